Background: an optimization exercise with open tools, aiming at small area, a short achievable clock period and few clock cycles per item. Do not read the settings as production practice. RTL that was checked went through simulation tests only; none was proved equivalent to the original. Runs are listed by start time; runs that overlapped did not see each other's results, and the first one shown may already differ from the original design. Some runs may be left out. An edit can pass the tests and still lose a function that they never use. For run 2, only the layout was checked, not whether the RTL still works. Power figures rest on the tool's default switching activity, not on a simulated workload.

==> flow/design.v <==
`timescale 1ns/1ns
package fp2_calc_pkg;
    localparam int WORD_W    = 16;
    localparam int ADDR_W    = 6;
    localparam int RAM_DEPTH = 1 << ADDR_W;    
    localparam int OP_W      = 2;
    localparam int CMD_W     = OP_W + 3 * ADDR_W;
    localparam int RET_LSB = 0;
    localparam int OPB_LSB = ADDR_W;
    localparam int OPA_LSB = 2 * ADDR_W;
    localparam int OP_LSB  = 3 * ADDR_W;
    typedef logic [WORD_W-1:0] word_t;
    typedef logic [ADDR_W-1:0] addr_t;
    typedef logic [CMD_W-1:0]  cmd_t;
    typedef enum logic [OP_W-1:0] {
        ADD  = 2'd0,
        SUB  = 2'd1,
        DBL  = 2'd2,     
        CONJ = 2'd3      
    } alu_op_t;
    typedef enum logic [1:0] {
        IN_IDLE   = 2'd0,
        IN_LOAD   = 2'd1,
        IN_EXEC   = 2'd2,
        IN_RESULT = 2'd3
    } input_mode_t;
endpackage
`timescale 1ns/1ns
module fp_add_sub #(
    parameter int unsigned MODULUS = 65521
) (
    input  fp2_calc_pkg::word_t x,
    input  fp2_calc_pkg::word_t y,
    input  logic                sub,
    output fp2_calc_pkg::word_t z
);
    localparam logic [fp2_calc_pkg::WORD_W:0] MOD_EXT = (fp2_calc_pkg::WORD_W + 1)'(MODULUS);
    logic [fp2_calc_pkg::WORD_W:0] sum;
    logic [fp2_calc_pkg::WORD_W:0] diff;
    logic            borrow;
    logic            over;
    logic [fp2_calc_pkg::WORD_W:0] diff_wrap;
    logic [fp2_calc_pkg::WORD_W:0] sum_wrap;
    assign sum    = {1'b0, x} + {1'b0, y};
    assign diff   = {1'b0, x} - {1'b0, y};
    assign borrow = diff[fp2_calc_pkg::WORD_W];    
    assign over   = (sum >= MOD_EXT);
    assign diff_wrap = diff + MOD_EXT;
    assign sum_wrap  = sum - MOD_EXT;
    always_comb begin
        if (sub) begin
            if (borrow) begin
                z = diff_wrap[fp2_calc_pkg::WORD_W-1:0];
            end else begin
                z = diff[fp2_calc_pkg::WORD_W-1:0];
            end
        end else begin
            if (over) begin
                z = sum_wrap[fp2_calc_pkg::WORD_W-1:0];
            end else begin
                z = sum[fp2_calc_pkg::WORD_W-1:0];
            end
        end
    end
endmodule
`timescale 1ns/1ns
module operand_ram (
    input  logic                      clk,
    input  logic                      rst_n,
    input  fp2_calc_pkg::input_mode_t input_mode,
    input  fp2_calc_pkg::addr_t       waddr1,
    input  fp2_calc_pkg::addr_t       waddr2,
    input  fp2_calc_pkg::word_t       wdata1,
    input  fp2_calc_pkg::word_t       wdata2,
    input  fp2_calc_pkg::addr_t       raddr1,
    input  fp2_calc_pkg::addr_t       raddr2,
    input  fp2_calc_pkg::addr_t       rd_addr1,
    input  fp2_calc_pkg::addr_t       rd_addr2,
    output fp2_calc_pkg::word_t       rd_data1,
    output fp2_calc_pkg::word_t       rd_data2,
    input  logic                      wr_we1,
    input  logic                      wr_we2,
    input  fp2_calc_pkg::addr_t       wr_addr1,
    input  fp2_calc_pkg::addr_t       wr_addr2,
    input  fp2_calc_pkg::word_t       wr_data1,
    input  fp2_calc_pkg::word_t       wr_data2,
    output fp2_calc_pkg::word_t       outdata1,
    output fp2_calc_pkg::word_t       outdata2
);
    logic [fp2_calc_pkg::WORD_W-1:0] mem [0:fp2_calc_pkg::RAM_DEPTH-1];
    logic  load;
    logic  exec;
    logic  result;
    logic  we1;
    logic  we2;
    fp2_calc_pkg::addr_t wa1;
    fp2_calc_pkg::addr_t wa2;
    fp2_calc_pkg::word_t wd1;
    fp2_calc_pkg::word_t wd2;
    fp2_calc_pkg::addr_t ra1;
    fp2_calc_pkg::addr_t ra2;
    fp2_calc_pkg::word_t q1;
    fp2_calc_pkg::word_t q2;
    assign load   = (input_mode == fp2_calc_pkg::IN_LOAD);
    assign exec   = (input_mode == fp2_calc_pkg::IN_EXEC);
    assign result = (input_mode == fp2_calc_pkg::IN_RESULT);
    assign we1 = load || (exec && wr_we1);
    assign we2 = load || (exec && wr_we2);
    assign wa1 = load ? waddr1 : wr_addr1;
    assign wa2 = load ? waddr2 : wr_addr2;
    assign wd1 = load ? wdata1 : wr_data1;
    assign wd2 = load ? wdata2 : wr_data2;
    always_ff @(posedge clk) begin
        if (we1) begin
            mem[wa1] <= wd1;
        end
        if (we2) begin
            mem[wa2] <= wd2;    
        end
    end
    assign ra1 = result ? raddr1 : rd_addr1;
    assign ra2 = result ? raddr2 : rd_addr2;
    always_ff @(posedge clk) begin
        q1 <= mem[ra1];
        q2 <= mem[ra2];
    end
    assign rd_data1 = q1;
    assign rd_data2 = q2;
    assign outdata1 = result ? q1 : '0;
    assign outdata2 = result ? q2 : '0;
endmodule
`timescale 1ns/1ns
module fp2_alu #(
    parameter int unsigned MODULUS = 65521
) (
    input  logic                  clk,
    input  logic                  rst_n,
    input  logic                  capture_a,
    input  logic                  capture_b,
    input  logic                  compute,
    input  fp2_calc_pkg::alu_op_t op,
    input  fp2_calc_pkg::word_t   rd_data1,
    input  fp2_calc_pkg::word_t   rd_data2,
    output fp2_calc_pkg::word_t   wr_data1,
    output fp2_calc_pkg::word_t   wr_data2
);
    fp2_calc_pkg::word_t a0;
    fp2_calc_pkg::word_t a1;
    fp2_calc_pkg::word_t b0;
    fp2_calc_pkg::word_t b1;
    fp2_calc_pkg::word_t b0_op;
    fp2_calc_pkg::word_t b1_op;
    fp2_calc_pkg::word_t x0;
    fp2_calc_pkg::word_t y0;
    fp2_calc_pkg::word_t x1;
    fp2_calc_pkg::word_t y1;
    logic  sub0;
    logic  sub1;
    fp2_calc_pkg::word_t z0;
    fp2_calc_pkg::word_t z1;
    fp2_calc_pkg::word_t r0;
    fp2_calc_pkg::word_t r1;
    always_ff @(posedge clk or negedge rst_n) begin
        if (!rst_n) begin
            a0 <= '0;
            a1 <= '0;
            b0 <= '0;
            b1 <= '0;
            r0 <= '0;
            r1 <= '0;
        end else begin
            if (capture_a) begin
                a0 <= rd_data1;
                a1 <= rd_data2;
            end
            if (capture_b) begin
                b0 <= rd_data1;
                b1 <= rd_data2;
            end
            if (compute) begin
                r0 <= z0;
                r1 <= z1;
            end
        end
    end
    assign b0_op = capture_b ? rd_data1 : b0;
    assign b1_op = capture_b ? rd_data2 : b1;
    always_comb begin
        x0   = a0;
        y0   = b0_op;
        sub0 = 1'b0;
        x1   = a1;
        y1   = b1_op;
        sub1 = 1'b0;
        case (op)
            fp2_calc_pkg::ADD, fp2_calc_pkg::SUB: begin
                sub0 = (op == fp2_calc_pkg::SUB);
                sub1 = (op == fp2_calc_pkg::SUB);
            end
            fp2_calc_pkg::DBL: begin
                y0 = a0;
                y1 = a1;
            end
            fp2_calc_pkg::CONJ: begin
                y0   = '0;    
                x1   = '0;    
                y1   = a1;
                sub1 = 1'b1;
            end
            default: begin
                sub0 = 1'b0;
                sub1 = 1'b0;
            end
        endcase
    end
    fp_add_sub #(.MODULUS(MODULUS)) lane0 (.x(x0), .y(y0), .sub(sub0), .z(z0));
    fp_add_sub #(.MODULUS(MODULUS)) lane1 (.x(x1), .y(y1), .sub(sub1), .z(z1));
    assign wr_data1 = r0;
    assign wr_data2 = r1;
endmodule
`timescale 1ns/1ns
module calc_sequencer (
    input  logic                      clk,
    input  logic                      rst_n,
    input  fp2_calc_pkg::input_mode_t input_mode,
    input  fp2_calc_pkg::cmd_t        top_cmd,
    output fp2_calc_pkg::addr_t       rd_addr1,
    output fp2_calc_pkg::addr_t       rd_addr2,
    output logic                      wr_we1,
    output logic                      wr_we2,
    output fp2_calc_pkg::addr_t       wr_addr1,
    output fp2_calc_pkg::addr_t       wr_addr2,
    output logic                      capture_a,
    output logic                      capture_b,
    output logic                      compute,
    output fp2_calc_pkg::alu_op_t     op,
    output logic                      finished_flag
);
    typedef enum logic [2:0] {
        IDLE,
        RD_A,
        RD_B,
        CALC,
        WR,
        DONE
    } calc_state_t;
    calc_state_t state;
    calc_state_t state_nxt;
    fp2_calc_pkg::cmd_t        cmd_q;
    fp2_calc_pkg::addr_t       opr_a;
    fp2_calc_pkg::addr_t       opr_b;
    fp2_calc_pkg::addr_t       ret;
    fp2_calc_pkg::addr_t       rd_base;
    logic        exec;
    assign exec = (input_mode == fp2_calc_pkg::IN_EXEC);
    always_ff @(posedge clk) begin
        if (state == IDLE) begin
            cmd_q <= top_cmd;    
        end
    end
    assign op    = fp2_calc_pkg::alu_op_t'(cmd_q[fp2_calc_pkg::OP_LSB +: fp2_calc_pkg::OP_W]);
    assign opr_a = cmd_q[fp2_calc_pkg::OPA_LSB +: fp2_calc_pkg::ADDR_W];
    assign opr_b = cmd_q[fp2_calc_pkg::OPB_LSB +: fp2_calc_pkg::ADDR_W];
    assign ret   = cmd_q[fp2_calc_pkg::RET_LSB +: fp2_calc_pkg::ADDR_W];
    always_comb begin
        state_nxt = state;
        if (!exec) begin
            state_nxt = IDLE;    
        end else begin
            case (state)
                IDLE:    state_nxt = RD_A;
                RD_A:    state_nxt = RD_B;
                RD_B:    state_nxt = CALC;
                CALC:    state_nxt = WR;
                WR:      state_nxt = DONE;
                DONE:    state_nxt = DONE;
                default: state_nxt = IDLE;
            endcase
        end
    end
    always_ff @(posedge clk or negedge rst_n) begin
        if (!rst_n) begin
            state <= IDLE;
        end else begin
            state <= state_nxt;
        end
    end
    assign rd_base  = (state == RD_B) ? opr_b : opr_a;
    assign rd_addr1 = rd_base;
    assign rd_addr2 = rd_base + fp2_calc_pkg::addr_t'(1);    
    assign capture_a = (state == RD_B);
    assign capture_b = (state == CALC);
    assign compute   = (state == CALC);
    assign wr_we1   = (state == WR) && exec;
    assign wr_we2   = (state == WR) && exec;
    assign wr_addr1 = ret;
    assign wr_addr2 = ret + fp2_calc_pkg::addr_t'(1);
    assign finished_flag = (state == DONE);
endmodule
`timescale 1ns/1ns
module fp2_calc_core #(
    parameter int unsigned MODULUS = 65521
) (
    input  logic        clk,
    input  logic        rst_n,
    input  logic [1:0]  input_mode,
    input  logic [19:0] top_cmd,
    input  logic [5:0]  waddr1,
    input  logic [5:0]  waddr2,
    input  logic [15:0] wdata1,
    input  logic [15:0] wdata2,
    input  logic [5:0]  raddr1,
    input  logic [5:0]  raddr2,
    output logic [15:0] outdata1,
    output logic [15:0] outdata2,
    output logic        finished_flag
);
    fp2_calc_pkg::input_mode_t mode;
    fp2_calc_pkg::addr_t   rd_addr1;
    fp2_calc_pkg::addr_t   rd_addr2;
    fp2_calc_pkg::word_t   rd_data1;
    fp2_calc_pkg::word_t   rd_data2;
    logic    wr_we1;
    logic    wr_we2;
    fp2_calc_pkg::addr_t   wr_addr1;
    fp2_calc_pkg::addr_t   wr_addr2;
    fp2_calc_pkg::word_t   wr_data1;
    fp2_calc_pkg::word_t   wr_data2;
    logic    capture_a;
    logic    capture_b;
    logic    compute;
    fp2_calc_pkg::alu_op_t op;
    assign mode = fp2_calc_pkg::input_mode_t'(input_mode);
    operand_ram u_ram (
        .clk        (clk),
        .rst_n      (rst_n),
        .input_mode (mode),
        .waddr1     (waddr1),
        .waddr2     (waddr2),
        .wdata1     (wdata1),
        .wdata2     (wdata2),
        .raddr1     (raddr1),
        .raddr2     (raddr2),
        .rd_addr1   (rd_addr1),
        .rd_addr2   (rd_addr2),
        .rd_data1   (rd_data1),
        .rd_data2   (rd_data2),
        .wr_we1     (wr_we1),
        .wr_we2     (wr_we2),
        .wr_addr1   (wr_addr1),
        .wr_addr2   (wr_addr2),
        .wr_data1   (wr_data1),
        .wr_data2   (wr_data2),
        .outdata1   (outdata1),
        .outdata2   (outdata2)
    );
    fp2_alu #(.MODULUS(MODULUS)) u_alu (
        .clk       (clk),
        .rst_n     (rst_n),
        .capture_a (capture_a),
        .capture_b (capture_b),
        .compute   (compute),
        .op        (op),
        .rd_data1  (rd_data1),
        .rd_data2  (rd_data2),
        .wr_data1  (wr_data1),
        .wr_data2  (wr_data2)
    );
    calc_sequencer u_seq (
        .clk           (clk),
        .rst_n         (rst_n),
        .input_mode    (mode),
        .top_cmd       (top_cmd),
        .rd_addr1      (rd_addr1),
        .rd_addr2      (rd_addr2),
        .wr_we1        (wr_we1),
        .wr_we2        (wr_we2),
        .wr_addr1      (wr_addr1),
        .wr_addr2      (wr_addr2),
        .capture_a     (capture_a),
        .capture_b     (capture_b),
        .compute       (compute),
        .op            (op),
        .finished_flag (finished_flag)
    );
endmodule
==> flow/run.sh <==
#!/bin/bash
# synth_recipe.tcl (not shown) runs the flow's synth.tcl, then flattens the netlist and writes it again
# the make line also repeats each setting of config.mk as NAME=value (left out here)
make -C /OpenROAD-flow-scripts/flow DESIGN_CONFIG=/design/flow/config.mk WORK_HOME=/design/flow/orfs CLKGATE_MAP_FILE= SYNTH_SCRIPT=/design/flow/synth_recipe.tcl finish
==> flow/config.mk <==
export PLATFORM = sky130hd
export DESIGN_NAME = fp2_calc_core
export DESIGN_NICKNAME = fp2_calc_core
export VERILOG_FILES = /design/flow/design.v
export SDC_FILE = /design/flow/constraint.sdc
export NUM_CORES = 4
export LEC_CHECK = 0
export CAP_MARGIN = 20
export CORE_MARGIN = 2
export CORE_UTILIZATION = 40
export SLEW_MARGIN = 20
==> flow/constraint.sdc <==
create_clock -name core_clock -period 5.0 [get_ports {clk}]
set_input_delay 1.0000 -clock core_clock [delete_from_list [all_inputs] [get_ports {clk}]]
set_output_delay 1.0000 -clock core_clock [all_outputs]
set_load 0.01 [all_outputs]
==> impl_results.md, run 1 <==
- Post-synthesis area per instance: 11.1 um^2
- Clock Path Buffers: 3
- Final hold vios: 0
- # setup viols final: 0
- Multi-input logic area: 35,300 um^2
- Clk latency of the worst-skew pair: 0.83 ns
- Drt total wl: 280,000 um
- Core area: 178,000 um^2
- Routed len/inst: 31.1 um
- Net Count, Synth: 6,603
- Max_cap viols: 0
- First-pass GRT wire length: 399,000 um
- Status: no timing/DRC/antenna violations
- Vias in the first global route: 55.3k
- Gr ovfl total: 0
- Critical path class: reg -> reg
- Drt pass-1 iters: 8
- Max Freq: 0.209 GHz
- Fill count: 16.1k
- Initial antenna violation count: 12
- R2R depth: 14
- Final Cycle Share: 95.7%
- Slack of the critical path: 0.213 ns
- CTS tree: done
- RSZ-0062 raised after global routing: no
- DP HPWL: 193,000 um
- DP Worst Slack: -0.319 ns
- Leakage: 0.0305 uW
- Share of layout cells above drive strength 1: 21.0%
- Min Hold Slack: 0.135 ns
- Die footprint: 182,000 um^2
- Synth warn: 4
- CTS sink cnt: 1,175
- Arr. time, crit path: 5.45 ns
- Primary FF master, synth: edfxtp_1
- Area Growth Syn to Fin: 15.4%
- Cell count after synthesis: 6,444
- CTS clk-pin slew, worst paths: 0.06 ns
- Final Max Tran Viols: 0
- Startpoint types: register
- Die Ht: 427 um
- Vias per std cell: 6.45
- Sequential area share after synthesis: 48.2%
- Worst-Margin Slew: 1.14 ns
- Gp weighted congestion: 0.997
- Crit path time final: 4.79 ns
- Worst-path maximum fanout: 23
- Top-level I/O count: 113
- H-tree levels: 4
- Pwr dens: 494 nW/um^2
- Post-Syn Area: 71,600 um^2
- CTS buffer count: 136
- # DRC: 0
- Initial DRC count: 8,398
- FF+latch area: 34,500 um^2
- Post-synth EDFFs: 1,044
- Clock Skew: 0.0473 ns
- Peak VDD IR: 0.399 mV
- WP data required: 5.66 ns
- Seq cells post-synth: 1,175
- Total GRT Usage: 30.3%
- Commonest cells after routing, fill and taps aside: 1,136 x nor2_1, 1,092 x a21oi_1, 1,044 x edfxtp_1
- Die Wd: 427 um
- # rows: 155
- Largest net degree at the start of global routing: 68
- Share of synthesized registers carrying an async set or reset: 8.43%
- Initial Util: 40.2%
- Port Buffers: 112
- Vias: 58.0k
- Root buf cell: clkbuf_16
- Cts hold-fix bufs: 0
- Min-Delay Path Class: in -> async
- Post-layout nets: 6,685
- Most common cell after layout, fill and taps aside: nor2_1
- Post-synth cell types: 92
- Critical Path Sink Type: register
- Worst rel slew slack: 24.2%
- Detail Route Antenna Nets: 0
## synth_stat cells (74+ instances only)
master | instances | area (um^2)
dfrtp_1 | 99 | 2480
buf_1 | 98 | 368
nand2_1 | 416 | 1560
ha_1 | 75 | 938
a21oi_1 | 1097 | 5490
nor2_1 | 1160 | 4350
clkbuf_1 | 445 | 1670
mux2_2 | 85 | 957
mux4_2 | 512 | 11500
mux2i_1 | 345 | 3450
edfxtp_1 | 1044 | 31400
inv_1 | 96 | 360
nand3_1 | 74 | 370
o21ai_0 | 111 | 556
## path summary, 6_finish.rpt
kind	from	to	slack [ns]
setup / recovery	u_seq.state[1]	u_ram.q2[9]	0.21
hold / removal	rst_n	u_alu.b0[3]	0.13
setup reg to reg	u_seq.state[1]	u_ram.q2[9]	0.21
hold reg to reg	u_alu.b1[14]	u_alu.b1[14]	0.47
max in group asynchronous	rst_n	u_alu.r1[5]	3.80
min in group core_clock	u_alu.b1[14]	u_alu.b1[14]	0.47
## area by class of cell
class	instances	area share (%)
multi-input cells	4555	42.7
flip-flops and latches	1175	41.8
repair buffers	560	6.31
clock buffers	190	4.45
well taps	2355	3.57
clock inverters	59	0.752
inverters	98	0.446
diodes	3	0.00909
## report_power, final
group | switching [uW] | internal, uW | leakage, uW | total, uW
clock network | 4430 | 5420 | 0.00207 | 9860
logic | 11600 | 6580 | 0.0173 | 18100
registers | 775 | 12000 | 0.0111 | 12800
total | 16800 | 24000 | 0.0305 | 40800
## registers in the layout (all words and copies together), names as in the netlist
register	count
u_ram.mem	1024
u_seq.cmd_q	20
u_alu.a0	16
u_alu.a1	16
u_alu.b0	16
u_alu.b1	16
u_alu.r0	16
u_alu.r1	16
u_ram.q1	16
u_ram.q2	16
u_seq.state	3
## worst max-delay path: stages, from the launching register on
cell and delay [ns]:
dfrtp_1 0.49, nor3b_2 0.34, buf_4 0.30, mux2i_1 0.23, buf_4 0.27, inv_1 0.07, ha_1 0.33, mux2i_4 0.27
buf_12 0.25, buf_12 0.25, mux4_2 0.34, mux2i_2 0.38, nand2_1 0.18, a32oi_1 0.58, o221ai_1 0.25
## routing by layer
layer | wire length [um] | GRT usage, % | vias up
met4 | 19100 | 18.0 | 6
li1 | - | - | 24300
met5 | 41 | 0 | -
met1 | 97800 | 37.4 | 28700
met3 | 34300 | 8.09 | 777
met2 | 129000 | 47.6 | 4209
## timing repair
item,CTS,global route
resized for setup,0,18
setup buffers,0,1
setup endpoints to repair,0,22
## through the flow
step	power [uW]	instances	setup TNS (ns)	area, um^2	utilization (%)
2_1_floorplan	23400	6444	0	71600	-
3_3_place_gp	30200	8740	-0.306	78100	43.9
3_5_place_dp	30500	8742	-0.457	78200	43.9
4_1_cts	40300	8991	0	82500	46.3
5_1_grt	42400	8992	0	82500	46.4
6_report	40800	8995	0	82600	46.4
## cell families after synthesis
kind of cell	after synthesis	share of synthesized area (%)
and+or+nand+nor	1941	11.4
AOI/OAI and AO/OA	1527	12.0
DFF	1175	48.2
muxes	942	22.3
buffers and inverters	714	3.88
adders and majority gates	79	1.42
xor gates and xnor gates	66	0.808
Testbench counts, summed over its fixed seeds: cycles 56,000, commands 8,000.
==> run 2: changes to the inputs <==
==> flow/design.v (replaced) <==
`timescale 1ns/1ns
package fp2_calc_pkg;
    localparam int WORD_W    = 16;
    localparam int ADDR_W    = 6;
    localparam int RAM_DEPTH = 1 << ADDR_W;    
    localparam int OP_W      = 2;
    localparam int CMD_W     = OP_W + 3 * ADDR_W;
    localparam int RET_LSB = 0;
    localparam int OPB_LSB = ADDR_W;
    localparam int OPA_LSB = 2 * ADDR_W;
    localparam int OP_LSB  = 3 * ADDR_W;
    typedef logic [WORD_W-1:0] word_t;
    typedef logic [ADDR_W-1:0] addr_t;
    typedef logic [CMD_W-1:0]  cmd_t;
    typedef enum logic [OP_W-1:0] {
        ADD  = 2'd0,
        SUB  = 2'd1,
        DBL  = 2'd2,     
        CONJ = 2'd3      
    } alu_op_t;
    typedef enum logic [1:0] {
        IN_IDLE   = 2'd0,
        IN_LOAD   = 2'd1,
        IN_EXEC   = 2'd2,
        IN_RESULT = 2'd3
    } input_mode_t;
endpackage
`timescale 1ns/1ns
module fp_add_sub #(
    parameter int unsigned MODULUS = 65521
) (
    input  fp2_calc_pkg::word_t x,
    input  fp2_calc_pkg::word_t y,
    input  logic                sub,
    output fp2_calc_pkg::word_t z
);
    localparam int W = fp2_calc_pkg::WORD_W;
    localparam logic [W-1:0] K_ADD = W'((1 << W) - MODULUS);
    localparam logic [W-1:0] K_SUB = W'(MODULUS + 1);
    logic [W-1:0] yx;
    logic [W-1:0] k;
    logic [W-1:0] cs_s;
    logic [W:0]   cs_c;
    logic [W+1:0] s1_full;
    logic [W:0]   s1;
    logic [W:0]   s2;
    logic         wrap;
    assign yx = sub ? ~y : y;
    assign k  = sub ? K_SUB : K_ADD;
    assign s1_full = {1'b0, x, 1'b1} + {1'b0, yx, sub};
    assign s1      = s1_full[W+1:1];
    assign cs_s = x ^ yx ^ k;
    assign cs_c = {(x & yx) | (x & k) | (yx & k), 1'b0};
    assign s2   = {1'b0, cs_s} + cs_c;
    assign wrap = sub ? ~s1[W] : s2[W];
    assign z    = wrap ? s2[W-1:0] : s1[W-1:0];
endmodule
`timescale 1ns/1ns
module operand_ram (
    input  logic                      clk,
    input  logic                      load,
    input  fp2_calc_pkg::addr_t       xa,
    input  fp2_calc_pkg::addr_t       xb,
    output fp2_calc_pkg::word_t       ea,
    output fp2_calc_pkg::word_t       oa,
    output fp2_calc_pkg::word_t       eb,
    output fp2_calc_pkg::word_t       ob,
    input  fp2_calc_pkg::addr_t       waddr1,
    input  fp2_calc_pkg::addr_t       waddr2,
    input  fp2_calc_pkg::word_t       wdata1,
    input  fp2_calc_pkg::word_t       wdata2,
    input  logic                      dwe_e,
    input  logic                      dwe_o,
    input  logic [4:0]                didx_e,
    input  logic [4:0]                didx_o,
    input  fp2_calc_pkg::word_t       ddata_e,
    input  fp2_calc_pkg::word_t       ddata_o
);
    localparam int HW = fp2_calc_pkg::ADDR_W - 1;
    localparam int HD = fp2_calc_pkg::RAM_DEPTH / 2;
    logic [fp2_calc_pkg::WORD_W-1:0] mem_e [0:HD-1];
    logic [fp2_calc_pkg::WORD_W-1:0] mem_o [0:HD-1];
    logic [HW-1:0] ae_idx, ao_idx, be_idx, bo_idx;
    assign ae_idx = xa[HW:1] + HW'(xa[0]);
    assign ao_idx = xa[HW:1];
    assign be_idx = xb[HW:1] + HW'(xb[0]);
    assign bo_idx = xb[HW:1];
    assign ea = mem_e[ae_idx];
    assign oa = mem_o[ao_idx];
    assign eb = mem_e[be_idx];
    assign ob = mem_o[bo_idx];
    fp2_calc_pkg::word_t d1_e, d1_o;
    assign d1_e = load ? wdata1 : ddata_e;
    assign d1_o = load ? wdata1 : ddata_o;
    for (genvar i = 0; i < HD; i++) begin : g_word
        logic we1_e, we2_e, we1_o, we2_o;
        assign we2_e = load && !waddr2[0] && (waddr2[HW:1] == HW'(i));
        assign we2_o = load &&  waddr2[0] && (waddr2[HW:1] == HW'(i));
        assign we1_e = (load && !waddr1[0] && (waddr1[HW:1] == HW'(i))) ||
                       (dwe_e && (didx_e == HW'(i)));
        assign we1_o = (load &&  waddr1[0] && (waddr1[HW:1] == HW'(i))) ||
                       (dwe_o && (didx_o == HW'(i)));
        always_ff @(posedge clk) begin
            if (we2_e) begin
                mem_e[i] <= wdata2;
            end else if (we1_e) begin
                mem_e[i] <= d1_e;
            end
            if (we2_o) begin
                mem_o[i] <= wdata2;
            end else if (we1_o) begin
                mem_o[i] <= d1_o;
            end
        end
    end
endmodule
`timescale 1ns/1ns
module fp2_alu #(
    parameter int unsigned MODULUS = 65521
) (
    input  fp2_calc_pkg::alu_op_t op,
    input  fp2_calc_pkg::word_t   a0,
    input  fp2_calc_pkg::word_t   a1,
    input  fp2_calc_pkg::word_t   b0,
    input  fp2_calc_pkg::word_t   b1,
    output fp2_calc_pkg::word_t   r0,
    output fp2_calc_pkg::word_t   r1
);
    fp2_calc_pkg::word_t x0;
    fp2_calc_pkg::word_t y0;
    fp2_calc_pkg::word_t x1;
    fp2_calc_pkg::word_t y1;
    logic  sub0;
    logic  sub1;
    always_comb begin
        x0   = a0;
        y0   = b0;
        sub0 = 1'b0;
        x1   = a1;
        y1   = b1;
        sub1 = 1'b0;
        case (op)
            fp2_calc_pkg::ADD: begin
            end
            fp2_calc_pkg::SUB: begin
                sub0 = 1'b1;
                sub1 = 1'b1;
            end
            fp2_calc_pkg::DBL: begin
                y0 = a0;
                y1 = a1;
            end
            fp2_calc_pkg::CONJ: begin
                y0   = '0;    
                x1   = '0;    
                y1   = a1;
                sub1 = 1'b1;
            end
            default: begin
            end
        endcase
    end
    fp_add_sub #(.MODULUS(MODULUS)) lane0 (.x(x0), .y(y0), .sub(sub0), .z(r0));
    fp_add_sub #(.MODULUS(MODULUS)) lane1 (.x(x1), .y(y1), .sub(sub1), .z(r1));
endmodule
`timescale 1ns/1ns
module calc_sequencer (
    input  logic                      clk,
    input  logic                      rst_n,
    input  fp2_calc_pkg::input_mode_t input_mode,
    output logic                      exec,
    output logic                      first,
    output logic                      finished_flag
);
    logic exec_q;
    assign exec = (input_mode == fp2_calc_pkg::IN_EXEC);
    always_ff @(posedge clk or negedge rst_n) begin
        if (!rst_n) begin
            exec_q <= 1'b0;
        end else begin
            exec_q <= exec;
        end
    end
    assign first         = exec && !exec_q;
    assign finished_flag = exec;
endmodule
`timescale 1ns/1ns
module fp2_calc_core #(
    parameter int unsigned MODULUS = 65521
) (
    input  logic        clk,
    input  logic        rst_n,
    input  logic [1:0]  input_mode,
    input  logic [19:0] top_cmd,
    input  logic [5:0]  waddr1,
    input  logic [5:0]  waddr2,
    input  logic [15:0] wdata1,
    input  logic [15:0] wdata2,
    input  logic [5:0]  raddr1,
    input  logic [5:0]  raddr2,
    output logic [15:0] outdata1,
    output logic [15:0] outdata2,
    output logic        finished_flag
);
    localparam int W = fp2_calc_pkg::WORD_W;
    fp2_calc_pkg::input_mode_t mode;
    logic                  load;
    logic                  exec;
    logic                  first;
    fp2_calc_pkg::addr_t   xa;
    fp2_calc_pkg::addr_t   xb;
    fp2_calc_pkg::word_t   ea, oa, eb, ob;
    assign mode = fp2_calc_pkg::input_mode_t'(input_mode);
    assign load = (mode == fp2_calc_pkg::IN_LOAD);
    assign xa = input_mode[0] ? raddr1 : top_cmd[fp2_calc_pkg::OPA_LSB +: fp2_calc_pkg::ADDR_W];
    assign xb = input_mode[0] ? raddr2 : top_cmd[fp2_calc_pkg::OPB_LSB +: fp2_calc_pkg::ADDR_W];
    fp2_calc_pkg::word_t pd_e, pd_o;       
    logic [4:0]          pi_e, pi_o;       
    logic                pv_e, pv_o;       
    fp2_calc_pkg::word_t ea_q, oa_q, eb_q, ob_q;
    logic                xa0_q, xb0_q;
    logic                hae_q, hao_q, hbe_q, hbo_q;    
    logic [19:0]         cmd_q;
    logic                calc_q;                         
    logic [4:0] ni_e, ni_o;
    logic       nv_e, nv_o;
    logic [4:0] ae_idx, ao_idx, be_idx, bo_idx;
    fp2_calc_pkg::addr_t ret_q;
    assign ret_q = cmd_q[fp2_calc_pkg::RET_LSB +: fp2_calc_pkg::ADDR_W];
    assign ni_e  = calc_q ? (ret_q[5:1] + 5'(ret_q[0])) : pi_e;
    assign ni_o  = calc_q ? ret_q[5:1] : pi_o;
    assign nv_e  = calc_q | pv_e;
    assign nv_o  = calc_q | pv_o;
    assign ae_idx = xa[5:1] + 5'(xa[0]);
    assign ao_idx = xa[5:1];
    assign be_idx = xb[5:1] + 5'(xb[0]);
    assign bo_idx = xb[5:1];
    always_ff @(posedge clk) begin
        ea_q   <= ea;
        oa_q   <= oa;
        eb_q   <= eb;
        ob_q   <= ob;
        xa0_q  <= xa[0];
        xb0_q  <= xb[0];
        hae_q  <= nv_e && (ae_idx == ni_e);
        hao_q  <= nv_o && (ao_idx == ni_o);
        hbe_q  <= nv_e && (be_idx == ni_e);
        hbo_q  <= nv_o && (bo_idx == ni_o);
        cmd_q  <= top_cmd;
        calc_q <= first;
    end
    fp2_calc_pkg::word_t ea_b, oa_b, eb_b, ob_b;
    fp2_calc_pkg::word_t a0, a1, b0, b1;
    fp2_calc_pkg::word_t r0, r1;
    assign ea_b = hae_q ? pd_e : ea_q;
    assign oa_b = hao_q ? pd_o : oa_q;
    assign eb_b = hbe_q ? pd_e : eb_q;
    assign ob_b = hbo_q ? pd_o : ob_q;
    assign a0 = xa0_q ? oa_b : ea_b;
    assign a1 = xa0_q ? ea_b : oa_b;
    assign b0 = xb0_q ? ob_b : eb_b;
    assign b1 = xb0_q ? eb_b : ob_b;
    fp2_alu #(.MODULUS(MODULUS)) u_alu (
        .op (fp2_calc_pkg::alu_op_t'(cmd_q[fp2_calc_pkg::OP_LSB +: fp2_calc_pkg::OP_W])),
        .a0 (a0),
        .a1 (a1),
        .b0 (b0),
        .b1 (b1),
        .r0 (r0),
        .r1 (r1)
    );
    logic [4:0] w1_idx, w2_idx;
    logic       lk_e, lk_o;      
    assign w1_idx = waddr1[5:1];
    assign w2_idx = waddr2[5:1];
    assign lk_e = (!waddr1[0] && (w1_idx == ni_e)) || (!waddr2[0] && (w2_idx == ni_e));
    assign lk_o = ( waddr1[0] && (w1_idx == ni_o)) || ( waddr2[0] && (w2_idx == ni_o));
    always_ff @(posedge clk) begin
        if (calc_q) begin
            pd_e <= ret_q[0] ? r1 : r0;
            pd_o <= ret_q[0] ? r0 : r1;
            pi_e <= ni_e;
            pi_o <= ni_o;
        end
    end
    always_ff @(posedge clk) begin
        pv_e <= calc_q ? !(load && lk_e) : (pv_e && load && !lk_e);
        pv_o <= calc_q ? !(load && lk_o) : (pv_o && load && !lk_o);
    end
    operand_ram u_ram (
        .clk     (clk),
        .load    (load),
        .xa      (xa),
        .xb      (xb),
        .ea      (ea),
        .oa      (oa),
        .eb      (eb),
        .ob      (ob),
        .waddr1  (waddr1),
        .waddr2  (waddr2),
        .wdata1  (wdata1),
        .wdata2  (wdata2),
        .dwe_e   (pv_e && !load),
        .dwe_o   (pv_o && !load),
        .didx_e  (pi_e),
        .didx_o  (pi_o),
        .ddata_e (pd_e),
        .ddata_o (pd_o)
    );
    calc_sequencer u_seq (
        .clk           (clk),
        .rst_n         (rst_n),
        .input_mode    (mode),
        .exec          (exec),
        .first         (first),
        .finished_flag (finished_flag)
    );
    logic result;
    assign result   = (mode == fp2_calc_pkg::IN_RESULT);
    assign outdata1 = result ? a0 : '0;
    assign outdata2 = result ? b0 : '0;
endmodule
==> impl_results.md, run 2 <==
- Status: no timing/DRC/antenna violations
- Gr ovfl total: 0 (unchanged)
- Most common cell after layout, fill and taps aside: nor2_1
- Max Freq: 0.210 GHz (+0.31%)
- Total GRT Usage: 47.1% (+17 points)
- Share of layout cells above drive strength 1: 16.1% (-4.8 points)
- Slowest stage cell, crit path: o21ai_0
- Die footprint: 168,000 um^2 (-7.6%)
- Routed len/inst: 43.8 um (+41%)
- Arr. time, crit path: 5.31 ns (-0.14 ns)
- Vias per std cell: 7.38 (+14%)
- Primary FF master, synth: edfxtp_1
- Top-level I/O count: 113 (unchanged)
- Critical path cell sequence: buf_4 > mux2_2 > o21ai_0 > buf_4 > nor2_1 > buf_4 > o22ai_1 > ha_1 > xnor2_1 > ha_1 > and3_1 > a21oi_1 > nand4_1 > and3_1 > a31oi_1 > o211a_1 > buf_12 > buf_4 > mux2i_1 > buf_4 > mux2i_1
- Worst-path maximum fanout: 14 (-39%)
- Pwr dens: 430 nW/um^2 (-13%)
- Post-synthesis area per instance: 9.70 um^2 (-13%)
- Top post-synthesis cells by count: 1,310 x nor2_1, 1,198 x a21oi_1, 1,066 x edfxtp_1
- # setup viols final: 0 (unchanged)
- FF+latch area: 33,700 um^2 (-2.3%)
- Worst path max stage delay: 0.52 ns (-0.06 ns)
- Sequential area share after synthesis: 50.9% (+2.8 points)
- Core area: 165,000 um^2 (-7.5%)
- Flop-to-flop setup slack: 0.23 ns (about the same)
- Drt total wl: 410,000 um (+46%)
- DP Area: 73,500 um^2 (-5.9%)
- Final instance area: 78,200 um^2 (-5.3%)
- Cell count after synthesis: 6,813 (+5.7%)
- Critical Path Sink Type: register
- R2R depth: 21 (+7)
- Clock Path Buffers: 3 (unchanged)
- Min-Delay Path Class: in -> async
- CTS tree: done
- Initial Util: 40.1% (-0.048 points)
- Fill count: 15.2k (-5.5%)
- Vias in the first global route: 61.4k (+11%)
- Post-Syn Area: 66,100 um^2 (-7.6%)
- Post-synth cell types: 81 (-12%)
- First-pass GRT wire length: 539,000 um (+35%)
- Share of synthesized registers carrying an async set or reset: 0.0871% (-8.3 points)
- # rows: 149 (-3.9%)
- Detail Route Antenna Nets: 0 (unchanged)
- CTS clk-pin slew, worst paths: 0.07 ns (about the same)
- Area Growth Syn to Fin: 18.3%
- # DRC: 0 (unchanged)
- Worst rel slew slack: 6.88% (-17 points)
- RR Endpoint: pd_o[11]
- Pint: 22,000 uW (-8.5%)
- Worst-Margin Slew: 1.39 ns (+0.257 ns)
- Peak VDD IR: 0.409 mV (+2.4%)
- Die Wd: 410 um (-3.9%)
- Clk latency of the worst-skew pair: 0.83 ns (about the same)
- H-tree levels: 4 (unchanged)
- Synth warn: 6 (+2)
- Vias: 69.2k (+19%)
- Initial antenna violation count: 37 (+25)
- CTS sink cnt: 1,148 (-2.3%)
- Commonest cells after routing, fill and taps aside: 1,225 x nor2_1, 1,165 x a21oi_1, 1,066 x edfxtp_1
- Sw Pwr: 11,700 uW (-30%)
- Post-synth EDFFs: 1,066 (+2.1%)
- Cell taking the most area after synthesis: edfxtp_1
- Multi-input logic area: 30,300 um^2 (-14%)
- Post-layout nets: 7,193 (+7.6%)
- Net Count, Synth: 6,965 (+5.5%)
- Top flop regs: u_ram.mem_e: 512 flops, u_ram.mem_o: 512 flops
- Most frequent cell after synthesis: nor2_1
- Port Buffers: 112 (unchanged)
- CTS buffer count: 135 (-0.74%)
- Setup TNS: 0 ns (unchanged)
- Proportion of netlist area held by the largest area contributor: 48.4% (+4.6 points)
- Comb pwr share: 32.6% (-12 points)
- Seq cells post-synth: 1,148 (-2.3%)
- Startpoint types: register
- Clock Skew: 0.0377 ns (-0.00955 ns)
- Final hold vios: 0 (unchanged)
- Critical path class: reg -> reg
- Leakage: 0.0280 uW (-8.2%)
- Final Cycle Share: 95.5% (-0.29 points)
- DP HPWL: 259,000 um (+34%)
- Clock power frac: 31.0% (+6.8 points)
- Die Ht: 410 um (-3.9%)
- Crit path time final: 4.77 ns (-0.0146 ns)
- Most common cell on crit path: buf_4
- R2r startpoint: hbo_q
- Initial DRC count: 16.3k (+94%)
- Switching Share: 34.7% (-6.4 points)
- Drt pass-1 iters: 9 (+1)
- Root buf cell: clkbuf_16
- WP data required: 5.53 ns (-0.13 ns)
- Top cells by area, synth: edfxtp_1 48%, a21oi_1 9.1%, nor2_1 7.4%
- Cts hold-fix bufs: 0 (unchanged)
- Flop pwr share: 36.3% (+4.9 points)
- Gp weighted congestion: 1.04 (+4.5%)
- Final Max Tran Viols: 0 (unchanged)
- Max_cap viols: 0 (unchanged)
- Largest net degree at the start of global routing: 65 (-4.4%)
-- run 2: changes by cell type after synthesis, moves of 40 or more --
cell	before	now
a221oi_1	9	368
dfrtp_1	99	1
nand2_1	416	310
mux2i_1	345	127
a22o_1	1	341
a22oi_1	4	295
nor2_1	1160	1310
dfxtp_1	32	81
nand4_1	13	92
a21oi_1	1097	1198
xnor2_1	45	107
mux4_2	512	0
and3_1	55	15
-- run 2: area by class of cell --
class / count / area share, %
Inverter: 59 / 0.288
Clock inverter: 75 / 1.05
Antenna cell: 25 / 0.0800
Clock buffer: 171 / 4.70
Sequential cell: 1148 / 43.1
Tap cell: 2189 / 3.50
Timing Repair Buffer: 748 / 8.58
Multi-Input combinational cell: 4949 / 38.7
-- run 2: metrics by stage --
| stage | utilization [%] | hold slack, ns | setup WS (ns) | total power, uW | cells |
|---|---|---|---|---|---|
| after floorplan | - | 0.384 | 0.0661 | 18300 | 6813 |
| after global placement | 44.7 | 0.377 | -0.149 | 22800 | 9087 |
| after detailed placement | 44.7 | 0.380 | -0.113 | 22800 | 9089 |
| after CTS | 47.4 | 0.287 | 0.116 | 33100 | 9335 |
| after global routing | 47.5 | 0.313 | -0.0436 | 34500 | 9340 |
| final | 47.5 | 0.314 | 0.227 | 33700 | 9364 |
-- run 2: power groups by stage --
stage | registers, uW | clock network, uW | logic (uW)
2_1_floorplan | 11900 | 0 | 6330
3_3_place_gp | 12400 | 0 | 10400
3_5_place_dp | 12400 | 0 | 10500
4_1_cts | 12200 | 10400 | 10500
5_1_grt | 12200 | 10700 | 11600
6_report | 12200 | 10400 | 11000
-- run 2: worst max-delay path, delay by kind of cell, from the launching register on --
family	cells	cell delay, ns
AO/OA/AOI/OAI	5	1.22
buffers and inverters	6	1.05
multiplexers	3	0.58
AND/OR/NAND/NOR	4	0.54
adder cells (fa/ha/maj)	2	0.51
flip-flops	1	0.43
XOR/XNOR	1	0.14
-- run 2: layer usage --
| metal | vias up | track usage [%] | wire (um) |
|---|---|---|---|
| met3 | 2099 | 26.8 | 76000 |
| li1 | 26300 | - | - |
| met1 | 33000 | 58.3 | 144000 |
| met2 | 7712 | 62.4 | 157000 |
| met5 | - | 1.61 | 783 |
| met4 | 60 | 29.0 | 33000 |
-- run 2: kinds of logic after synthesis --
kind of cell             after synthesis  share of synthesized area (%)
AO/OA/AOI/OAI                       2468                           24.7
XOR/XNOR                             152                           2.06
multiplexers                         198                           3.15
buffers and inverters                716                           4.32
AND/OR/NAND/NOR                     2059                           13.5
flip-flops                          1148                           50.9
adder cells (fa/ha/maj)               72                           1.39
-- run 2: what timing repair did --
action,in CTS,in global routing
setup buffers,0,4
pin swaps,0,1
endpoints found under the setup margin,27,29
resized for setup,2,21
-- run 2: worst max-delay path by stage --
stage | start | end | slack [ns]
finish | hbo_q | pd_o[11] | 0.23
global route | hao_q | pd_e[5] | -0.04
CTS | hbo_q | pd_e[7] | 0.12
detailed placement | hbo_q | pd_e[11] | -0.11
global placement | raddr1[0] | ea_q[2] | -0.15
floorplan | input_mode[0] | u_ram.mem_o[19][0] | 0.07
==> run 3: changes to the inputs <==
==> flow/design.v (replaced) <==
`timescale 1ns/1ns
package fp2_calc_pkg;
    localparam int WORD_W    = 16;
    localparam int ADDR_W    = 6;
    localparam int RAM_DEPTH = 1 << ADDR_W;    
    localparam int OP_W      = 2;
    localparam int CMD_W     = OP_W + 3 * ADDR_W;
    localparam int RET_LSB = 0;
    localparam int OPB_LSB = ADDR_W;
    localparam int OPA_LSB = 2 * ADDR_W;
    localparam int OP_LSB  = 3 * ADDR_W;
    typedef logic [WORD_W-1:0] word_t;
    typedef logic [ADDR_W-1:0] addr_t;
    typedef logic [CMD_W-1:0]  cmd_t;
    typedef enum logic [OP_W-1:0] {
        ADD  = 2'd0,
        SUB  = 2'd1,
        DBL  = 2'd2,     
        CONJ = 2'd3      
    } alu_op_t;
    typedef enum logic [1:0] {
        IN_IDLE   = 2'd0,
        IN_LOAD   = 2'd1,
        IN_EXEC   = 2'd2,
        IN_RESULT = 2'd3
    } input_mode_t;
endpackage
`timescale 1ns/1ns
module ks_adder #(
    parameter int N = 16,
    parameter int L = 4           
) (
    input  logic [N-1:0] a,
    input  logic [N-1:0] b,
    input  logic         cin,
    output logic [N:0]   s
);
    logic [N-1:0] p;
    logic [N-1:0] g [0:L];
    logic [N-1:0] t [0:L];
    assign p    = a ^ b;
    assign t[0] = p;
    assign g[0] = (a & b) | {{(N-1){1'b0}}, p[0] & cin};
    for (genvar l = 0; l < L; l++) begin : g_lvl
        for (genvar i = 0; i < N; i++) begin : g_bit
            if (i >= (1 << l)) begin : g_op
                assign g[l+1][i] = g[l][i] | (t[l][i] & g[l][i-(1<<l)]);
                assign t[l+1][i] = t[l][i] & t[l][i-(1<<l)];
            end else begin : g_pass
                assign g[l+1][i] = g[l][i];
                assign t[l+1][i] = t[l][i];
            end
        end
    end
    assign s = {g[L][N-1], p ^ {g[L][N-2:0], cin}};
endmodule
module fp_add_sub #(
    parameter int unsigned MODULUS = 65521
) (
    input  fp2_calc_pkg::word_t x,
    input  fp2_calc_pkg::word_t y,
    input  logic                sub,
    output fp2_calc_pkg::word_t z
);
    localparam int W = fp2_calc_pkg::WORD_W;
    localparam logic [W-1:0] K_ADD = W'((1 << W) - MODULUS);
    localparam logic [W-1:0] K_SUB = W'(MODULUS + 1);
    logic [W-1:0] yx;
    logic [W-1:0] k;
    logic [W-1:0] cs_s;
    logic [W-1:0] cs_c;
    logic [W:0]   s1;
    logic [W+1:0] s2;
    logic         wrap;
    assign yx = sub ? ~y : y;
    assign k  = sub ? K_SUB : K_ADD;
    ks_adder #(.N(W), .L(4)) u_s1 (.a(x), .b(yx), .cin(sub), .s(s1));
    assign cs_s = x ^ yx ^ k;
    assign cs_c = (x & yx) | (x & k) | (yx & k);
    ks_adder #(.N(W + 1), .L(5)) u_s2 (.a({1'b0, cs_s}), .b({cs_c, 1'b0}), .cin(1'b0), .s(s2));
    assign wrap = sub ? ~s1[W] : s2[W];
    assign z    = wrap ? s2[W-1:0] : s1[W-1:0];
endmodule
`timescale 1ns/1ns
module operand_ram (
    input  logic                      clk,
    input  logic                      load,
    input  fp2_calc_pkg::addr_t       xa,
    input  fp2_calc_pkg::addr_t       xb,
    output fp2_calc_pkg::word_t       ea,
    output fp2_calc_pkg::word_t       oa,
    output fp2_calc_pkg::word_t       eb,
    output fp2_calc_pkg::word_t       ob,
    input  fp2_calc_pkg::addr_t       waddr1,
    input  fp2_calc_pkg::addr_t       waddr2,
    input  fp2_calc_pkg::word_t       wdata1,
    input  fp2_calc_pkg::word_t       wdata2,
    input  logic                      dwe_e,
    input  logic                      dwe_o,
    input  logic [4:0]                didx_e,
    input  logic [4:0]                didx_o,
    input  fp2_calc_pkg::word_t       ddata_e,
    input  fp2_calc_pkg::word_t       ddata_o
);
    localparam int HW = fp2_calc_pkg::ADDR_W - 1;
    localparam int HD = fp2_calc_pkg::RAM_DEPTH / 2;
    logic [fp2_calc_pkg::WORD_W-1:0] mem_e [0:HD-1];
    logic [fp2_calc_pkg::WORD_W-1:0] mem_o [0:HD-1];
    logic [HD-1:0] deca, decb;      
    logic [HD-1:0] wea, woa, web, wob;
    always_comb begin
        for (int j = 0; j < HD; j++) begin
            deca[j] = (xa[HW:1] == HW'(j));
            decb[j] = (xb[HW:1] == HW'(j));
        end
    end
    assign woa = deca;
    assign wob = decb;
    assign wea = xa[0] ? {deca[HD-2:0], deca[HD-1]} : deca;
    assign web = xb[0] ? {decb[HD-2:0], decb[HD-1]} : decb;
    always_comb begin
        ea = '0;
        oa = '0;
        eb = '0;
        ob = '0;
        for (int j = 0; j < HD; j++) begin
            ea = ea | ({fp2_calc_pkg::WORD_W{wea[j]}} & mem_e[j]);
            oa = oa | ({fp2_calc_pkg::WORD_W{woa[j]}} & mem_o[j]);
            eb = eb | ({fp2_calc_pkg::WORD_W{web[j]}} & mem_e[j]);
            ob = ob | ({fp2_calc_pkg::WORD_W{wob[j]}} & mem_o[j]);
        end
    end
    fp2_calc_pkg::word_t d1_e, d1_o;
    assign d1_e = load ? wdata1 : ddata_e;
    assign d1_o = load ? wdata1 : ddata_o;
    for (genvar i = 0; i < HD; i++) begin : g_word
        logic we1_e, we2_e, we1_o, we2_o;
        assign we2_e = load && !waddr2[0] && (waddr2[HW:1] == HW'(i));
        assign we2_o = load &&  waddr2[0] && (waddr2[HW:1] == HW'(i));
        assign we1_e = (load && !waddr1[0] && (waddr1[HW:1] == HW'(i))) ||
                       (dwe_e && (didx_e == HW'(i)));
        assign we1_o = (load &&  waddr1[0] && (waddr1[HW:1] == HW'(i))) ||
                       (dwe_o && (didx_o == HW'(i)));
        always_ff @(posedge clk) begin
            if (we2_e) begin
                mem_e[i] <= wdata2;
            end else if (we1_e) begin
                mem_e[i] <= d1_e;
            end
            if (we2_o) begin
                mem_o[i] <= wdata2;
            end else if (we1_o) begin
                mem_o[i] <= d1_o;
            end
        end
    end
endmodule
`timescale 1ns/1ns
module fp2_alu #(
    parameter int unsigned MODULUS = 65521
) (
    input  fp2_calc_pkg::word_t x0,
    input  fp2_calc_pkg::word_t y0,
    input  logic                sub0,
    input  fp2_calc_pkg::word_t x1,
    input  fp2_calc_pkg::word_t y1,
    input  logic                sub1,
    output fp2_calc_pkg::word_t r0,
    output fp2_calc_pkg::word_t r1
);
    fp_add_sub #(.MODULUS(MODULUS)) lane0 (.x(x0), .y(y0), .sub(sub0), .z(r0));
    fp_add_sub #(.MODULUS(MODULUS)) lane1 (.x(x1), .y(y1), .sub(sub1), .z(r1));
endmodule
`timescale 1ns/1ns
module calc_sequencer (
    input  logic                      clk,
    input  logic                      rst_n,
    input  fp2_calc_pkg::input_mode_t input_mode,
    output logic                      exec,
    output logic                      first,
    output logic                      finished_flag
);
    logic exec_q;
    assign exec = (input_mode == fp2_calc_pkg::IN_EXEC);
    always_ff @(posedge clk or negedge rst_n) begin
        if (!rst_n) begin
            exec_q <= 1'b0;
        end else begin
            exec_q <= exec;
        end
    end
    assign first         = exec && !exec_q;
    assign finished_flag = exec;
endmodule
`timescale 1ns/1ns
module fp2_calc_core #(
    parameter int unsigned MODULUS = 65521
) (
    input  logic        clk,
    input  logic        rst_n,
    input  logic [1:0]  input_mode,
    input  logic [19:0] top_cmd,
    input  logic [5:0]  waddr1,
    input  logic [5:0]  waddr2,
    input  logic [15:0] wdata1,
    input  logic [15:0] wdata2,
    input  logic [5:0]  raddr1,
    input  logic [5:0]  raddr2,
    output logic [15:0] outdata1,
    output logic [15:0] outdata2,
    output logic        finished_flag
);
    localparam int W = fp2_calc_pkg::WORD_W;
    localparam int S_EA = 0;
    localparam int S_OA = 1;
    localparam int S_EB = 2;
    localparam int S_OB = 3;
    localparam int S_P0 = 4;
    localparam int S_P1 = 5;
    localparam int NS   = 6;
    fp2_calc_pkg::input_mode_t mode;
    logic                  load;
    logic                  result;
    logic                  exec;
    logic                  first;
    fp2_calc_pkg::addr_t   xa;
    fp2_calc_pkg::addr_t   xb;
    fp2_calc_pkg::word_t   ea, oa, eb, ob;
    fp2_calc_pkg::alu_op_t op;
    assign mode   = fp2_calc_pkg::input_mode_t'(input_mode);
    assign load   = (mode == fp2_calc_pkg::IN_LOAD);
    assign result = (mode == fp2_calc_pkg::IN_RESULT);
    assign xa = input_mode[0] ? raddr1 : top_cmd[fp2_calc_pkg::OPA_LSB +: fp2_calc_pkg::ADDR_W];
    assign xb = input_mode[0] ? raddr2 : top_cmd[fp2_calc_pkg::OPB_LSB +: fp2_calc_pkg::ADDR_W];
    assign op = input_mode[0] ? fp2_calc_pkg::ADD
                              : fp2_calc_pkg::alu_op_t'(top_cmd[fp2_calc_pkg::OP_LSB +: fp2_calc_pkg::OP_W]);
    fp2_calc_pkg::word_t p0, p1;      
    fp2_calc_pkg::addr_t pret;
    logic                pv0, pv1;    
    fp2_calc_pkg::word_t ea_q, oa_q, eb_q, ob_q;
    logic [NS-1:0]       sx0_q, sy0_q, sx1_q, sy1_q;
    logic                sub0_q, sub1_q;
    fp2_calc_pkg::addr_t ret_q;
    logic                calc_q;       
    fp2_calc_pkg::addr_t nret, nret_p1, nret_m1;
    logic                nv0, nv1;
    assign nret    = calc_q ? ret_q : pret;
    assign nret_p1 = nret + 6'd1;
    assign nret_m1 = nret - 6'd1;
    assign nv0     = calc_q | pv0;
    assign nv1     = calc_q | pv1;
    logic [NS-1:0] sa0, sa1, sb0, sb1;
    logic a_eq, a_eqp, a_eqm, b_eq, b_eqp, b_eqm;
    logic a0p0, a0p1, a1p0, a1p1, b0p0, b0p1, b1p0, b1p1;
    assign a_eq  = (xa == nret);
    assign a_eqp = (xa == nret_p1);
    assign a_eqm = (xa == nret_m1);
    assign b_eq  = (xb == nret);
    assign b_eqp = (xb == nret_p1);
    assign b_eqm = (xb == nret_m1);
    assign a0p0 = nv0 && a_eq;        
    assign a0p1 = nv1 && a_eqp;       
    assign a1p0 = nv0 && a_eqm;       
    assign a1p1 = nv1 && a_eq;        
    assign b0p0 = nv0 && b_eq;
    assign b0p1 = nv1 && b_eqp;
    assign b1p0 = nv0 && b_eqm;
    assign b1p1 = nv1 && b_eq;
    always_comb begin
        sa0 = '0;
        sa1 = '0;
        sb0 = '0;
        sb1 = '0;
        sa0[S_P0] = a0p0;
        sa0[S_P1] = a0p1;
        sa0[S_EA] = !a0p0 && !a0p1 && !xa[0];
        sa0[S_OA] = !a0p0 && !a0p1 &&  xa[0];
        sa1[S_P0] = a1p0;
        sa1[S_P1] = a1p1;
        sa1[S_EA] = !a1p0 && !a1p1 &&  xa[0];
        sa1[S_OA] = !a1p0 && !a1p1 && !xa[0];
        sb0[S_P0] = b0p0;
        sb0[S_P1] = b0p1;
        sb0[S_EB] = !b0p0 && !b0p1 && !xb[0];
        sb0[S_OB] = !b0p0 && !b0p1 &&  xb[0];
        sb1[S_P0] = b1p0;
        sb1[S_P1] = b1p1;
        sb1[S_EB] = !b1p0 && !b1p1 &&  xb[0];
        sb1[S_OB] = !b1p0 && !b1p1 && !xb[0];
    end
    logic [NS-1:0] sx0, sy0, sx1, sy1;
    logic          sub0, sub1;
    always_comb begin
        sx0  = sa0;
        sy0  = sb0;
        sx1  = sa1;
        sy1  = sb1;
        sub0 = 1'b0;
        sub1 = 1'b0;
        case (op)
            fp2_calc_pkg::ADD: begin
            end
            fp2_calc_pkg::SUB: begin
                sub0 = 1'b1;
                sub1 = 1'b1;
            end
            fp2_calc_pkg::DBL: begin
                sy0 = sa0;
                sy1 = sa1;
            end
            fp2_calc_pkg::CONJ: begin
                sy0  = '0;    
                sx1  = '0;    
                sy1  = sa1;
                sub1 = 1'b1;
            end
            default: begin
            end
        endcase
    end
    always_ff @(posedge clk) begin
        ea_q   <= ea;
        oa_q   <= oa;
        eb_q   <= eb;
        ob_q   <= ob;
        sx0_q  <= sx0;
        sy0_q  <= sy0;
        sx1_q  <= sx1;
        sy1_q  <= sy1;
        sub0_q <= sub0;
        sub1_q <= sub1;
        ret_q  <= top_cmd[fp2_calc_pkg::RET_LSB +: fp2_calc_pkg::ADDR_W];
        calc_q <= first;
    end
    function automatic fp2_calc_pkg::word_t pick(
        input logic [NS-1:0]     s,
        input fp2_calc_pkg::word_t v_ea, input fp2_calc_pkg::word_t v_oa,
        input fp2_calc_pkg::word_t v_eb, input fp2_calc_pkg::word_t v_ob,
        input fp2_calc_pkg::word_t v_p0, input fp2_calc_pkg::word_t v_p1);
        pick = ({W{s[S_EA]}} & v_ea) | ({W{s[S_OA]}} & v_oa) |
               ({W{s[S_EB]}} & v_eb) | ({W{s[S_OB]}} & v_ob) |
               ({W{s[S_P0]}} & v_p0) | ({W{s[S_P1]}} & v_p1);
    endfunction
    fp2_calc_pkg::word_t x0, y0, x1, y1;
    fp2_calc_pkg::word_t r0, r1;
    assign x0 = pick(sx0_q, ea_q, oa_q, eb_q, ob_q, p0, p1);
    assign y0 = pick(sy0_q, ea_q, oa_q, eb_q, ob_q, p0, p1);
    assign x1 = pick(sx1_q, ea_q, oa_q, eb_q, ob_q, p0, p1);
    assign y1 = pick(sy1_q, ea_q, oa_q, eb_q, ob_q, p0, p1);
    fp2_alu #(.MODULUS(MODULUS)) u_alu (
        .x0   (x0),
        .y0   (y0),
        .sub0 (sub0_q),
        .x1   (x1),
        .y1   (y1),
        .sub1 (sub1_q),
        .r0   (r0),
        .r1   (r1)
    );
    logic lk0, lk1;
    assign lk0 = (waddr1 == nret)    || (waddr2 == nret);
    assign lk1 = (waddr1 == nret_p1) || (waddr2 == nret_p1);
    always_ff @(posedge clk) begin
        if (calc_q) begin
            p0   <= r0;
            p1   <= r1;
            pret <= ret_q;
        end
    end
    always_ff @(posedge clk) begin
        pv0 <= calc_q ? !(load && lk0) : (pv0 && load && !lk0);
        pv1 <= calc_q ? !(load && lk1) : (pv1 && load && !lk1);
    end
    logic [4:0]          de_idx, do_idx;
    fp2_calc_pkg::word_t de_data, do_data;
    logic                dwe_e, dwe_o;
    assign de_idx  = pret[5:1] + 5'(pret[0]);
    assign do_idx  = pret[5:1];
    assign de_data = pret[0] ? p1 : p0;
    assign do_data = pret[0] ? p0 : p1;
    assign dwe_e   = !load && (pret[0] ? pv1 : pv0);
    assign dwe_o   = !load && (pret[0] ? pv0 : pv1);
    operand_ram u_ram (
        .clk     (clk),
        .load    (load),
        .xa      (xa),
        .xb      (xb),
        .ea      (ea),
        .oa      (oa),
        .eb      (eb),
        .ob      (ob),
        .waddr1  (waddr1),
        .waddr2  (waddr2),
        .wdata1  (wdata1),
        .wdata2  (wdata2),
        .dwe_e   (dwe_e),
        .dwe_o   (dwe_o),
        .didx_e  (de_idx),
        .didx_o  (do_idx),
        .ddata_e (de_data),
        .ddata_o (do_data)
    );
    calc_sequencer u_seq (
        .clk           (clk),
        .rst_n         (rst_n),
        .input_mode    (mode),
        .exec          (exec),
        .first         (first),
        .finished_flag (finished_flag)
    );
    assign outdata1 = result ? x0 : '0;
    assign outdata2 = result ? y0 : '0;
endmodule
==> impl_results.md, run 3 <==
- Die footprint: 167,000 um^2 (-1.1%)
- Top cells by area, synth: edfxtp_1 49%, o21ai_0 8.9%, a22oi_1 7.6%
- Post-synth EDFFs: 1,056 (-0.94%)
- Core area: 163,000 um^2 (-1.2%)
- DP HPWL: 269,000 um (+3.9%)
- Post-synthesis area per instance: 9.67 um^2 (-0.30%)
- Fill count: 15.2k (+0.12%)
- Max_cap viols: 0 (unchanged)
- Setup bufs post-CTS: 0 (unchanged)
- Post-Syn Area: 65,400 um^2 (-1.1%)
- Worst-path maximum fanout: 6 (-8)
- Critical Path Sink Type: register
- Initial DRC count: 15.1k (-7.2%)
- Final Cycle Share: 95.3% (-0.13 points)
- Initial antenna violation count: 25 (-32%)
- Initial Util: 40.2% (+0.057 points)
- Post-synth cell types: 86 (+6.2%)
- # setup viols final: 0 (unchanged)
- Setup TNS: 0 ns (unchanged)
- Vias in the first global route: 58.5k (-4.7%)
- Worst-Margin Slew: 1.35 ns (-0.0442 ns)
- DP Worst Slack: 0.130 ns (+0.243 ns)
- Final Max Tran Viols: 0 (unchanged)
- Sequential area share after synthesis: 51.6% (+0.72 points)
- Worst rel slew slack: 9.96% (+3.1 points)
- Final hold vios: 0 (unchanged)
- Primary FF master, synth: edfxtp_1
- Clock Skew: 0.0367 ns (-0.00101 ns)
- H-tree levels: 4 (unchanged)
- Drt total wl: 393,000 um (-4.2%)
- WP data required: 5.68 ns (+0.15 ns)
- Crit path time final: 4.77 ns (-0.00648 ns)
- Top post-synthesis cells by count: 1,177 x nand2_1, 1,157 x o21ai_0, 1,056 x edfxtp_1
- Slack of the critical path: 0.234 ns (+0.00648 ns)
- Peak VDD IR: 0.390 mV (-4.6%)
- CTS sink cnt: 1,158 (+0.87%)
- CTS buffer count: 137 (+1.5%)
- Most frequent cell after synthesis: nand2_1
- Status: no timing/DRC/antenna violations
- Top-level I/O count: 113 (unchanged)
- Routed len/inst: 43.0 um (-1.8%)
- Root buf cell: clkbuf_16
- Clk latency of the worst-skew pair: 0.83 ns (about the same)
- Startpoint types: register
- Leakage: 0.0242 uW (-14%)
- CTS tree: done
- Gp weighted congestion: 1.05 (+0.35%)
- Commonest cells after routing, fill and taps aside: 1,177 x nand2_1, 1,061 x o21ai_0, 1,056 x edfxtp_1
- Drt pass-1 iters: 14 (+5)
- Cell count after synthesis: 6,759 (-0.79%)
- Min-Delay Path Class: in -> async
- Die Wd: 408 um (-0.54%)
- Post-layout nets: 6,975 (-3.0%)
- Max Freq: 0.210 GHz (+0.14%)
- Share of synthesized registers carrying an async set or reset: 0.0864% (-0.00075 points)
- Gr ovfl total: 0 (unchanged)
- Proportion of netlist area held by the largest area contributor: 48.5% (+0.076 points)
- Critical path class: reg -> reg
- Most common cell after layout, fill and taps aside: nand2_1
- CTS clk-pin slew, worst paths: 0.06 ns (about the same)
- Area Growth Syn to Fin: 16.2%
- # DRC: 0 (unchanged)
- Share of layout cells above drive strength 1: 14.6% (-1.6 points)
- Arr. time, crit path: 5.44 ns (+0.13 ns)
- Clock Path Buffers: 3 (unchanged)
- Synth warn: 11 (+5)
- Top flop regs: u_ram.mem_e: 512 flops, u_ram.mem_o: 512 flops
- Die Ht: 408 um (-0.54%)
- # rows: 148 (-0.67%)
- Vias per std cell: 7.28 (-1.5%)
- Vias: 66.5k (-3.9%)
- Cell taking the most area after synthesis: edfxtp_1
- Port Buffers: 112 (unchanged)
- Detail Route Antenna Nets: 0 (unchanged)
- Largest net degree at the start of global routing: 65 (unchanged)
- Pwr dens: 418 nW/um^2 (-2.8%)
- Seq cells post-synth: 1,158 (+0.87%)
- Net Count, Synth: 6,909 (-0.80%)
- RSZ-0062 raised after global routing: no
- First-pass GRT wire length: 523,000 um (-3.0%)
- Total GRT Usage: 45.6% (-1.6 points)
==> run 3: changes by cell type after synthesis, sizes merged, moves of 59 or more <==
cell    delta
clkbuf   +113
buf      -129
a22o     -123
a221oi   -152
a21oi   -1129
nor2     -943
nand2    +868
o21ai   +1084
a222oi    +59
nand3    +128
a22oi    +368
==> run 3: metal layers <==
| metal | up-vias | track usage [%] | share of wire [%] |
|---|---|---|---|
| li1 | 26000 | - | - |
| met1 | 31900 | 61.7 | 38 |
| met2 | 7012 | 59.3 | 38 |
| met3 | 1510 | 23.2 | 18 |
| met4 | 42 | 21.5 | 6.1 |
| met5 | - | 1.41 | 0.11 |
==> run 3: what timing repair did <==
action,CTS,global route
setup endpoints to repair,0,1
resized for setup,0,3
hold buffers,0,0
==> run 3: worst max-delay path, cell delays in order, from the launching register on <==
cell and delay, ns:
dfxtp_1 0.86, a22oi_1 0.18, nand3_1 0.23, xor2_1 0.33
inv_1 0.13, ha_1 0.28, inv_1 0.08, ha_1 0.23
a211oi_1 0.29, o21ai_0 0.19, a31oi_1 0.20, buf_4 0.17
o21bai_1 0.10, a31oi_1 0.22, xnor2_1 0.14, nor2_1 0.06
a31oi_2 0.15, buf_4 0.20, buf_4 0.17, mux2i_1 0.23
buf_4 0.16
==> run 3: logic make-up (layout without fill, tap and decap cells) <==
logic type / Yosys count / after routing / synth area share, %
adder cells (fa/ha/maj): 70 / 70 / 1.39
AO/OA/AOI/OAI: 2514 / 2514 / 25.4
AND/OR/NAND/NOR: 2075 / 2075 / 13.6
other: 0 / 23 / 0
flip-flops: 1158 / 1158 / 51.6
buffers and inverters: 677 / 855 / 4.06
multiplexers: 114 / 114 / 1.87
XOR/XNOR: 151 / 151 / 2.02
==> run 3: where the power goes <==
part | switching (uW) | internal [uW]
clock | 4550 | 5640
combinational | 5720 | 3170
sequential | 857 | 11900
==> run 3: worst paths after layout <==
| kind | start | end | slack (ns) | depth (start not counted) |
|---|---|---|---|---|
| min in group core_clock | u_seq.exec_q | calc_q | 0.41 | 1 |
| max in group asynchronous | rst_n | u_seq.exec_q | 4.56 | 1 |
| worst max register to register | ob_q[1] | p0[2] | 0.23 | 20 |
| worst min register to register | u_seq.exec_q | calc_q | 0.41 | 1 |
| worst max-delay path | ob_q[1] | p0[2] | 0.23 | 20 |
| worst min-delay path | rst_n | u_seq.exec_q | 0.35 | 1 |
==> run 3: per-stage QoR <==
| step | instances | util (%) | instance area (um^2) | total power, uW | hold slack, ns |
|---|---|---|---|---|---|
| 4_1_cts | 9110 | 46.7 | 75900 | 31300 | 0.308 |
| 2_1_floorplan | 6759 | - | 65400 | 17700 | 0.384 |
| 5_1_grt | 9113 | 46.7 | 75900 | 32600 | 0.341 |
| 6_report | 9135 | 46.7 | 76000 | 31800 | 0.345 |
| 3_5_place_dp | 8859 | 44.0 | 71500 | 21400 | 0.384 |
| 3_3_place_gp | 8858 | 43.9 | 71400 | 21300 | 0.392 |
==> run 3: area by class of cell <==
type,instances,area (um^2),area share (%)
Sequential cell,1158,33800,44.4
Multi-Input combinational cell,4924,30100,39.6
Timing Repair Buffer,568,4840,6.38
Clock buffer,179,3700,4.87
Tap cell,2175,2720,3.58
Clock inverter,72,688,0.906
Inverter,36,135,0.178
Antenna cell,23,57.6,0.0757
Testbench counts for the RTL of run 3, summed over its fixed seeds: cycles 16,000, commands 8,000.
==> run 4: changes to the inputs <==
--- a/flow/design.v
+++ b/flow/design.v
@@ -35,12 +35,11 @@
     input  logic         cin,
     output logic [N:0]   s
 );
-    logic [N-1:0] p;
     logic [N-1:0] g [0:L];
     logic [N-1:0] t [0:L];
-    assign p    = a ^ b;
-    assign t[0] = p;
-    assign g[0] = (a & b) | {{(N-1){1'b0}}, p[0] & cin};
+    logic [N:0]   c;
+    assign t[0] = a | b;
+    assign g[0] = (a & b) | {{(N-1){1'b0}}, t[0][0] & cin};
     for (genvar l = 0; l < L; l++) begin : g_lvl
         for (genvar i = 0; i < N; i++) begin : g_bit
             if (i >= (1 << l)) begin : g_op
@@ -52,34 +51,35 @@
             end
         end
     end
-    assign s = {g[L][N-1], p ^ {g[L][N-2:0], cin}};
+    assign c = {g[L], cin};
+    assign s = {c[N], a ^ b ^ c[N-1:0]};
 endmodule
 module fp_add_sub #(
     parameter int unsigned MODULUS = 65521
 ) (
     input  fp2_calc_pkg::word_t x,
-    input  fp2_calc_pkg::word_t y,
+    input  fp2_calc_pkg::word_t yx,
     input  logic                sub,
-    output fp2_calc_pkg::word_t z
+    output fp2_calc_pkg::word_t s1,
+    output fp2_calc_pkg::word_t s2,
+    output logic                wrap
 );
     localparam int W = fp2_calc_pkg::WORD_W;
     localparam logic [W-1:0] K_ADD = W'((1 << W) - MODULUS);
     localparam logic [W-1:0] K_SUB = W'(MODULUS + 1);
-    logic [W-1:0] yx;
     logic [W-1:0] k;
     logic [W-1:0] cs_s;
     logic [W-1:0] cs_c;
-    logic [W:0]   s1;
-    logic [W+1:0] s2;
-    logic         wrap;
-    assign yx = sub ? ~y : y;
-    assign k  = sub ? K_SUB : K_ADD;
-    ks_adder #(.N(W), .L(4)) u_s1 (.a(x), .b(yx), .cin(sub), .s(s1));
+    logic [W:0]   t1;
+    logic [W+1:0] t2;
+    assign k = sub ? K_SUB : K_ADD;
+    ks_adder #(.N(W), .L(4)) u_s1 (.a(x), .b(yx), .cin(sub), .s(t1));
     assign cs_s = x ^ yx ^ k;
     assign cs_c = (x & yx) | (x & k) | (yx & k);
-    ks_adder #(.N(W + 1), .L(5)) u_s2 (.a({1'b0, cs_s}), .b({cs_c, 1'b0}), .cin(1'b0), .s(s2));
-    assign wrap = sub ? ~s1[W] : s2[W];
-    assign z    = wrap ? s2[W-1:0] : s1[W-1:0];
+    ks_adder #(.N(W + 1), .L(5)) u_s2 (.a({1'b0, cs_s}), .b({cs_c, 1'b0}), .cin(1'b0), .s(t2));
+    assign s1 = t1[W-1:0];
+    assign s2 = t2[W-1:0];
+    assign wrap = sub ? ~t1[W] : t2[W];
 endmodule
 `timescale 1ns/1ns
 module operand_ram (
@@ -165,11 +165,15 @@
     input  fp2_calc_pkg::word_t x1,
     input  fp2_calc_pkg::word_t y1,
     input  logic                sub1,
-    output fp2_calc_pkg::word_t r0,
-    output fp2_calc_pkg::word_t r1
+    output fp2_calc_pkg::word_t r0a,
+    output fp2_calc_pkg::word_t r0b,
+    output logic                r0w,
+    output fp2_calc_pkg::word_t r1a,
+    output fp2_calc_pkg::word_t r1b,
+    output logic                r1w
 );
-    fp_add_sub #(.MODULUS(MODULUS)) lane0 (.x(x0), .y(y0), .sub(sub0), .z(r0));
-    fp_add_sub #(.MODULUS(MODULUS)) lane1 (.x(x1), .y(y1), .sub(sub1), .z(r1));
+    fp_add_sub #(.MODULUS(MODULUS)) lane0 (.x(x0), .yx(y0), .sub(sub0), .s1(r0a), .s2(r0b), .wrap(r0w));
+    fp_add_sub #(.MODULUS(MODULUS)) lane1 (.x(x1), .yx(y1), .sub(sub1), .s1(r1a), .s2(r1b), .wrap(r1w));
 endmodule
 `timescale 1ns/1ns
 module calc_sequencer (
@@ -234,9 +238,13 @@
     assign xb = input_mode[0] ? raddr2 : top_cmd[fp2_calc_pkg::OPB_LSB +: fp2_calc_pkg::ADDR_W];
     assign op = input_mode[0] ? fp2_calc_pkg::ADD
                               : fp2_calc_pkg::alu_op_t'(top_cmd[fp2_calc_pkg::OP_LSB +: fp2_calc_pkg::OP_W]);
+    fp2_calc_pkg::word_t p0a, p0b, p1a, p1b;
+    logic                p0w, p1w;
     fp2_calc_pkg::word_t p0, p1;      
     fp2_calc_pkg::addr_t pret;
     logic                pv0, pv1;    
+    assign p0 = p0w ? p0b : p0a;
+    assign p1 = p1w ? p1b : p1a;
     fp2_calc_pkg::word_t ea_q, oa_q, eb_q, ob_q;
     logic [NS-1:0]       sx0_q, sy0_q, sx1_q, sy1_q;
     logic                sub0_q, sub1_q;
@@ -342,28 +350,37 @@
                ({W{s[S_P0]}} & v_p0) | ({W{s[S_P1]}} & v_p1);
     endfunction
     fp2_calc_pkg::word_t x0, y0, x1, y1;
-    fp2_calc_pkg::word_t r0, r1;
+    fp2_calc_pkg::word_t r0a, r0b, r1a, r1b;
+    logic                r0w, r1w;
     assign x0 = pick(sx0_q, ea_q, oa_q, eb_q, ob_q, p0, p1);
     assign y0 = pick(sy0_q, ea_q, oa_q, eb_q, ob_q, p0, p1);
     assign x1 = pick(sx1_q, ea_q, oa_q, eb_q, ob_q, p0, p1);
     assign y1 = pick(sy1_q, ea_q, oa_q, eb_q, ob_q, p0, p1);
     fp2_alu #(.MODULUS(MODULUS)) u_alu (
         .x0   (x0),
-        .y0   (y0),
+        .y0   (sub0_q ? ~y0 : y0),
         .sub0 (sub0_q),
         .x1   (x1),
-        .y1   (y1),
+        .y1   (sub1_q ? ~y1 : y1),
         .sub1 (sub1_q),
-        .r0   (r0),
-        .r1   (r1)
+        .r0a  (r0a),
+        .r0b  (r0b),
+        .r0w  (r0w),
+        .r1a  (r1a),
+        .r1b  (r1b),
+        .r1w  (r1w)
     );
     logic lk0, lk1;
     assign lk0 = (waddr1 == nret)    || (waddr2 == nret);
     assign lk1 = (waddr1 == nret_p1) || (waddr2 == nret_p1);
     always_ff @(posedge clk) begin
         if (calc_q) begin
-            p0   <= r0;
-            p1   <= r1;
+            p0a  <= r0a;
+            p0b  <= r0b;
+            p0w  <= r0w;
+            p1a  <= r1a;
+            p1b  <= r1b;
+            p1w  <= r1w;
             pret <= ret_q;
         end
     end
--- a/flow/config.mk
+++ b/flow/config.mk
@@ -8,4 +8,6 @@
 export CAP_MARGIN = 20
 export CORE_MARGIN = 2
 export CORE_UTILIZATION = 40
+export CTS_BUF_LIST = sky130_fd_sc_hd__clkbuf_8
+export CTS_CLUSTER_SIZE = 20
 export SLEW_MARGIN = 20
==> impl_results.md, run 4 <==
- Overall Power: 32,000 uW (+0.63%)
- Top flop regs: u_ram.mem_e: 512 flops, u_ram.mem_o: 512 flops
- Synth warn: 11 (unchanged)
- R2r startpoint: p0w
- # DRC: 0 (unchanged)
- Final Max Tran Viols: 0 (unchanged)
- Cell count after synthesis: 6,946 (+2.8%)
- Crit path from: p0w
- Post-layout nets: 7,382 (+5.8%)
- CTS clk-pin slew, worst paths: 0.07 ns (about the same)
- Flop-to-flop setup slack: 0.21 ns (-0.02 ns)
- Sequential area share after synthesis: 51.6% (about the same)
- Crit path time final: 4.79 ns (+0.0197 ns)
- R2R depth: 15 (-25%)
- Min-Delay Path Class: in -> async
- Startpoint types: register
- Gp weighted congestion: 1.06 (+1.7%)
- Leakage: 0.0286 uW (+18%)
- Worst path max stage delay: 0.53 ns (-0.33 ns)
- # rows: 150 (+1.4%)
- Top-level I/O count: 113 (unchanged)
- Pwr dens: 405 nW/um^2 (-3.1%)
- CTS buffer count: 211 (+54%)
- Peak VDD IR: 0.306 mV (-22%)
- Cell taking the most area after synthesis: edfxtp_1
- Commonest cells after routing, fill and taps aside: 1,255 x nor2_1, 1,173 x a21oi_1, 1,090 x edfxtp_1
- Share of layout cells above drive strength 1: 15.4% (+0.83 points)
- Met3 Wirelength: 77,200 um (+8.1%)
- Clock Skew: 0.0680 ns (+0.0313 ns)
- DR top layer: met5
- DP Area: 74,700 um^2 (+4.5%)
- Largest net degree at the start of global routing: 65 (unchanged)
- Post-synth EDFFs: 1,090 (+3.2%)
- WP depth: 15 (-25%)
- RSZ-0062 raised after global routing: no
- Die Wd: 414 um (+1.5%)
- Worst rel slew slack: 12.1% (+2.1 points)
- Drt pass-1 iters: 13 (-1)
- Area Growth Syn to Fin: 17.2%
- Arr. time, crit path: 5.63 ns (+0.19 ns)
- Fill count: 15.7k (+3.0%)
- Met2 wire len: 164,000 um (+10%)
- Die footprint: 172,000 um^2 (+3.0%)
- Drt total wl: 430,000 um (+9.4%)
- Initial Util: 40.3% (+0.070 points)
- DP Worst Slack: 0.231 ns (+0.101 ns)
- Seq cells post-synth: 1,192 (+2.9%)
- WL met1: 155,000 um (+4.7%)
- Setup TNS: 0 ns (unchanged)
- Gr ovfl total: 0 (unchanged)
- Top post-synthesis cells by count: 1,326 x nor2_1, 1,205 x a21oi_1, 1,090 x edfxtp_1
- Post-synth cell types: 81 (-5.8%)
- Clk latency of the worst-skew pair: 1.06 ns (+0.23 ns)
- Status: no timing/DRC/antenna violations
- Slack of the critical path: 0.214 ns (-0.0197 ns)
- Critical Path Sink Type: register
- Port Buffers: 112 (unchanged)
- First-pass GRT wire length: 562,000 um (+7.5%)
- Worst-path maximum fanout: 6 (unchanged)
- DP HPWL: 288,000 um (+7.2%)
- # setup viols final: 0 (unchanged)
- Slowest stage cell, crit path: a2111oi_0
- Largest delay share family, worst path: compound AO/OA/AOI/OAI gates
- Min Hold Slack: 0.128 ns (-0.217 ns)
- Initial DRC count: 15.7k (+3.5%)
- Max_cap viols: 0 (unchanged)
- CTS sink cnt: 1,192 (+2.9%)
- Primary FF master, synth: edfxtp_1
- Proportion of netlist area held by the largest area contributor: 48.6% (+0.088 points)
- Net Count, Synth: 7,152 (+3.5%)
- Initial antenna violation count: 29 (+16%)
- Critical path cell sequence: mux2_2 > a221o_1 > xor2_1 > ha_1 > xnor2_1 > ha_1 > o21bai_1 > a21oi_1 > o21bai_1 > a221o_1 > a2111oi_0 > buf_4 > nor3_1 > or3_1 > nand3_1
- Post-Syn Area: 67,400 um^2 (+3.0%)
- Total GRT Usage: 48.2% (+2.7 points)
- Clock Path Buffers: 3 (unchanged)
- CTS tree: done
- RR Endpoint: p1w
- Final instance area: 78,900 um^2 (+3.9%)
- Vias per std cell: 7.24 (-0.53%)
- Setup bufs post-CTS: 0 (unchanged)
- Core area: 167,000 um^2 (+2.9%)
- WP data required: 5.84 ns (+0.16 ns)
- Vias in the first global route: 61.8k (+5.5%)
- Most frequent cell after synthesis: nor2_1
- Root buf cell: clkbuf_8
- Crit path to: p1w
- Worst Path Buf+Inv: 1 (-5)
- Share of synthesized registers carrying an async set or reset: 0.0839% (-0.0025 points)
- Top cells by area, synth: edfxtp_1 49%, a21oi_1 9.0%, nor2_1 7.4%
- Final Cycle Share: 95.7% (+0.39 points)
- Post-synthesis area per instance: 9.70 um^2 (+0.26%)
- H-tree levels: 4 (unchanged)
- Vias: 69.4k (+4.4%)
- Die Ht: 414 um (+1.5%)
- Max Freq: 0.209 GHz (-0.41%)
- Critical path class: reg -> reg
- Worst-Margin Slew: 1.32 ns (-0.0315 ns)
- Routed len/inst: 44.8 um (+4.3%)
- Most common cell after layout, fill and taps aside: nor2_1
- Final hold vios: 0 (unchanged)
- Detail Route Antenna Nets: 0 (unchanged)
run 4: cell types whose count changed after synthesis, sizes merged, moves of 62 or more:
| cell | previous run | this run |
|---|---|---|
| inv | 36 | 182 |
| nand3 | 175 | 113 |
| a21oi | 70 | 1205 |
| buf | 53 | 120 |
| o221ai | 1 | 64 |
| clkbuf | 588 | 523 |
| nand2 | 1178 | 258 |
| nor2 | 398 | 1328 |
| a22oi | 663 | 561 |
| o21ai | 1166 | 29 |
run 4: area by class of cell:
class,instances,area (um^2),area share [%]
Sequential cell,1192,34800,44.1
Inverter,184,691,0.875
Clock buffer,230,3170,4.01
Timing Repair Buffer,660,5700,7.22
Tap cell,2204,2760,3.49
Multi-Input combinational cell,4927,30800,39.1
Clock inverter,171,931,1.18
Antenna cell,22,55.1,0.0697
run 4: timing repair:
item	4_1_cts	5_1_grt
resized for setup	0	5
hold buffers	0	0
setup endpoints to repair	0	3
run 4: kinds of logic after synthesis:
logic type / count (synthesis) / synth area share (%)
AND/OR/NAND/NOR: 2050 / 13.0
buffers and inverters: 827 / 4.65
multiplexers: 117 / 1.85
XOR/XNOR: 146 / 1.90
AO/OA/AOI/OAI: 2488 / 24.6
adder cells (fa/ha/maj): 126 / 2.39
flip-flops: 1192 / 51.6
run 4: worst min path at each step:
stage / cells after the start / end / start
floorplan: 1 / calc_q / u_seq.exec_q
global placement: 1 / calc_q / u_seq.exec_q
detailed placement: 1 / calc_q / u_seq.exec_q
CTS: 1 / u_seq.exec_q / rst_n
global route: 1 / u_seq.exec_q / rst_n
finish: 1 / u_seq.exec_q / rst_n
run 4: per-layer routing:
| metal | track usage, % | vias to the layer above |
|---|---|---|
| li1 | - | 26900 |
| met1 | 61.3 | 33400 |
| met2 | 63.7 | 7451 |
| met3 | 25.7 | 1696 |
| met4 | 29.0 | 27 |
| met5 | 0 | - |
run 4: through the flow:
step	utilization, %	instances
after CTS	47.1	9565
after global routing	47.2	9573
final	47.2	9590
after global placement	44.7	9164
after detailed placement	44.7	9164
after floorplan	-	6946
run 4: power breakdown:
| part | internal, uW | total (uW) | switching, uW |
|---|---|---|---|
| logic | 3340 | 9630 | 6300 |
| registers | 12400 | 13100 | 689 |
| clock network | 4550 | 9290 | 4740 |
Testbench counts for the RTL of run 4, summed over its fixed seeds: cycles 16,000, commands 8,000.
==> run 5: changes to the inputs <==
==> flow/design.v: back to that of run 3 <==
==> flow/flow/run.sh (new file) <==
#!/bin/bash
# Layout flow: the standard flow with two changes after synthesis,
# which is the standard one, unchanged:
#  - the port buffers are sky130_fd_sc_hd__buf_2 cells instead of the
#    flow's default buffer cell (every input and output port still gets
#    its buffer);
#  - clock tree synthesis clusters up to 18 sinks within 110 um per leaf
#    buffer and inserts no dummy loads.
# Each tool's output goes to the logs under orfs/logs; each standard.sh
# call's own output goes to a log file here.
set -euo pipefail
bash standard.sh synth > synth.log 2>&1
bash standard.sh \
  'BUFFER_PORTS_ARGS=-buffer_cell sky130_fd_sc_hd__buf_2' \
  'CTS_ARGS=-sink_clustering_enable -repair_clock_nets -dont_use_dummy_load -sink_clustering_size 18 -sink_clustering_max_diameter 110' \
  finish > layout.log 2>&1
==> flow/standard.sh (new file) <==
#!/bin/bash
# synth_recipe.tcl (not shown) runs the flow's synth.tcl, then flattens the netlist and writes it again
# the make line also repeats each setting of config.mk as NAME=value (left out here)
make -C /OpenROAD-flow-scripts/flow DESIGN_CONFIG=/design/flow/config.mk WORK_HOME=/design/flow/orfs CLKGATE_MAP_FILE= SYNTH_SCRIPT=/design/flow/synth_recipe.tcl "${@:-finish}"
--- a/flow/config.mk
+++ b/flow/config.mk
@@ -8,6 +8,6 @@
 export CAP_MARGIN = 20
 export CORE_MARGIN = 2
 export CORE_UTILIZATION = 40
-export CTS_BUF_LIST = sky130_fd_sc_hd__clkbuf_8
-export CTS_CLUSTER_SIZE = 20
+export PLACE_DENSITY = 0.8
+export SETUP_SLACK_MARGIN = 0.9
 export SLEW_MARGIN = 20
removed: flow/run.sh
==> impl_results.md, run 5 <==
- Root buf cell: clkbuf_16
- Arr. time, crit path: 4.82 ns (-0.81 ns)
- Pwr dens: 387 nW/um^2 (-4.4%)
- Drt pass-1 iters: 13 (unchanged)
- Most frequent cell after synthesis: nand2_1
- CTS clk-pin slew, worst paths: 0.09 ns (+0.02 ns)
- Sequential area share after synthesis: 51.6% (about the same)
- Port Buffers: 112 (unchanged)
- Synth warn: 11 (unchanged)
- Clk latency of the worst-skew pair: 0.78 ns (-0.28 ns)
- Clock Path Buffers: 3 (unchanged)
- Leakage: 0.0235 uW (-18%)
- Status: no timing/DRC/antenna violations
- Vias: 67.5k (-2.8%)
- Post-synth EDFFs: 1,056 (-3.1%)
- Final Max Tran Viols: 0 (unchanged)
- Startpoint types: register
- H-tree levels: 3 (-1)
- Initial DRC count: 15.6k (-0.19%)
- Die footprint: 167,000 um^2 (-2.9%)
- Die Wd: 408 um (-1.5%)
- Initial antenna violation count: 39 (+34%)
- Post-Syn Area: 65,400 um^2 (-2.9%)
- Seq cells post-synth: 1,158 (-2.9%)
- Max_cap viols: 0 (unchanged)
- Combinational family with the most area after synthesis: compound AO/OA/AOI/OAI gates
- WP data required: 5.43 ns (-0.41 ns)
- # rows: 148 (-1.3%)
- Gr ovfl total: 0 (unchanged)
- Crit path from: ea_q[5]
- Share of layout cells above drive strength 1: 16.6% (+1.2 points)
- Critical path class: reg -> reg
- Vias per std cell: 7.45 (+2.9%)
- Vias in the first global route: 60.0k (-2.8%)
- Top cells by area, synth: edfxtp_1 49%, o21ai_0 8.9%, a22oi_1 7.6%
- Die Ht: 408 um (-1.5%)
- RSZ-0062 raised after global routing: yes
- Critical Path Sink Type: register
- Cell count after synthesis: 6,759 (-2.7%)
- Xor-xnor portion of the synthesized cell area: 2.02% (+0.12 points)
- Fill count: 15.3k (-2.1%)
- Area Growth Syn to Fin: 13.1%
- Commonest cells after routing, fill and taps aside: 1,177 x nand2_1, 1,056 x edfxtp_1, 1,053 x o21ai_0
- DP HPWL: 269,000 um (-6.7%)
- Busiest grt layer: met2
- Clock Skew: 0.106 ns (+0.0377 ns)
- Post-synthesis area per instance: 9.67 um^2 (-0.26%)
- Adder-cell share of the synthesized area: 1.39% (-1.0 points)
- Simple-gate share of the synthesized area: 13.6% (+0.64 points)
- Worst-Margin Slew: 1.34 ns (+0.0231 ns)
- Top flop regs: u_ram.mem_e: 512 flops, u_ram.mem_o: 512 flops
- # DRC: 0 (unchanged)
- CTS tree: done
- R2r startpoint: ea_q[5]
- Drt total wl: 409,000 um (-5.0%)
- # setup viols final: 0 (unchanged)
- Multi-input logic area: 30,300 um^2 (-1.9%)
- DP Area: 70,900 um^2 (-5.0%)
- Crit path time final: 4.38 ns (-0.403 ns)
- CTS buffer count: 77 (-64%)
- Net Count, Synth: 6,909 (-3.4%)
- Primary FF master, synth: edfxtp_1
- Cts hold-fix bufs: 0 (unchanged)
- Routed len/inst: 45.1 um (+0.52%)
- Final instance area: 73,900 um^2 (-6.3%)
- Critical path cell sequence: a22oi_1 > nand3_2 > xor2_1 > ha_1 > xor2_1 > ha_1 > a21oi_1 > o211ai_1 > a21o_1 > o31a_1 > a41o_1 > o41ai_2 > xnor2_1 > o2bb2ai_4 > buf_12 > mux2_2
- FF+latch area: 33,800 um^2 (-2.8%)
- Core area: 163,000 um^2 (-2.8%)
- Compound-gate portion of the synthesized area: 25.4% (+0.80 points)
- Initial Util: 40.2% (-0.070 points)
- Final hold vios: 0 (unchanged)
- Proportion of netlist area held by the largest area contributor: 48.5% (-0.088 points)
- Peak VDD IR: 0.283 mV (-7.5%)
- Worst-path maximum fanout: 9 (+3)
- Met1 usage: 59.4% (-1.9 points)
- Post-layout nets: 6,998 (-5.2%)
- Slowest stage cell, crit path: dfxtp_1
- Final core occ: 45.5% (-1.7 points)
- Met3 usage: 24.0% (-1.6 points)
- Total GRT Usage: 47.2% (-0.99 points)
- Worst path max stage delay: 0.67 ns (+0.14 ns)
- First-pass GRT wire length: 538,000 um (-4.3%)
- Gp weighted congestion: 1.05 (-1.3%)
- Min-Delay Path Class: in -> async
- Post-synth cell types: 86 (+6.2%)
- Met2 GRT Util: 63.9% (+0.19 points)
- Detail Route Antenna Nets: 0 (unchanged)
- Setup TNS: 0 ns (unchanged)
- CTS sink cnt: 1,158 (-2.9%)
- Max Freq: 0.228 GHz (+9.2%)
- Cell taking the most area after synthesis: edfxtp_1
- Multiplexer share of the synthesized area: 1.87% (+0.020 points)
- Worst rel slew slack: 10.4% (-1.7 points)
- Most common cell after layout, fill and taps aside: nand2_1
- Largest net degree at the start of global routing: 65 (unchanged)
- Share of synthesized registers carrying an async set or reset: 0.0864% (+0.0025 points)
- Final Cycle Share: 87.7% (-8.1 points)
- Min Hold Slack: 0.0531 ns (-0.0752 ns)
- Top post-synthesis cells by count: 1,177 x nand2_1, 1,157 x o21ai_0, 1,056 x edfxtp_1
- Top-level I/O count: 113 (unchanged)
[run 5: what timing repair did]
item,4_1_cts,5_1_grt
gates resized for setup,88,38
setup buffers,40,22
endpoints found under the setup margin,32,35
pin swaps,17,9
[run 5: final cells by class]
type	count	area share (%)
repair buffers	651	6.73
well taps	2175	3.68
clock buffers	77	2.61
flip-flops and latches	1158	45.7
diodes	41	0.139
inverters	36	0.183
multi-input cells	4924	40.9
[run 5: critical path, delay by kind of cell, from the launching register on]
family | cells | cell delay [ns]
adders and majority gates | 2 | 0.64
muxes | 1 | 0.33
AOI/OAI and AO/OA | 8 | 1.66
DFF | 1 | 0.67
and+or+nand+nor | 1 | 0.16
buffers and inverters | 1 | 0.15
xor gates and xnor gates | 3 | 0.49
[run 5: metal layers]
metal | up-vias | wire [um]
met5 | - | 551
met4 | 45 | 32500
met3 | 1980 | 70700
met2 | 7371 | 159000
met1 | 32200 | 146000
li1 | 25900 | -
[run 5: where the power goes]
part	internal (uW)	leakage [uW]	switching [uW]	total, uW
clock network	2730	0.000949	3530	6270
registers	11800	0.0104	840	12700
logic	3620	0.0122	6070	9680
[run 5: logic make-up after synthesis]
logic type | after synthesis
simple gates | 2075
compound gates | 2514
buf+inv | 677
xor+xnor | 151
fa+ha+maj | 70
mux | 114
flops | 1158
[run 5: path summary, 6_finish.rpt]
check                               end  slack, ns  depth (start not counted)
setup / recovery                  p1[5]       0.62                         16
hold / removal             u_seq.exec_q       0.05                          1
setup reg to reg                  p1[5]       0.62                         16
hold reg to reg                  calc_q       0.39                          1
max in group asynchronous  u_seq.exec_q       4.86                          1
min in group core_clock        ret_q[2]       0.39                          1
[run 5: per-stage QoR]
step           setup WS [ns]  power (uW)  instances
2_1_floorplan          0.902       17800       6759
3_3_place_gp           0.260       21500       8880
3_5_place_dp           0.271       21500       8881
4_1_cts                0.681       27900       8998
5_1_grt                0.538       29400       9030
6_report               0.617       28600       9062
Testbench counts for the RTL of run 5, summed over its fixed seeds: cycles 16,000, commands 8,000.

[separate check: timing with driven ports]
How much do the figures lean on ideal ports? The routed layouts below were timed once more, with nothing changed but the port constraints. Step 1: set_driving_cell puts a clkbuf_16 on clk and a buf_2 on each other input, an assumption about the parent block. Step 2, shift: input delay + t, output delay - t, t = (earliest + latest rising clock arrival at the registers) / 2. This alone moves slack from input paths to output paths. a / b / c = ideal ports / drivers / drivers and shift; a / b = the first two.
| run | t (ns) | slack for setup (ns) | worst register clock-pin slew, ns | worst slew at a driven data input, ns | cell pins on the clock port's net |
|---|---|---|---|---|---|
| run 1 | 0.899 | 0.213 / 0.213 / -0.241 | 0.07 / 0.07 | 0.06 | 1 |
| run 2 | 0.897 | 0.227 / 0.227 / -0.410 | 0.07 / 0.07 | 0.20 | 1 |
| run 3 | 0.886 | 0.234 / 0.234 / -0.236 | 0.07 / 0.07 | 0.10 | 1 |
| run 4 | 1.095 | 0.214 / 0.214 / -0.093 | 0.08 / 0.08 | 0.18 | 1 |
| run 5 | 0.805 | 0.617 / 0.617 / 0.044 | 0.10 / 0.10 | 0.18 | 1 |
With both steps, setup timing fails in run 1, run 2, run 3 and run 4, where it was met with ideal ports. For run 2, which loses most, drivers alone change the setup slack by 0.000 ns; drivers and shift together by -0.637 ns.
